Source: an optimization exercise on an open RTL-to-GDS flow (aim: a short achievable clock period and few clock cycles). Production flows keep margins and buffers that such runs may drop.
The RTL was checked by simulation tests, not by an equivalence proof against the original design.
Order is by start time. A run may have started before the one above it ended, and the first run may already hold edits.
Some runs may be left out. An edit can pass the tests and still lose a function that they never use.
No activity file was given, so power comes from the tool's default toggle rates.

==> flow/design.v <==
`timescale 1ns/10ps
package rv_isa_pkg;
    localparam int XLEN       = 32;
    localparam int NUM_REGS   = 32;
    localparam int IMEM_DEPTH = 64;
    localparam int DMEM_DEPTH = 64;
    localparam int MEM_IDX_W  = $clog2(IMEM_DEPTH);   
    localparam int PC_STEP    = 4;
    typedef logic [XLEN-1:0]              word_t;
    typedef logic [$clog2(NUM_REGS)-1:0]  reg_addr_t;
    typedef logic [MEM_IDX_W-1:0]         mem_index_t;
    typedef logic [6:0]                   opcode_t;
    localparam opcode_t OPC_OP     = 7'b0110011;
    localparam opcode_t OPC_OP_IMM = 7'b0010011;
    localparam opcode_t OPC_LOAD   = 7'b0000011;
    localparam opcode_t OPC_STORE  = 7'b0100011;
    localparam opcode_t OPC_BRANCH = 7'b1100011;
    localparam opcode_t OPC_JAL    = 7'b1101111;
    localparam opcode_t OPC_JALR   = 7'b1100111;
    localparam opcode_t OPC_LUI    = 7'b0110111;
    localparam opcode_t OPC_AUIPC  = 7'b0010111;
    typedef enum logic [3:0] {
        ALU_ADD,
        ALU_SUB,
        ALU_AND,
        ALU_OR,
        ALU_XOR,
        ALU_SLL,
        ALU_SRL,
        ALU_SRA,
        ALU_SLT,
        ALU_SLTU,
        ALU_EQ      
    } alu_op_t;
endpackage
`timescale 1ns/10ps
package core_ctrl_pkg;
    typedef enum logic [3:0] {
        ALU_REG,
        ALU_IMM,
        LOAD,
        STORE,
        BRANCH,
        JAL,
        JALR,
        LUI,
        AUIPC,
        ILLEGAL
    } instr_class_t;
    typedef enum logic [2:0] {
        FETCH,
        DECODE,
        EXECUTE,
        MEMORY,
        WRITE_BACK,
        NEXT_PC
    } seq_state_t;
    typedef enum logic [1:0] {
        HOLD,         
        STEP,
        OFFSET,
        REG_TARGET
    } pc_sel_t;
    typedef enum logic [2:0] {
        LINK,
        IMM_U,
        PC_IMM_U,
        ALU,
        MEM
    } wb_sel_t;
    typedef struct packed {
        instr_class_t          instr_class;
        logic [3:0]           alu_op;
        logic [4:0]            rs1;
        logic [4:0]            rs2;
        logic [4:0]            rd;
        logic [31:0]           imm;      
        logic [31:0]           pc;       
        logic [2:0]            funct3;
    } decoded_t;
    typedef struct packed {
        logic    ir_load;
        pc_sel_t pc_sel;
        logic    use_imm;
        logic    result_load;
        logic    mem_we;
        logic    mem_re;
        logic    rf_we;
        wb_sel_t wb_sel;
    } ctrl_t;
    typedef struct packed {
        logic                  valid;
        logic [4:0]            rd;
        logic [31:0]           data;
    } wb_event_t;
    typedef struct packed {
        logic              valid;
        logic [31:0]       addr;     
        logic [31:0]       data;
    } store_event_t;
endpackage
`timescale 1ns/10ps
module alu (
    input  rv_isa_pkg::alu_op_t op,
    input  rv_isa_pkg::word_t   a,
    input  rv_isa_pkg::word_t   b,
    output rv_isa_pkg::word_t   result
);
    logic [4:0] shamt;
    logic       lt_s;
    logic       lt_u;
    assign shamt = b[4:0];
    assign lt_s  = $signed(a) < $signed(b);
    assign lt_u  = a < b;
    always_comb begin
        case (op)
            rv_isa_pkg::ALU_ADD:  result = a + b;
            rv_isa_pkg::ALU_SUB:  result = a - b;
            rv_isa_pkg::ALU_AND:  result = a & b;
            rv_isa_pkg::ALU_OR:   result = a | b;
            rv_isa_pkg::ALU_XOR:  result = a ^ b;
            rv_isa_pkg::ALU_SLL:  result = a << shamt;
            rv_isa_pkg::ALU_SRL:  result = a >> shamt;
            rv_isa_pkg::ALU_SRA:  result = rv_isa_pkg::word_t'($signed(a) >>> shamt);
            rv_isa_pkg::ALU_SLT:  result = {{(rv_isa_pkg::XLEN-1){1'b0}}, lt_s};
            rv_isa_pkg::ALU_SLTU: result = {{(rv_isa_pkg::XLEN-1){1'b0}}, lt_u};
            rv_isa_pkg::ALU_EQ:   result = {{(rv_isa_pkg::XLEN-1){1'b0}}, a == b};
            default:  result = '0;
        endcase
    end
endmodule
`timescale 1ns/10ps
module reg_file (
    input  logic                     clock,
    input  logic                     data_mem_rst,
    input  rv_isa_pkg::reg_addr_t    rs1_addr,
    input  rv_isa_pkg::reg_addr_t    rs2_addr,
    input  core_ctrl_pkg::wb_event_t write,
    output rv_isa_pkg::word_t        rs1_data,
    output rv_isa_pkg::word_t        rs2_data
);
    rv_isa_pkg::word_t regs [rv_isa_pkg::NUM_REGS];
    always_ff @(posedge clock) begin
        if (data_mem_rst) begin
            for (int i = 0; i < rv_isa_pkg::NUM_REGS; i++) begin
                regs[i] <= '0;
            end
        end else if (write.valid && (write.rd != '0)) begin
            regs[write.rd] <= write.data;
        end
    end
    assign rs1_data = regs[rs1_addr];
    assign rs2_data = regs[rs2_addr];
endmodule
`timescale 1ns/10ps
module instr_fetch (
    input  logic                    clock,
    input  logic                    data_mem_rst,
    input  logic                    imem_we,
    input  rv_isa_pkg::mem_index_t  imem_addr,
    input  rv_isa_pkg::word_t       imem_data,
    input  core_ctrl_pkg::ctrl_t    ctrl,
    input  rv_isa_pkg::word_t       jump_target,
    output core_ctrl_pkg::decoded_t decoded,
    output rv_isa_pkg::word_t       pc
);
    rv_isa_pkg::word_t      imem [rv_isa_pkg::IMEM_DEPTH];
    rv_isa_pkg::word_t      pc_q;
    rv_isa_pkg::word_t      ir_q;
    rv_isa_pkg::opcode_t    opcode;
    logic [2:0] funct3;
    logic       alt;       
    function automatic rv_isa_pkg::alu_op_t arith_op(input logic [2:0] f3, input logic sub_ok, input logic a);
        case (f3)
            3'b000:  arith_op = (sub_ok && a) ? rv_isa_pkg::ALU_SUB : rv_isa_pkg::ALU_ADD;
            3'b001:  arith_op = rv_isa_pkg::ALU_SLL;
            3'b010:  arith_op = rv_isa_pkg::ALU_SLT;
            3'b011:  arith_op = rv_isa_pkg::ALU_SLTU;
            3'b100:  arith_op = rv_isa_pkg::ALU_XOR;
            3'b101:  arith_op = a ? rv_isa_pkg::ALU_SRA : rv_isa_pkg::ALU_SRL;
            3'b110:  arith_op = rv_isa_pkg::ALU_OR;
            default: arith_op = rv_isa_pkg::ALU_AND;
        endcase
    endfunction
    always_ff @(posedge clock) begin
        if (imem_we) begin
            imem[imem_addr] <= imem_data;   
        end
    end
    always_ff @(posedge clock) begin
        if (ctrl.ir_load) begin
            ir_q <= imem[rv_isa_pkg::mem_index_t'(pc_q >> 2)];
        end
    end
    always_ff @(posedge clock) begin
        if (data_mem_rst) begin
            pc_q <= '0;
        end else begin
            case (ctrl.pc_sel)
                core_ctrl_pkg::STEP:       pc_q <= pc_q + rv_isa_pkg::word_t'(rv_isa_pkg::PC_STEP);
                core_ctrl_pkg::OFFSET:     pc_q <= pc_q + decoded.imm;   
                core_ctrl_pkg::REG_TARGET: pc_q <= jump_target;
                default:    pc_q <= pc_q;
            endcase
        end
    end
    assign opcode = ir_q[6:0];
    assign funct3 = ir_q[14:12];
    assign alt    = ir_q[30];
    always_comb begin
        decoded.rs1         = ir_q[19:15];
        decoded.rs2         = ir_q[24:20];
        decoded.rd          = ir_q[11:7];
        decoded.funct3      = funct3;
        decoded.pc          = pc_q;
        decoded.instr_class = core_ctrl_pkg::ILLEGAL;
        decoded.alu_op      = rv_isa_pkg::ALU_ADD;
        decoded.imm         = {{20{ir_q[31]}}, ir_q[31:20]};   
        case (opcode)
            rv_isa_pkg::OPC_OP: begin
                decoded.instr_class = core_ctrl_pkg::ALU_REG;
                decoded.alu_op      = arith_op(funct3, 1'b1, alt);
            end
            rv_isa_pkg::OPC_OP_IMM: begin
                decoded.instr_class = core_ctrl_pkg::ALU_IMM;
                decoded.alu_op      = arith_op(funct3, 1'b0, alt);
            end
            rv_isa_pkg::OPC_LOAD:   decoded.instr_class = core_ctrl_pkg::LOAD;
            rv_isa_pkg::OPC_JALR:   decoded.instr_class = core_ctrl_pkg::JALR;
            rv_isa_pkg::OPC_STORE: begin
                decoded.instr_class = core_ctrl_pkg::STORE;
                decoded.imm         = {{20{ir_q[31]}}, ir_q[31:25], ir_q[11:7]};
            end
            rv_isa_pkg::OPC_BRANCH: begin
                decoded.instr_class = (funct3[2:1] == 2'b01) ? core_ctrl_pkg::ILLEGAL : core_ctrl_pkg::BRANCH;
                decoded.alu_op      = !funct3[2] ? rv_isa_pkg::ALU_EQ : (funct3[1] ? rv_isa_pkg::ALU_SLTU : rv_isa_pkg::ALU_SLT);
                decoded.imm         = {{19{ir_q[31]}}, ir_q[31], ir_q[7], ir_q[30:25],
                                       ir_q[11:8], 1'b0};
            end
            rv_isa_pkg::OPC_JAL: begin
                decoded.instr_class = core_ctrl_pkg::JAL;
                decoded.imm         = {{11{ir_q[31]}}, ir_q[31], ir_q[19:12], ir_q[20],
                                       ir_q[30:21], 1'b0};
            end
            rv_isa_pkg::OPC_LUI, rv_isa_pkg::OPC_AUIPC: begin
                decoded.instr_class = (opcode == rv_isa_pkg::OPC_LUI) ? core_ctrl_pkg::LUI : core_ctrl_pkg::AUIPC;
                decoded.imm         = {ir_q[31:12], 12'b0};
            end
            default: ;   
        endcase
    end
    assign pc = pc_q;
endmodule
`timescale 1ns/10ps
module core_sequencer (
    input  logic                    clock,
    input  logic                    data_mem_rst,
    input  core_ctrl_pkg::decoded_t decoded,
    input  logic                    branch_taken,
    output core_ctrl_pkg::ctrl_t    ctrl
);
    core_ctrl_pkg::seq_state_t   state_q;
    core_ctrl_pkg::seq_state_t   state_d;
    logic         run_q;     
    core_ctrl_pkg::instr_class_t cls;
    assign cls = decoded.instr_class;
    always_ff @(posedge clock) begin
        if (data_mem_rst) begin
            state_q <= core_ctrl_pkg::FETCH;
            run_q   <= 1'b0;
        end else begin
            run_q <= 1'b1;
            if (run_q) begin
                state_q <= state_d;
            end
        end
    end
    always_comb begin
        case (state_q)
            core_ctrl_pkg::FETCH: state_d = core_ctrl_pkg::DECODE;
            core_ctrl_pkg::DECODE: begin
                case (cls)
                    core_ctrl_pkg::JAL, core_ctrl_pkg::LUI, core_ctrl_pkg::AUIPC: state_d = core_ctrl_pkg::WRITE_BACK;
                    core_ctrl_pkg::ILLEGAL:         state_d = core_ctrl_pkg::NEXT_PC;
                    default:         state_d = core_ctrl_pkg::EXECUTE;
                endcase
            end
            core_ctrl_pkg::EXECUTE: begin
                case (cls)
                    core_ctrl_pkg::LOAD, core_ctrl_pkg::STORE: state_d = core_ctrl_pkg::MEMORY;
                    core_ctrl_pkg::BRANCH:      state_d = core_ctrl_pkg::NEXT_PC;
                    default:     state_d = core_ctrl_pkg::WRITE_BACK;
                endcase
            end
            core_ctrl_pkg::MEMORY:     state_d = (cls == core_ctrl_pkg::LOAD) ? core_ctrl_pkg::WRITE_BACK : core_ctrl_pkg::NEXT_PC;
            core_ctrl_pkg::WRITE_BACK: state_d = core_ctrl_pkg::NEXT_PC;
            default:    state_d = core_ctrl_pkg::FETCH;
        endcase
    end
    always_comb begin
        ctrl = '0;
        if (run_q) begin
            case (state_q)
                core_ctrl_pkg::FETCH: ctrl.ir_load = 1'b1;
                core_ctrl_pkg::EXECUTE: begin
                    ctrl.result_load = 1'b1;
                    ctrl.use_imm     = (cls == core_ctrl_pkg::ALU_IMM) || (cls == core_ctrl_pkg::LOAD) ||
                                       (cls == core_ctrl_pkg::STORE) || (cls == core_ctrl_pkg::JALR);
                end
                core_ctrl_pkg::MEMORY: begin
                    ctrl.mem_we = (cls == core_ctrl_pkg::STORE);
                    ctrl.mem_re = (cls == core_ctrl_pkg::LOAD);
                end
                core_ctrl_pkg::WRITE_BACK: begin
                    ctrl.rf_we = 1'b1;
                    case (cls)
                        core_ctrl_pkg::LOAD:      ctrl.wb_sel = core_ctrl_pkg::MEM;
                        core_ctrl_pkg::JAL, core_ctrl_pkg::JALR: ctrl.wb_sel = core_ctrl_pkg::LINK;
                        core_ctrl_pkg::LUI:       ctrl.wb_sel = core_ctrl_pkg::IMM_U;
                        core_ctrl_pkg::AUIPC:     ctrl.wb_sel = core_ctrl_pkg::PC_IMM_U;
                        default:   ctrl.wb_sel = core_ctrl_pkg::ALU;
                    endcase
                end
                core_ctrl_pkg::NEXT_PC: begin
                    case (cls)
                        core_ctrl_pkg::BRANCH:  ctrl.pc_sel = branch_taken ? core_ctrl_pkg::OFFSET : core_ctrl_pkg::STEP;
                        core_ctrl_pkg::JAL:     ctrl.pc_sel = core_ctrl_pkg::OFFSET;
                        core_ctrl_pkg::JALR:    ctrl.pc_sel = core_ctrl_pkg::REG_TARGET;
                        default: ctrl.pc_sel = core_ctrl_pkg::STEP;   
                    endcase
                end
                default: ;
            endcase
        end
    end
endmodule
`timescale 1ns/10ps
module execute_unit (
    input  logic                        clock,
    input  logic                        data_mem_rst,
    input  core_ctrl_pkg::decoded_t     decoded,
    input  core_ctrl_pkg::ctrl_t        ctrl,
    input  rv_isa_pkg::word_t           rs1_data,
    input  rv_isa_pkg::word_t           rs2_data,
    output logic                        branch_taken,
    output rv_isa_pkg::word_t           jump_target,
    output core_ctrl_pkg::wb_event_t    wb,
    output core_ctrl_pkg::store_event_t store
);
    rv_isa_pkg::word_t      alu_b;
    rv_isa_pkg::word_t      alu_result;
    rv_isa_pkg::word_t      result_q;     
    rv_isa_pkg::word_t      load_q;
    rv_isa_pkg::word_t      wb_data;
    logic       taken_q;
    rv_isa_pkg::mem_index_t dmem_idx;
    rv_isa_pkg::word_t      dmem [rv_isa_pkg::DMEM_DEPTH];
    assign alu_b = ctrl.use_imm ? decoded.imm : rs2_data;
    alu u_alu (
        .op     (decoded.alu_op),
        .a      (rs1_data),
        .b      (alu_b),
        .result (alu_result)
    );
    always_ff @(posedge clock) begin
        if (ctrl.result_load) begin
            result_q <= alu_result;
        end
    end
    always_ff @(posedge clock) begin
        if (data_mem_rst) begin
            taken_q <= 1'b0;
        end else if (ctrl.result_load && (decoded.instr_class == core_ctrl_pkg::BRANCH)) begin
            taken_q <= alu_result[0] ^ decoded.funct3[0];   
        end
    end
    assign dmem_idx = rv_isa_pkg::mem_index_t'(result_q >> 2);
    always_ff @(posedge clock) begin
        if (data_mem_rst) begin
            for (int i = 0; i < rv_isa_pkg::DMEM_DEPTH; i++) begin
                dmem[i] <= '0;
            end
        end else if (ctrl.mem_we) begin
            dmem[dmem_idx] <= rs2_data;
        end
    end
    always_ff @(posedge clock) begin
        if (ctrl.mem_re) begin
            load_q <= dmem[dmem_idx];
        end
    end
    always_comb begin
        case (ctrl.wb_sel)
            core_ctrl_pkg::LINK:     wb_data = decoded.pc + rv_isa_pkg::word_t'(rv_isa_pkg::PC_STEP);
            core_ctrl_pkg::IMM_U:    wb_data = decoded.imm;
            core_ctrl_pkg::PC_IMM_U: wb_data = decoded.pc + decoded.imm;
            core_ctrl_pkg::ALU:      wb_data = result_q;
            default:  wb_data = load_q;
        endcase
    end
    assign wb.valid    = ctrl.rf_we;
    assign wb.rd       = decoded.rd;
    assign wb.data     = wb_data;
    assign store.valid = ctrl.mem_we;
    assign store.addr  = result_q;
    assign store.data  = rs2_data;
    assign branch_taken = taken_q;
    assign jump_target  = {result_q[rv_isa_pkg::XLEN-1:1], 1'b0};   
endmodule
`timescale 1ns/10ps
module rv_core (
    input  logic                        clock,
    input  logic                        data_mem_rst,
    input  logic                        imem_we,
    input  rv_isa_pkg::mem_index_t      imem_addr,
    input  rv_isa_pkg::word_t           imem_data,
    output rv_isa_pkg::word_t           pc,
    output logic                        retire_valid,
    output logic [4:0]                  retire_rd,
    output logic [31:0]                 retire_data,
    output logic                        store_valid,
    output logic [31:0]                 store_addr,
    output logic [31:0]                 store_data
);
    core_ctrl_pkg::wb_event_t    retire;
    core_ctrl_pkg::store_event_t store;
    assign retire_valid = retire.valid;
    assign retire_rd    = retire.rd;
    assign retire_data  = retire.data;
    assign store_valid  = store.valid;
    assign store_addr   = store.addr;
    assign store_data   = store.data;
    core_ctrl_pkg::decoded_t decoded;
    core_ctrl_pkg::ctrl_t    ctrl;
    rv_isa_pkg::word_t    rs1_data;
    rv_isa_pkg::word_t    rs2_data;
    rv_isa_pkg::word_t    jump_target;
    logic     branch_taken;
    instr_fetch u_instr_fetch (
        .clock        (clock),
        .data_mem_rst (data_mem_rst),
        .imem_we      (imem_we),
        .imem_addr    (imem_addr),
        .imem_data    (imem_data),
        .ctrl         (ctrl),
        .jump_target  (jump_target),
        .decoded      (decoded),
        .pc           (pc)
    );
    core_sequencer u_core_sequencer (
        .clock        (clock),
        .data_mem_rst (data_mem_rst),
        .decoded      (decoded),
        .branch_taken (branch_taken),
        .ctrl         (ctrl)
    );
    reg_file u_reg_file (
        .clock        (clock),
        .data_mem_rst (data_mem_rst),
        .rs1_addr     (decoded.rs1),
        .rs2_addr     (decoded.rs2),
        .write        (retire),       
        .rs1_data     (rs1_data),
        .rs2_data     (rs2_data)
    );
    execute_unit u_execute_unit (
        .clock        (clock),
        .data_mem_rst (data_mem_rst),
        .decoded      (decoded),
        .ctrl         (ctrl),
        .rs1_data     (rs1_data),
        .rs2_data     (rs2_data),
        .branch_taken (branch_taken),
        .jump_target  (jump_target),
        .wb           (retire),
        .store        (store)
    );
endmodule
==> flow/run.sh <==
#!/bin/bash
# synth_recipe.tcl (not shown) runs the flow's synth.tcl, then flattens the netlist and writes it again
# the make line also repeats each setting of config.mk as NAME=value (left out here)
make -C /OpenROAD-flow-scripts/flow DESIGN_CONFIG=/design/flow/config.mk WORK_HOME=/design/flow/orfs CLKGATE_MAP_FILE= SYNTH_SCRIPT=/design/flow/synth_recipe.tcl finish
==> flow/config.mk <==
export PLATFORM = sky130hd
export DESIGN_NAME = rv_core
export DESIGN_NICKNAME = rv_core
export VERILOG_FILES = /design/flow/design.v
export SDC_FILE = /design/flow/constraint.sdc
export NUM_CORES = 4
export LEC_CHECK = 0
export CAP_MARGIN = 20
export CORE_MARGIN = 2
export CORE_UTILIZATION = 25
export PLACE_DENSITY = 0.45
export SLEW_MARGIN = 20
==> flow/constraint.sdc <==
create_clock -name core_clock -period 20.0 [get_ports {clock}]
set_input_delay 4.0000 -clock core_clock [delete_from_list [all_inputs] [get_ports {clock}]]
set_output_delay 4.0000 -clock core_clock [all_outputs]
set_load 0.01 [all_outputs]
==> results.sh, run 1 <==
export IMPL_place_ws_ps=9536
export IMPL_htree_levels=6
export IMPL_grt_usage=0.1932
export IMPL_setup_slack_ps=8376
export IMPL_status="finished clean"
export IMPL_die_y_um=963.9
export IMPL_tightest_slew_ps=1258
export IMPL_dpl_hpwl_mm=541.4
export IMPL_wl_mm=933.3
export IMPL_ant_nets=0
export IMPL_routabilityCongestion=0.9228
export IMPL_synth_seq_area_share=0.6832
export IMPL_fin_skew_ps=144.8
export IMPL_slew_headroom=0.1506
export IMPL_cp_start_kind="flop"
export IMPL_grt_max_degree=139
export IMPL_num_io_pins=176
export IMPL_synth_edf_count=5216
export IMPL_ys_warn_count=5
export IMPL_die_width_um=963.9
export IMPL_area_growth_syn_to_layout_pct=15.89
export IMPL_synthFlopType="edfxtp_1"
export IMPL_tritoncts="done"
export IMPL_rr_startpoint="u_instr_fetch.ir_q[20]$_DFFE_PP_"
export IMPL_startpoint="u_instr_fetch.ir_q[3]$_DFFE_PP_"
export IMPL_cts_repair_resized=0
export IMPL_fillers=91921
export IMPL_grt_antenna_before_repair=89
export IMPL_grt_setup_unrepaired="no"
export IMPL_initial_core_util=0.2507
export IMPL_postCtsSetupRepairBufs=0
export IMPL_syn_mean_instance_area_sq_um=15.03
export IMPL_report_final_slew_viol_count=0
export IMPL_p_leak_nw=85.95
export IMPL_core_area_sq_um=918700
export IMPL_num_vias=146722
export IMPL_hold_class="flop to flop"
export IMPL_cts_root_buffer="clkbuf_16"
export IMPL_worst_setup_path_end_kind="output port"
export IMPL_critPathMaxFanout=32
export IMPL_hold_viol=0
export IMPL_layout_drive_gt1_share=0.1809
export IMPL_dieArea_sq_um=929100
export IMPL_clk_pin_slew_ps=60
export IMPL_synth_area_sq_um=230400
export IMPL_cp_required_ps=16000
export IMPL_drt_vias_per_instance=5.241
export IMPL_grt_pass1_wl_mm=1260
export IMPL_rows=352
export IMPL_min_to="u_instr_fetch.pc_q[0]$_SDFFE_PP0P_"
export IMPL_ys_ff_latch=5253
export IMPL_setup_viol=0
export IMPL_r2r_end="u_execute_unit.result_q[30]$_DFFE_PP_"
export IMPL_drtIter0Drc=19349
export IMPL_fin_crit_sh=0.5812
export IMPL_ff2ff_setup_slack_ps=10660
export IMPL_first_global_vias=143534
export IMPL_min_delay_path_depth=2
export IMPL_fin_cells=27996
export IMPL_synthCells=15324
export IMPL_ctsLongestPathBuffers=4
export IMPL_fin_nets=15447
export IMPL_post_drt_wl_per_cell_um=33.34
export IMPL_placedCellCount=26880
export IMPL_cellPowerDensity_nw_per_um2=94.96
export IMPL_reg2reg_depth=25
export IMPL_netlist_cell_type_count=105
export IMPL_io_buffers=175
export IMPL_fin_setup_tns_ps=0
export IMPL_grt_ovfl_total=0
export IMPL_fmax_mhz=86.03
export IMPL_drc_errors=0
export IMPL_maxCapViolCount=0
export IMPL_postCtsHoldBufs=0
export IMPL_cts_made_buffers=595
export IMPL_insertion_delay_ps=1140
export IMPL_hold_start="u_instr_fetch.pc_q[0]$_SDFFE_PP0P_"
export IMPL_drt_pass1_iterations=9
export IMPL_crit_type="flop to output port"
export IMPL_async_flop_share=0
export IMPL_worstPathArrival_ps=7620
export IMPL_clock_sinks=5253
export IMPL_total_power_mw=25.35
export IMPL_peakVddDrop_mv=0.1024
export IMPL_period_needed_ps=11620
-- synthesized netlist by cell type (all sizes together), types with 8 or more instances --
library cell / instances / area, sq um
o21ai: 152 / 760.7
a41oi: 37 / 324.1
o31ai: 19 / 142.6
a31oi: 141 / 882.1
mux2i: 462 / 4639
o22ai: 43 / 269.0
or3: 13 / 81.33
xor2: 33 / 289.0
o221ai: 16 / 140.1
nand4: 152 / 950.9
nand3: 183 / 920.9
nand2b: 22 / 137.6
o21a: 18 / 135.1
nor3: 42 / 210.2
o2111ai: 9 / 78.83
a21o: 61 / 465.4
mux2: 10 / 116.4
o211ai: 38 / 285.3
a221oi: 164 / 1443
a221o: 14 / 140.1
nor2: 3338 / 12530
a21boi: 8 / 60.05
inv: 184 / 695.7
o21bai: 9 / 67.56
xnor2: 47 / 411.6
nor2b: 27 / 168.9
or4: 10 / 78.82
ha: 130 / 1627
mux4: 1096 / 24690
dfxtp: 37 / 740.7
clkbuf: 939 / 3526
a211o: 21 / 183.9
a22o: 146 / 1279
and2: 19 / 118.9
a211oi: 37 / 277.8
nand2: 450 / 1689
a22oi: 1018 / 7642
edfxtp: 5216 / 156600
and3b: 8 / 70.07
nor3b: 14 / 105.1
a21oi: 266 / 1354
buf: 491 / 2522
nand3b: 18 / 135.1
nor4: 33 / 212.7
and3: 39 / 244.0
-- state kept, by name (all words and copies together), names as in the netlist --
name / flops
u_execute_unit.result_q: 32
u_instr_fetch.ir_q: 32
u_instr_fetch.pc_q: 32
u_execute_unit.load_q: 32
u_instr_fetch.imem: 2048
u_execute_unit.dmem: 2048
u_core_sequencer.state_q: 3
u_reg_file.regs: 1024
u_execute_unit.taken_q: 1
u_core_sequencer.run_q: 1
-- layout make-up --
class / count / area [sq um] / share of cell area
Antenna cell: 45 / 112.6 / 0.0004218
Inverter: 186 / 711.9 / 0.002667
Clock inverter: 321 / 3073 / 0.01151
Timing Repair Buffer: 751 / 6382 / 0.02391
Multi-Input combinational cell: 8486 / 68340 / 0.2560
Clock buffer: 741 / 15660 / 0.05866
Sequential cell: 5253 / 157400 / 0.5896
Tap cell: 12213 / 15280 / 0.05724
-- per-stage QoR --
stage / hold slack (ps) / cell area (sq um) / utilization
after detailed placement: 528.0 / 247900 / 0.2698
final: 535.5 / 267000 / 0.2906
after global routing: 583.2 / 266800 / 0.2905
after CTS: 539.8 / 266600 / 0.2902
after global placement: 500.5 / 247600 / 0.2695
after floorplan: 466.7 / 230500 / -
-- layout by cell type (no fill, tap or decap), types with 25 or more instances in the layout --
cell type | Yosys | routed
a211oi_1 | 37 | 35
a221oi_1 | 163 | 161
mux2i_1 | 458 | 431
buf_4 | 62 | 560
a21o_1 | 60 | 60
a21oi_1 | 264 | 258
and3_1 | 39 | 35
inv_1 | 178 | 176
nor2_4 | 0 | 65
clkdlybuf4s50_1 | 0 | 135
clkinv_2 | 1 | 61
nor2_1 | 3337 | 3271
a41oi_1 | 37 | 37
xor2_1 | 33 | 33
nand4_1 | 152 | 152
clkinv_1 | 1 | 166
conb_1 | 1 | 32
nor3_1 | 42 | 36
xnor2_1 | 47 | 47
clkbuf_16 | 0 | 605
nand2_1 | 450 | 312
ha_1 | 130 | 130
bufinv_16 | 0 | 29
diode_2 | 0 | 45
a22o_1 | 146 | 146
mux2i_4 | 0 | 27
a31oi_1 | 141 | 139
buf_12 | 5 | 26
clkinv_16 | 0 | 25
mux4_2 | 1093 | 1093
a22oi_1 | 1018 | 1017
edfxtp_1 | 5216 | 5216
o22ai_1 | 43 | 37
clkbuf_1 | 938 | 135
nand2_2 | 0 | 120
o211ai_1 | 38 | 38
nand3_1 | 182 | 181
dfxtp_1 | 37 | 31
o21ai_0 | 129 | 128
-- per-layer routing --
layer  vias to the layer above  part of all wire  GRT usage
li1                      59255                 -          -
met1                     78700              0.42     0.2623
met2                      7136              0.46     0.3045
met3                      1585             0.078    0.03524
met4                        46             0.049    0.08079
met5                         -           0.00032          0
-- worst max path at each step --
stage	cells past startpoint	slack, ps	endpoint
after floorplan	23	11200	retire_data[30]
after global placement	19	9450	retire_data[30]
after detailed placement	19	9540	retire_data[30]
after CTS	19	8260	retire_data[30]
after global routing	19	8080	retire_data[31]
final	19	8380	retire_data[27]
-- worst max-delay path, cell delays in order, from the launching register on --
cell,delay (ps)
edfxtp_1,510
and3b_1,570
nand3_1,590
nand2_1,690
mux2i_1,160
a22o_1,270
ha_1,250
a21o_1,170
a211oi_1,420
nand2_1,140
o2111ai_1,90
a21oi_1,90
nor2_1,290
o21ai_0,350
xnor2_1,320
nor2_1,130
o22ai_4,160
buf_4,390
inv_1,310
clkdlybuf4s50_1,570
-- report_power, final --
part	internal, mW	total (mW)	switching, mW
registers	12.3	12.4	0.0980
logic	0.574	2.21	1.64
clock network	5.97	10.7	4.72
total	18.9	25.4	6.45
-- cell families (layout without fill, tap and decap cells) --
kind of cell               count (synthesis)  in the layout  share of synthesized area
adders and majority gates                133            133                   0.007322
AOI/OAI and AO/OA                       2277           2277                    0.07159
other                                      1             77                 0.00001628
buffers and inverters                   1616           1999                    0.02931
and+or+nand+nor                         4396           4396                    0.07771
xor gates and xnor gates                  80             80                   0.003042
muxes                                   1568           1568                     0.1278
DFF                                     5253           5253                     0.6832
Testbench counts, summed over its fixed seeds: cycles 377,620.
==> inputs of run 2 (changes only) <==
==> flow/design.v (replaced) <==
`timescale 1ns/10ps
package rv_isa_pkg;
    localparam int XLEN       = 32;
    localparam int NUM_REGS   = 32;
    localparam int IMEM_DEPTH = 64;
    localparam int DMEM_DEPTH = 64;
    localparam int MEM_IDX_W  = $clog2(IMEM_DEPTH);   
    localparam int PC_STEP    = 4;
    typedef logic [XLEN-1:0]              word_t;
    typedef logic [$clog2(NUM_REGS)-1:0]  reg_addr_t;
    typedef logic [MEM_IDX_W-1:0]         mem_index_t;
    typedef logic [6:0]                   opcode_t;
    localparam opcode_t OPC_OP     = 7'b0110011;
    localparam opcode_t OPC_OP_IMM = 7'b0010011;
    localparam opcode_t OPC_LOAD   = 7'b0000011;
    localparam opcode_t OPC_STORE  = 7'b0100011;
    localparam opcode_t OPC_BRANCH = 7'b1100011;
    localparam opcode_t OPC_JAL    = 7'b1101111;
    localparam opcode_t OPC_JALR   = 7'b1100111;
    localparam opcode_t OPC_LUI    = 7'b0110111;
    localparam opcode_t OPC_AUIPC  = 7'b0010111;
    typedef enum logic [3:0] {
        ALU_ADD,
        ALU_SUB,
        ALU_AND,
        ALU_OR,
        ALU_XOR,
        ALU_SLL,
        ALU_SRL,
        ALU_SRA,
        ALU_SLT,
        ALU_SLTU,
        ALU_EQ      
    } alu_op_t;
endpackage
`timescale 1ns/10ps
package core_ctrl_pkg;
    typedef enum logic [3:0] {
        ALU_REG,
        ALU_IMM,
        LOAD,
        STORE,
        BRANCH,
        JAL,
        JALR,
        LUI,
        AUIPC,
        ILLEGAL
    } instr_class_t;
    typedef enum logic [2:0] {
        FETCH,
        DECODE,
        EXECUTE,
        MEMORY,
        WRITE_BACK,
        NEXT_PC
    } seq_state_t;
    typedef enum logic [1:0] {
        HOLD,         
        STEP,
        OFFSET,
        REG_TARGET
    } pc_sel_t;
    typedef enum logic [2:0] {
        LINK,
        IMM_U,
        PC_IMM_U,
        ALU,
        MEM
    } wb_sel_t;
    typedef struct packed {
        instr_class_t          instr_class;
        logic [3:0]           alu_op;
        logic [4:0]            rs1;
        logic [4:0]            rs2;
        logic [4:0]            rd;
        logic [31:0]           imm;      
        logic [31:0]           pc;       
        logic [2:0]            funct3;
    } decoded_t;
    typedef struct packed {
        logic    ir_load;
        pc_sel_t pc_sel;
        logic    use_imm;
        logic    result_load;
        logic    mem_we;
        logic    mem_re;
        logic    rf_we;
        wb_sel_t wb_sel;
    } ctrl_t;
    typedef struct packed {
        logic                  valid;
        logic [4:0]            rd;
        logic [31:0]           data;
    } wb_event_t;
    typedef struct packed {
        logic              valid;
        logic [31:0]       addr;     
        logic [31:0]       data;
    } store_event_t;
endpackage
`timescale 1ns/10ps
module alu (
    input  logic        sel_add,
    input  logic        sel_sub,
    input  logic        sel_and,
    input  logic        sel_or,
    input  logic        sel_xor,
    input  logic        sel_sll,
    input  logic        sel_srl,
    input  logic        sel_sra,
    input  logic        sel_slt,
    input  logic        sel_sltu,
    input  logic [31:0] a,
    input  logic [31:0] b,
    output logic [31:0] result
);
    logic [4:0]  shamt;
    logic [31:0] sum;
    logic [31:0] diff;
    logic        lt_s;
    logic        lt_u;
    logic [31:0] sll;
    logic [31:0] srx;
    assign shamt = b[4:0];
    assign sum   = a + b;
    assign diff  = a - b;
    assign lt_u  = a < b;
    assign lt_s  = (a[31] ^ b[31]) ? a[31] : lt_u;
    assign sll   = a << shamt;
    assign srx   = 32'($signed({sel_sra & a[31], a}) >>> shamt);
    assign result = ({32{sel_add}}  & sum)
                  | ({32{sel_sub}}  & diff)
                  | ({32{sel_and}}  & (a & b))
                  | ({32{sel_or}}   & (a | b))
                  | ({32{sel_xor}}  & (a ^ b))
                  | ({32{sel_sll}}  & sll)
                  | ({32{sel_srl | sel_sra}} & srx)
                  | {31'b0, (sel_slt & lt_s) | (sel_sltu & lt_u)};
endmodule
`timescale 1ns/10ps
module reg_file (
    input  logic        clock,
    input  logic        data_mem_rst,
    input  logic [4:0]  rs1_addr,
    input  logic [4:0]  rs2_addr,
    input  logic        we,
    input  logic [4:0]  rd,
    input  logic [31:0] wdata,
    output logic [31:0] rs1_data,
    output logic [31:0] rs2_data
);
    logic [31:0] regs [1:31];
    always_ff @(posedge clock) begin
        for (int i = 1; i < 32; i++) begin
            if (data_mem_rst) begin
                regs[i] <= '0;
            end else if (we && rd == 5'(i)) begin
                regs[i] <= wdata;
            end
        end
    end
    assign rs1_data = (rs1_addr == 5'd0) ? 32'd0 : regs[rs1_addr];
    assign rs2_data = (rs2_addr == 5'd0) ? 32'd0 : regs[rs2_addr];
endmodule
`timescale 1ns/10ps
module instr_fetch (
    input  logic        clock,
    input  logic        imem_we,
    input  logic [5:0]  imem_addr,
    input  logic [31:0] imem_data,
    input  logic [5:0]  seq_idx,
    input  logic [5:0]  tgt_idx,
    input  logic [5:0]  jr_idx,
    output logic [31:0] seq_word,
    output logic [31:0] tgt_word,
    output logic [31:0] jr_word,
    output logic [31:0] first_word    
);
    logic [31:0] imem [64];
    always_ff @(posedge clock) begin
        if (imem_we) begin
            imem[imem_addr] <= imem_data;   
        end
    end
    assign seq_word   = imem[seq_idx];
    assign tgt_word   = imem[tgt_idx];
    assign jr_word    = imem[jr_idx];
    assign first_word = (imem_we && imem_addr == 6'd0) ? imem_data : imem[0];
endmodule
`timescale 1ns/10ps
module core_sequencer (
    input  logic [2:0]  funct3,
    input  logic [31:0] a,
    input  logic [31:0] b,
    output logic        taken
);
    logic eq;
    logic lt_u;
    logic lt_s;
    logic cond;
    assign eq   = (a == b);
    assign lt_u = (a < b);
    assign lt_s = (a[31] ^ b[31]) ? a[31] : lt_u;
    always_comb begin
        case (funct3[2:1])
            2'b00:   cond = eq;
            2'b10:   cond = lt_s;
            default: cond = lt_u;
        endcase
    end
    assign taken = cond ^ funct3[0];
endmodule
`timescale 1ns/10ps
module execute_unit (
    input  logic        clock,
    input  logic        data_mem_rst,
    input  logic [5:0]  rd_idx,
    output logic [31:0] rd_word,
    input  logic        we,
    input  logic [5:0]  wr_idx,
    input  logic [31:0] wr_word
);
    logic [31:0] dmem [64];
    always_ff @(posedge clock) begin
        for (int i = 0; i < 64; i++) begin
            if (data_mem_rst) begin
                dmem[i] <= '0;
            end else if (we && wr_idx == 6'(i)) begin
                dmem[i] <= wr_word;
            end
        end
    end
    assign rd_word = dmem[rd_idx];
endmodule
`timescale 1ns/10ps
module rv_core (
    input  logic        clock,
    input  logic        data_mem_rst,
    input  logic        imem_we,
    input  logic [5:0]  imem_addr,
    input  logic [31:0] imem_data,
    output logic [31:0] pc,
    output logic        retire_valid,
    output logic [4:0]  retire_rd,
    output logic [31:0] retire_data,
    output logic        store_valid,
    output logic [31:0] store_addr,
    output logic [31:0] store_data
);
    logic [31:0] pc_q;       
    logic [31:0] ir_q;
    logic [6:0]  opc;
    logic [2:0]  f3;
    logic [4:0]  rd, rs1, rs2;
    logic        alt;
    logic        is_op, is_opi, is_ld, is_st, is_br, is_jal, is_jalr, is_lui, is_auipc;
    logic        writes_rd;
    logic [31:0] imm_i, imm_s, imm_b, imm_j, imm_u;
    assign opc = ir_q[6:0];
    assign f3  = ir_q[14:12];
    assign rd  = ir_q[11:7];
    assign rs1 = ir_q[19:15];
    assign rs2 = ir_q[24:20];
    assign alt = ir_q[30];
    assign is_op    = (opc == 7'b0110011);
    assign is_opi   = (opc == 7'b0010011);
    assign is_ld    = (opc == 7'b0000011);
    assign is_st    = (opc == 7'b0100011);
    assign is_br    = (opc == 7'b1100011) && (f3[2:1] != 2'b01);
    assign is_jal   = (opc == 7'b1101111);
    assign is_jalr  = (opc == 7'b1100111);
    assign is_lui   = (opc == 7'b0110111);
    assign is_auipc = (opc == 7'b0010111);
    assign writes_rd = is_op | is_opi | is_ld | is_jal | is_jalr | is_lui | is_auipc;
    assign imm_i = {{20{ir_q[31]}}, ir_q[31:20]};
    assign imm_s = {{20{ir_q[31]}}, ir_q[31:25], ir_q[11:7]};
    assign imm_b = {{19{ir_q[31]}}, ir_q[31], ir_q[7], ir_q[30:25], ir_q[11:8], 1'b0};
    assign imm_j = {{11{ir_q[31]}}, ir_q[31], ir_q[19:12], ir_q[20], ir_q[30:21], 1'b0};
    assign imm_u = {ir_q[31:12], 12'b0};
    logic [31:0] a, b;
    logic        rf_we;
    logic [31:0] wdata;
    assign rf_we = writes_rd && (rd != 5'd0);
    reg_file u_reg_file (
        .clock        (clock),
        .data_mem_rst (data_mem_rst),
        .rs1_addr     (rs1),
        .rs2_addr     (rs2),
        .we           (rf_we),
        .rd           (rd),
        .wdata        (wdata),
        .rs1_data     (a),
        .rs2_data     (b)
    );
    logic        is_alu;
    logic [31:0] alu_b;
    logic [31:0] alu_result;
    assign is_alu = is_op | is_opi;
    assign alu_b  = is_op ? b : imm_i;
    alu u_alu (
        .sel_add  (is_alu && f3 == 3'b000 && !(is_op && alt)),
        .sel_sub  (is_op  && f3 == 3'b000 && alt),
        .sel_and  (is_alu && f3 == 3'b111),
        .sel_or   (is_alu && f3 == 3'b110),
        .sel_xor  (is_alu && f3 == 3'b100),
        .sel_sll  (is_alu && f3 == 3'b001),
        .sel_srl  (is_alu && f3 == 3'b101 && !alt),
        .sel_sra  (is_alu && f3 == 3'b101 && alt),
        .sel_slt  (is_alu && f3 == 3'b010),
        .sel_sltu (is_alu && f3 == 3'b011),
        .a        (a),
        .b        (alu_b),
        .result   (alu_result)
    );
    logic taken;
    core_sequencer u_branch (
        .funct3 (f3),
        .a      (a),
        .b      (b),
        .taken  (taken)
    );
    logic [7:0]  ld_lo;
    logic [31:0] st_addr;
    logic [31:0] ld_word;
    assign ld_lo   = a[7:0] + imm_i[7:0];
    assign st_addr = a + imm_s;
    execute_unit u_dmem (
        .clock        (clock),
        .data_mem_rst (data_mem_rst),
        .rd_idx       (ld_lo[7:2]),
        .rd_word      (ld_word),
        .we           (is_st),
        .wr_idx       (st_addr[7:2]),
        .wr_word      (b)
    );
    logic [31:0] pc4;
    assign pc4 = pc_q + 32'd4;
    always_comb begin
        wdata = ({32{is_alu}}           & alu_result)
              | ({32{is_ld}}            & ld_word)
              | ({32{is_lui}}           & imm_u)
              | ({32{is_auipc}}         & (pc_q + imm_u))
              | ({32{is_jal | is_jalr}} & pc4);
    end
    logic        to_tgt;
    logic [31:0] imm_bj;
    logic [31:0] pc_tgt;
    logic [31:0] pc_jr;
    logic [7:0]  tgt_lo;
    logic [31:0] seq_word, tgt_word, jr_word, first_word;
    logic [31:0] next_pc;
    logic [31:0] next_ir;
    assign to_tgt = is_jal | (is_br & taken);
    assign imm_bj = is_jal ? imm_j : imm_b;
    assign pc_tgt = pc_q + imm_bj;
    assign pc_jr  = (a + imm_i) & ~32'd1;
    assign tgt_lo = pc_q[7:0] + imm_bj[7:0];
    instr_fetch u_instr_fetch (
        .clock      (clock),
        .imem_we    (imem_we),
        .imem_addr  (imem_addr),
        .imem_data  (imem_data),
        .seq_idx    (pc_q[7:2] + 6'd1),
        .tgt_idx    (tgt_lo[7:2]),
        .jr_idx     (ld_lo[7:2]),
        .seq_word   (seq_word),
        .tgt_word   (tgt_word),
        .jr_word    (jr_word),
        .first_word (first_word)
    );
    always_comb begin
        if (is_jalr) begin
            next_pc = pc_jr;
            next_ir = jr_word;
        end else if (to_tgt) begin
            next_pc = pc_tgt;
            next_ir = tgt_word;
        end else begin
            next_pc = pc4;
            next_ir = seq_word;
        end
    end
    always_ff @(posedge clock) begin
        if (data_mem_rst) begin
            pc_q <= '0;
            ir_q <= first_word;
        end else begin
            pc_q <= next_pc;
            ir_q <= next_ir;
        end
    end
    always_ff @(posedge clock) begin
        if (data_mem_rst) begin
            pc           <= '0;
            retire_valid <= 1'b0;
            store_valid  <= 1'b0;
        end else begin
            pc           <= pc_q;
            retire_valid <= writes_rd;
            store_valid  <= is_st;
        end
        retire_rd   <= rd;
        retire_data <= wdata;
        store_addr  <= st_addr;
        store_data  <= b;
    end
endmodule
==> results.sh, run 2 <==
export IMPL_slew_headroom=0.07944
export IMPL_synth_top_cell_area_share=0.2424
export IMPL_synthCells=26482
export IMPL_crit_type="flop to flop"
export IMPL_tightest_slew_ps=1372
export IMPL_critPathMaxFanout=32
export IMPL_grt_usage=0.2817
export IMPL_cts_repair_resized=0
export IMPL_area_growth_syn_to_layout_pct=16.23
export IMPL_cts_root_buffer="clkbuf_16"
export IMPL_p_comb_frac=0.455
export IMPL_grt_setup_unrepaired="no"
export IMPL_async_flop_share=0
export IMPL_final_cell_mix="5435 x nand2_1, 3225 x dfxtp_1, 2596 x a21oi_1, 2048 x edfxtp_1, 1700 x mux4_2"
export IMPL_clkPwrFrac=0.277
export IMPL_netlist_cell_type_count=104
export IMPL_first_global_vias=229689
export IMPL_die_width_mm=1.038
export IMPL_seqPwrFrac=0.267
export IMPL_cp_required_ps=20980
export IMPL_worstPathArrival_ps=14100
export IMPL_switchingPower_mw=18.73
export IMPL_ant_nets=0
export IMPL_fin_crit_sh=0.6563
export IMPL_clk_pin_slew_ps=70
export IMPL_insertion_delay_ps=1210
export IMPL_cp_common_cell="buf_4"
export IMPL_layout_drive_gt1_share=0.1674
export IMPL_synth_top_area_cell="dfxtp_1"
export IMPL_worst_setup_path_end_kind="flop"
export IMPL_p_leak_nw=98.32
export IMPL_dieArea_sq_um=1078000
export IMPL_swShare=0.4326
export IMPL_cp_start_kind="flop"
export IMPL_whs_ps=452.7
export IMPL_cellPowerDensity_nw_per_um2=139.3
export IMPL_routabilityCongestion=1.004
export IMPL_rows=379
export IMPL_synth_seq_area_share=0.4725
export IMPL_clock_sinks=5285
export IMPL_cts_made_buffers=638
export IMPL_drc_errors=0
export IMPL_wl_mm=1592
export IMPL_synth_area_sq_um=267300
export IMPL_fin_nets=25985
export IMPL_fin_setup_tns_ps=0
export IMPL_ctsLongestPathBuffers=5
export IMPL_placedCellCount=39174
export IMPL_io_buffers=174
export IMPL_grt_max_degree=216
export IMPL_synth_edf_count=2048
export IMPL_ys_warn_count=39
export IMPL_num_io_pins=176
export IMPL_synth_common_cells="5509 x nand2_1, 3237 x dfxtp_1, 2652 x a21oi_1"
export IMPL_fmax_mhz=76.18
export IMPL_finish_utilization=0.2916
export IMPL_drtIter0Drc=46067
export IMPL_hold_class="flop to flop"
export IMPL_yosysMostFrequentCell="nand2_1"
export IMPL_postCtsSetupRepairBufs=0
export IMPL_peakVddDrop_mv=0.1592
export IMPL_fin_skew_ps=157.1
export IMPL_reg_largest_list="u_dmem.dmem: 2048 flops, u_instr_fetch.imem: 2048 flops, u_reg_file.regs: 992 flops"
export IMPL_maxCapViolCount=0
export IMPL_htree_levels=6
export IMPL_tritoncts="done"
export IMPL_max_stage_delay_ps=1150
export IMPL_period_needed_ps=13130
export IMPL_fin_cells=40520
export IMPL_num_vias=251078
export IMPL_status="finished clean"
export IMPL_hold_viol=0
export IMPL_postCtsHoldBufs=0
export IMPL_grt_pass1_wl_mm=2103
export IMPL_drt_pass1_iterations=11
export IMPL_post_drt_wl_per_cell_um=39.29
export IMPL_dpl_hpwl_mm=978.6
export IMPL_setup_viol=0
export IMPL_synthTopCellsByArea="dfxtp_1 24%, edfxtp_1 23%, mux4_2 14%, nand2_1 7.7%, a21oi_1 5.0%"
export IMPL_drt_vias_per_instance=6.196
export IMPL_syn_mean_instance_area_sq_um=10.09
export IMPL_grt_antenna_before_repair=202
export IMPL_initial_core_util=0.2509
export IMPL_p_int_mw=24.56
export IMPL_synthFlopType="dfxtp_1"
export IMPL_die_y_mm=1.038
export IMPL_final_common_cell="nand2_1"
export IMPL_cp_slowest_cell="nor4_1"
export IMPL_core_area_sq_um=1066000
export IMPL_report_final_slew_viol_count=0
export IMPL_ys_ff_latch=5285
export IMPL_grt_ovfl_total=0
run 2: layer usage:
metal | track usage | vias up | share of wire | wire length, um
met5 | 0.009080 | - | 0.0011 | 1707
met4 | 0.1922 | 113 | 0.081 | 129200
met3 | 0.1070 | 5617 | 0.14 | 217400
met2 | 0.4032 | 21114 | 0.41 | 655300
met1 | 0.3495 | 126306 | 0.37 | 588600
li1 | - | 97928 | - | -
run 2: path summary, 6_finish.rpt:
path                            cells after the start  slack, ps                        startpoint                                    to
worst max-delay path                               26       6870                  ir_q[19]$_DFF_P_  u_reg_file.regs[30][23]$_SDFFE_PP0P_
worst min-delay path                                2        450  u_dmem.dmem[39][20]$_SDFFE_PP0P_      u_dmem.dmem[39][20]$_SDFFE_PP0P_
worst max register to register                     26       6870                  ir_q[19]$_DFF_P_  u_reg_file.regs[30][23]$_SDFFE_PP0P_
worst min register to register                      2        450  u_dmem.dmem[39][20]$_SDFFE_PP0P_      u_dmem.dmem[39][20]$_SDFFE_PP0P_
run 2: through the flow:
step | area (sq um) | setup WS [ps] | total power [mW]
floorplan | 267300 | 13260 | 22.56
global placement | 288700 | 7662 | 30.65
detailed placement | 289200 | 8075 | 30.71
CTS | 310000 | 7990 | 42.59
global route | 310400 | 7309 | 43.96
finish | 310700 | 6873 | 43.29
run 2: logic make-up after synthesis:
kind of cell | share of synthesized area
flops | 0.4725
other cells | 0.00001403
mux | 0.1549
simple gates | 0.1489
buf+inv | 0.04098
compound gates | 0.1678
fa+ha+maj | 0.01051
xor+xnor | 0.004522
run 2: worst max-delay path: cells and delay by family (launching register included):
kind / cells / cell delay [ps]
simple gates: 6 / 3590
compound gates: 11 / 4900
fa+ha+maj: 1 / 560
xor+xnor: 1 / 170
buf+inv: 7 / 2600
flops: 1 / 830
run 2: layout make-up:
class / count / area (sq um)
Antenna cell: 212 / 530.5
Clock buffer: 886 / 17930
Clock inverter: 242 / 2940
Fill cell: 109261 / 754900
Inverter: 222 / 838.3
Multi-Input combinational cell: 18359 / 134300
Sequential cell: 5285 / 126300
Tap cell: 14097 / 17640
Timing Repair Buffer: 1217 / 10170
run 2: power groups by stage:
stage	clock network [mW]	registers, mW	logic, mW
finish	12.0	11.6	19.7
global route	12.5	11.6	19.9
floorplan	0	11.7	10.9
CTS	12.1	11.6	19.0
detailed placement	0	11.8	18.9
global placement	0	11.8	18.8
Testbench counts for the RTL of run 2, summed over its fixed seeds: cycles 78,722.
==> inputs of run 3 (changes only) <==
--- a/flow/design.v
+++ b/flow/design.v
@@ -142,8 +142,8 @@
 module reg_file (
     input  logic        clock,
     input  logic        data_mem_rst,
-    input  logic [4:0]  rs1_addr,
-    input  logic [4:0]  rs2_addr,
+    input  logic [31:0] rs1_sel,
+    input  logic [31:0] rs2_sel,
     input  logic        we,
     input  logic [4:0]  rd,
     input  logic [31:0] wdata,
@@ -160,8 +160,14 @@
             end
         end
     end
-    assign rs1_data = (rs1_addr == 5'd0) ? 32'd0 : regs[rs1_addr];
-    assign rs2_data = (rs2_addr == 5'd0) ? 32'd0 : regs[rs2_addr];
+    always_comb begin
+        rs1_data = '0;
+        rs2_data = '0;
+        for (int i = 1; i < 32; i++) begin
+            rs1_data = rs1_data | ({32{rs1_sel[i]}} & regs[i]);
+            rs2_data = rs2_data | ({32{rs2_sel[i]}} & regs[i]);
+        end
+    end
 endmodule
 `timescale 1ns/10ps
 module instr_fetch (
@@ -175,7 +181,8 @@
     output logic [31:0] seq_word,
     output logic [31:0] tgt_word,
     output logic [31:0] jr_word,
-    output logic [31:0] first_word    
+    output logic [31:0] word0,
+    output logic        bypass0       
 );
     logic [31:0] imem [64];
     always_ff @(posedge clock) begin
@@ -186,7 +193,8 @@
     assign seq_word   = imem[seq_idx];
     assign tgt_word   = imem[tgt_idx];
     assign jr_word    = imem[jr_idx];
-    assign first_word = (imem_we && imem_addr == 6'd0) ? imem_data : imem[0];
+    assign word0   = imem[0];
+    assign bypass0 = imem_we && imem_addr == 6'd0;
 endmodule
 `timescale 1ns/10ps
 module core_sequencer (
@@ -195,16 +203,35 @@
     input  logic [31:0] b,
     output logic        taken
 );
-    logic eq;
-    logic lt_u;
-    logic lt_s;
-    logic cond;
-    assign eq   = (a == b);
-    assign lt_u = (a < b);
-    assign lt_s = (a[31] ^ b[31]) ? a[31] : lt_u;
+    logic [30:0] lt [6];    
+    logic [30:0] eq [6];
+    logic        eq_all;
+    logic        lt_u;
+    logic        lt_s;
+    logic        cond;
+    always_comb begin
+        for (int i = 0; i < 31; i++) begin
+            lt[0][i] = !a[i] && b[i];
+            eq[0][i] = !(a[i] ^ b[i]);
+        end
+        for (int k = 1; k < 6; k++) begin
+            for (int i = 0; i < 31; i++) begin
+                if (i >= (1 << (k - 1))) begin
+                    lt[k][i] = lt[k-1][i] || (eq[k-1][i] && lt[k-1][i - (1 << (k - 1))]);
+                    eq[k][i] = eq[k-1][i] && eq[k-1][i - (1 << (k - 1))];
+                end else begin
+                    lt[k][i] = lt[k-1][i];
+                    eq[k][i] = eq[k-1][i];
+                end
+            end
+        end
+    end
+    assign eq_all = eq[5][30] && (a[31] == b[31]);
+    assign lt_u   = (!a[31] && b[31]) || ((a[31] == b[31]) && lt[5][30]);
+    assign lt_s   = (a[31] && !b[31]) || ((a[31] == b[31]) && lt[5][30]);
     always_comb begin
         case (funct3[2:1])
-            2'b00:   cond = eq;
+            2'b00:   cond = eq_all;
             2'b10:   cond = lt_s;
             default: cond = lt_u;
         endcase
@@ -248,8 +275,30 @@
     output logic [31:0] store_addr,
     output logic [31:0] store_data
 );
-    logic [31:0] pc_q;       
-    logic [31:0] ir_q;
+    function automatic logic [31:0] reg_sel(input logic [4:0] r);
+        reg_sel = (32'd1 << r) & ~32'd1;   
+    endfunction
+    logic [31:0] ir_a;
+    logic [31:0] pc_a;
+    logic [31:0] s1_a, s2_a;    
+    logic        v_b;           
+    logic        ret_b;         
+    logic        wr_b;          
+    logic        st_b, ld_b, alu_b;
+    logic        add_b, sub_b, and_b, or_b, xor_b, sll_b, srl_b, sra_b, slt_b, sltu_b;
+    logic [4:0]  rd_b;
+    logic [31:0] pc_b;
+    logic [31:0] a_b;           
+    logic [31:0] op_b;          
+    logic [31:0] s_b;           
+    logic [31:0] off_b;         
+    logic [31:0] early_b;       
+    logic        chk_b;         
+    logic        pred_b;        
+    logic [2:0]  f3_b;
+    logic [31:0] alt_b;         
+    logic [31:0] rec_word;      
+    logic [31:0] rec_s1, rec_s2;
     logic [6:0]  opc;
     logic [2:0]  f3;
     logic [4:0]  rd, rs1, rs2;
@@ -257,12 +306,12 @@
     logic        is_op, is_opi, is_ld, is_st, is_br, is_jal, is_jalr, is_lui, is_auipc;
     logic        writes_rd;
     logic [31:0] imm_i, imm_s, imm_b, imm_j, imm_u;
-    assign opc = ir_q[6:0];
-    assign f3  = ir_q[14:12];
-    assign rd  = ir_q[11:7];
-    assign rs1 = ir_q[19:15];
-    assign rs2 = ir_q[24:20];
-    assign alt = ir_q[30];
+    assign opc = ir_a[6:0];
+    assign f3  = ir_a[14:12];
+    assign rd  = ir_a[11:7];
+    assign rs1 = ir_a[19:15];
+    assign rs2 = ir_a[24:20];
+    assign alt = ir_a[30];
     assign is_op    = (opc == 7'b0110011);
     assign is_opi   = (opc == 7'b0010011);
     assign is_ld    = (opc == 7'b0000011);
@@ -273,122 +322,195 @@
     assign is_lui   = (opc == 7'b0110111);
     assign is_auipc = (opc == 7'b0010111);
     assign writes_rd = is_op | is_opi | is_ld | is_jal | is_jalr | is_lui | is_auipc;
-    assign imm_i = {{20{ir_q[31]}}, ir_q[31:20]};
-    assign imm_s = {{20{ir_q[31]}}, ir_q[31:25], ir_q[11:7]};
-    assign imm_b = {{19{ir_q[31]}}, ir_q[31], ir_q[7], ir_q[30:25], ir_q[11:8], 1'b0};
-    assign imm_j = {{11{ir_q[31]}}, ir_q[31], ir_q[19:12], ir_q[20], ir_q[30:21], 1'b0};
-    assign imm_u = {ir_q[31:12], 12'b0};
-    logic [31:0] a, b;
-    logic        rf_we;
-    logic [31:0] wdata;
-    assign rf_we = writes_rd && (rd != 5'd0);
+    assign imm_i = {{20{ir_a[31]}}, ir_a[31:20]};
+    assign imm_s = {{20{ir_a[31]}}, ir_a[31:25], ir_a[11:7]};
+    assign imm_b = {{19{ir_a[31]}}, ir_a[31], ir_a[7], ir_a[30:25], ir_a[11:8], 1'b0};
+    assign imm_j = {{11{ir_a[31]}}, ir_a[31], ir_a[19:12], ir_a[20], ir_a[30:21], 1'b0};
+    assign imm_u = {ir_a[31:12], 12'b0};
+    logic [31:0] rv1, rv2;
+    logic [31:0] res_b;
     reg_file u_reg_file (
         .clock        (clock),
         .data_mem_rst (data_mem_rst),
-        .rs1_addr     (rs1),
-        .rs2_addr     (rs2),
-        .we           (rf_we),
-        .rd           (rd),
-        .wdata        (wdata),
-        .rs1_data     (a),
-        .rs2_data     (b)
+        .rs1_sel      (s1_a),
+        .rs2_sel      (s2_a),
+        .we           (v_b & wr_b),
+        .rd           (rd_b),
+        .wdata        (res_b),
+        .rs1_data     (rv1),
+        .rs2_data     (rv2)
     );
-    logic        is_alu;
-    logic [31:0] alu_b;
-    logic [31:0] alu_result;
-    assign is_alu = is_op | is_opi;
-    assign alu_b  = is_op ? b : imm_i;
+    logic        early_res_b;   
+    logic        fwd1, fwd2;
+    logic        late1, late2;
+    logic [31:0] ca, cb;        
+    assign early_res_b = !alu_b && !ld_b;
+    assign fwd1  = v_b && wr_b && (rd_b == rs1);
+    assign fwd2  = v_b && wr_b && (rd_b == rs2);
+    assign late1 = fwd1 && !early_res_b;
+    assign late2 = fwd2 && !early_res_b;
+    assign ca    = (fwd1 && early_res_b) ? early_b : rv1;
+    assign cb    = (fwd2 && early_res_b) ? early_b : rv2;
+    logic        predict;       
+    logic [1:0]  bht [64];      
+    logic        stall;         
+    logic [31:0] imm_bj;
+    logic [7:0]  tgt_lo, jr_lo;
+    assign predict = is_br && bht[pc_a[7:2]][1];
+    assign stall   = is_jalr && late1;
+    assign imm_bj  = is_jal ? imm_j : imm_b;
+    assign tgt_lo  = pc_a[7:0] + imm_bj[7:0];
+    assign jr_lo   = ca[7:0] + imm_i[7:0];
+    logic [31:0] alu_out;
+    logic [31:0] mem_addr;
+    logic [7:0]  mem_lo;
+    logic [31:0] ld_word;
+    logic        taken_b;
+    logic        miss;
     alu u_alu (
-        .sel_add  (is_alu && f3 == 3'b000 && !(is_op && alt)),
-        .sel_sub  (is_op  && f3 == 3'b000 && alt),
-        .sel_and  (is_alu && f3 == 3'b111),
-        .sel_or   (is_alu && f3 == 3'b110),
-        .sel_xor  (is_alu && f3 == 3'b100),
-        .sel_sll  (is_alu && f3 == 3'b001),
-        .sel_srl  (is_alu && f3 == 3'b101 && !alt),
-        .sel_sra  (is_alu && f3 == 3'b101 && alt),
-        .sel_slt  (is_alu && f3 == 3'b010),
-        .sel_sltu (is_alu && f3 == 3'b011),
-        .a        (a),
-        .b        (alu_b),
-        .result   (alu_result)
-    );
-    logic taken;
-    core_sequencer u_branch (
-        .funct3 (f3),
-        .a      (a),
-        .b      (b),
-        .taken  (taken)
+        .sel_add  (add_b),
+        .sel_sub  (sub_b),
+        .sel_and  (and_b),
+        .sel_or   (or_b),
+        .sel_xor  (xor_b),
+        .sel_sll  (sll_b),
+        .sel_srl  (srl_b),
+        .sel_sra  (sra_b),
+        .sel_slt  (slt_b),
+        .sel_sltu (sltu_b),
+        .a        (a_b),
+        .b        (op_b),
+        .result   (alu_out)
     );
-    logic [7:0]  ld_lo;
-    logic [31:0] st_addr;
-    logic [31:0] ld_word;
-    assign ld_lo   = a[7:0] + imm_i[7:0];
-    assign st_addr = a + imm_s;
+    assign mem_addr = a_b + off_b;
+    assign mem_lo   = a_b[7:0] + off_b[7:0];
     execute_unit u_dmem (
         .clock        (clock),
         .data_mem_rst (data_mem_rst),
-        .rd_idx       (ld_lo[7:2]),
+        .rd_idx       (mem_lo[7:2]),
         .rd_word      (ld_word),
-        .we           (is_st),
-        .wr_idx       (st_addr[7:2]),
-        .wr_word      (b)
+        .we           (v_b & st_b),
+        .wr_idx       (mem_lo[7:2]),
+        .wr_word      (s_b)
     );
-    logic [31:0] pc4;
-    assign pc4 = pc_q + 32'd4;
-    always_comb begin
-        wdata = ({32{is_alu}}           & alu_result)
-              | ({32{is_ld}}            & ld_word)
-              | ({32{is_lui}}           & imm_u)
-              | ({32{is_auipc}}         & (pc_q + imm_u))
-              | ({32{is_jal | is_jalr}} & pc4);
+    assign res_b = alu_b ? alu_out : (ld_b ? ld_word : early_b);
+    core_sequencer u_branch_b (
+        .funct3 (f3_b),
+        .a      (a_b),
+        .b      (s_b),
+        .taken  (taken_b)
+    );
+    assign miss = v_b && chk_b && (taken_b != pred_b);
+    always_ff @(posedge clock) begin
+        for (int i = 0; i < 64; i++) begin
+            if (data_mem_rst) begin
+                bht[i] <= 2'b10;
+            end else if (v_b && chk_b && pc_b[7:2] == 6'(i)) begin
+                if (taken_b && bht[i] != 2'b11) begin
+                    bht[i] <= bht[i] + 2'b01;
+                end else if (!taken_b && bht[i] != 2'b00) begin
+                    bht[i] <= bht[i] - 2'b01;
+                end
+            end
+        end
     end
-    logic        to_tgt;
-    logic [31:0] imm_bj;
-    logic [31:0] pc_tgt;
-    logic [31:0] pc_jr;
-    logic [7:0]  tgt_lo;
-    logic [31:0] seq_word, tgt_word, jr_word, first_word;
-    logic [31:0] next_pc;
-    logic [31:0] next_ir;
-    assign to_tgt = is_jal | (is_br & taken);
-    assign imm_bj = is_jal ? imm_j : imm_b;
-    assign pc_tgt = pc_q + imm_bj;
-    assign pc_jr  = (a + imm_i) & ~32'd1;
-    assign tgt_lo = pc_q[7:0] + imm_bj[7:0];
+    logic [31:0] seq_word, tgt_word, jr_word, word0;
+    logic        bypass0;
     instr_fetch u_instr_fetch (
         .clock      (clock),
         .imem_we    (imem_we),
         .imem_addr  (imem_addr),
         .imem_data  (imem_data),
-        .seq_idx    (pc_q[7:2] + 6'd1),
+        .seq_idx    (pc_a[7:2] + 6'd1),
         .tgt_idx    (tgt_lo[7:2]),
-        .jr_idx     (ld_lo[7:2]),
+        .jr_idx     (jr_lo[7:2]),
         .seq_word   (seq_word),
         .tgt_word   (tgt_word),
         .jr_word    (jr_word),
-        .first_word (first_word)
+        .word0      (word0),
+        .bypass0    (bypass0)
     );
+    logic        pre_tgt;
+    logic [31:0] pc_seq, pc_tgt, pc_jr;
+    logic [31:0] pre_pc, nxt_pc;
+    logic [31:0] pre_word, nxt_word;
+    logic [31:0] pre_s1, pre_s2, nxt_s1, nxt_s2;
+    logic [31:0] seq_s1, seq_s2, tgt_s1, tgt_s2, jr_s1, jr_s2;
+    assign pc_seq = pc_a + 32'd4;
+    assign pc_tgt = pc_a + imm_bj;
+    assign pc_jr  = (ca + imm_i) & ~32'd1;
+    assign seq_s1 = reg_sel(seq_word[19:15]);
+    assign seq_s2 = reg_sel(seq_word[24:20]);
+    assign tgt_s1 = reg_sel(tgt_word[19:15]);
+    assign tgt_s2 = reg_sel(tgt_word[24:20]);
+    assign jr_s1  = reg_sel(jr_word[19:15]);
+    assign jr_s2  = reg_sel(jr_word[24:20]);
+    assign pre_tgt   = is_jal || (is_br && predict);
     always_comb begin
         if (is_jalr) begin
-            next_pc = pc_jr;
-            next_ir = jr_word;
-        end else if (to_tgt) begin
-            next_pc = pc_tgt;
-            next_ir = tgt_word;
+            pre_pc = pc_jr;  pre_word = jr_word;  pre_s1 = jr_s1;  pre_s2 = jr_s2;
+        end else if (pre_tgt) begin
+            pre_pc = pc_tgt; pre_word = tgt_word; pre_s1 = tgt_s1; pre_s2 = tgt_s2;
         end else begin
-            next_pc = pc4;
-            next_ir = seq_word;
+            pre_pc = pc_seq; pre_word = seq_word; pre_s1 = seq_s1; pre_s2 = seq_s2;
         end
+        nxt_pc = pre_pc; nxt_word = pre_word; nxt_s1 = pre_s1; nxt_s2 = pre_s2;
     end
     always_ff @(posedge clock) begin
         if (data_mem_rst) begin
-            pc_q <= '0;
-            ir_q <= first_word;
+            pc_a <= '0;
+            ir_a <= bypass0 ? imem_data : word0;
+            s1_a <= bypass0 ? reg_sel(imem_data[19:15]) : reg_sel(word0[19:15]);
+            s2_a <= bypass0 ? reg_sel(imem_data[24:20]) : reg_sel(word0[24:20]);
+        end else if (miss) begin
+            pc_a <= alt_b;
+            ir_a <= rec_word;
+            s1_a <= rec_s1;
+            s2_a <= rec_s2;
+        end else if (!stall) begin
+            pc_a <= nxt_pc;
+            ir_a <= nxt_word;
+            s1_a <= nxt_s1;
+            s2_a <= nxt_s2;
+        end
+    end
+    logic is_alu;
+    assign is_alu = is_op | is_opi;
+    always_ff @(posedge clock) begin
+        if (data_mem_rst) begin
+            v_b <= 1'b0;
         end else begin
-            pc_q <= next_pc;
-            ir_q <= next_ir;
+            v_b <= !miss && !stall;
         end
+        ret_b  <= writes_rd;
+        wr_b   <= writes_rd && (rd != 5'd0);
+        st_b   <= is_st;
+        ld_b   <= is_ld;
+        alu_b  <= is_alu;
+        add_b  <= is_alu && f3 == 3'b000 && !(is_op && alt);
+        sub_b  <= is_op  && f3 == 3'b000 && alt;
+        and_b  <= is_alu && f3 == 3'b111;
+        or_b   <= is_alu && f3 == 3'b110;
+        xor_b  <= is_alu && f3 == 3'b100;
+        sll_b  <= is_alu && f3 == 3'b001;
+        srl_b  <= is_alu && f3 == 3'b101 && !alt;
+        sra_b  <= is_alu && f3 == 3'b101 && alt;
+        slt_b  <= is_alu && f3 == 3'b010;
+        sltu_b <= is_alu && f3 == 3'b011;
+        rd_b   <= rd;
+        pc_b   <= pc_a;
+        a_b    <= fwd1 ? res_b : rv1;
+        s_b    <= fwd2 ? res_b : rv2;
+        op_b   <= is_op ? (fwd2 ? res_b : rv2) : imm_i;
+        off_b  <= is_st ? imm_s : imm_i;
+        early_b <= is_lui ? imm_u : (is_auipc ? pc_a + imm_u : pc_a + 32'd4);
+        chk_b  <= is_br;
+        pred_b <= predict;
+        f3_b   <= f3;
+        alt_b    <= predict ? pc_seq : pc_tgt;      
+        rec_word <= predict ? seq_word : tgt_word;
+        rec_s1   <= predict ? seq_s1 : tgt_s1;
+        rec_s2   <= predict ? seq_s2 : tgt_s2;
     end
     always_ff @(posedge clock) begin
         if (data_mem_rst) begin
@@ -396,13 +518,13 @@
             retire_valid <= 1'b0;
             store_valid  <= 1'b0;
         end else begin
-            pc           <= pc_q;
-            retire_valid <= writes_rd;
-            store_valid  <= is_st;
-        end
-        retire_rd   <= rd;
-        retire_data <= wdata;
-        store_addr  <= st_addr;
-        store_data  <= b;
+            pc           <= pc_b;
+            retire_valid <= v_b && ret_b;
+            store_valid  <= v_b && st_b;
+        end
+        retire_rd   <= rd_b;
+        retire_data <= res_b;
+        store_addr  <= mem_addr;
+        store_data  <= s_b;
     end
 endmodule
==> flow/flow/run.sh (new file) <==
#!/bin/bash
# Standard layout, with the timing repair steps aiming for a setup slack of SETUP_SLACK_MARGIN ns
# (the design's SDC is unchanged). The make output goes to flow.log; ORFS keeps each step's log
# under orfs/logs.
set -euo pipefail
bash standard.sh SETUP_SLACK_MARGIN=14.3 finish > flow.log 2>&1
==> flow/standard.sh (new file) <==
#!/bin/bash
# synth_recipe.tcl (not shown) runs the flow's synth.tcl, then flattens the netlist and writes it again
# the make line also repeats each setting of config.mk as NAME=value (left out here)
make -C /OpenROAD-flow-scripts/flow DESIGN_CONFIG=/design/flow/config.mk WORK_HOME=/design/flow/orfs CLKGATE_MAP_FILE= SYNTH_SCRIPT=/design/flow/synth_recipe.tcl "${@:-finish}"
--- a/flow/config.mk
+++ b/flow/config.mk
@@ -7,6 +7,6 @@
 export LEC_CHECK = 0
 export CAP_MARGIN = 20
 export CORE_MARGIN = 2
-export CORE_UTILIZATION = 25
-export PLACE_DENSITY = 0.45
+export CORE_UTILIZATION = 35
+export PLACE_DENSITY = 0.5
 export SLEW_MARGIN = 20
removed: flow/run.sh
==> results.sh, run 3 <==
export IMPL_drc_errors=0
export IMPL_hold_start="alt_b[22]$_DFF_P_"
export IMPL_seqPwrFrac=0.367
export IMPL_grt_usage=0.3779
export IMPL_area_growth_syn_to_layout_pct=22.96
export IMPL_switchingPower_mw=10.97
export IMPL_finish_utilization=0.4321
export IMPL_synthCells=28120
export IMPL_dieArea_sq_um=814000
export IMPL_whs_ps=332.3
export IMPL_ys_ff_latch=5800
export IMPL_peakVddDrop_mv=0.1174
export IMPL_async_flop_share=0
export IMPL_synth_area_sq_um=282400
export IMPL_grt_ovfl_total=0
export IMPL_fin_cells=39958
export IMPL_cellPowerDensity_nw_per_um2=98.89
export IMPL_p_comb_frac=0.260
export IMPL_fin_nets=28726
export IMPL_first_global_vias=242317
export IMPL_worstPathArrival_ps=7560
export IMPL_fin_setup_tns_ps=0
export IMPL_critPathMaxFanout=7
export IMPL_slew_headroom=0.05490
export IMPL_synth_top_area_cell="dfxtp_1"
export IMPL_p_leak_nw=117.5
export IMPL_tritoncts="done"
export IMPL_ctsLongestPathBuffers=4
export IMPL_wl_mm=1645
export IMPL_placedCellCount=37420
export IMPL_ys_warn_count=10
export IMPL_rr_startpoint="off_b[0]$_DFF_P_"
export IMPL_insertion_delay_ps=1270
export IMPL_ff2ff_setup_slack_ps=13550
export IMPL_cp_buffers_inverters=10
export IMPL_final_common_cell="nand2_1"
export IMPL_drtIter0Drc=56157
export IMPL_status="finished clean"
export IMPL_grt_setup_unrepaired="yes"
export IMPL_report_final_slew_viol_count=0
export IMPL_layout_drive_gt1_share=0.2381
export IMPL_clock_sinks=5800
export IMPL_syn_mean_instance_area_sq_um=10.04
export IMPL_drt_pass1_iterations=22
export IMPL_critPathTopFamily="compound AO/OA/AOI/OAI gates"
export IMPL_synth_top_cell_area_share=0.2593
export IMPL_swShare=0.3194
export IMPL_total_power_mw=34.33
export IMPL_cp_common_cell="buf_12"
export IMPL_final_cell_mix="6575 x nand2_1, 3511 x dfxtp_1, 3043 x a21oi_1, 2142 x edfxtp_1, 1741 x mux4_2"
export IMPL_synth_edf_count=2142
export IMPL_dpl_hpwl_mm=908.5
export IMPL_rows=329
export IMPL_fmax_mhz=155.0
export IMPL_synth_seq_area_share=0.4871
export IMPL_io_buffers=175
export IMPL_maxCapViolCount=0
export IMPL_worst_setup_path_end_kind="flop"
export IMPL_fin_crit_sh=0.3227
export IMPL_reg2reg_depth=25
export IMPL_fin_skew_ps=193.7
export IMPL_hold_viol=0
export IMPL_period_needed_ps=6453
export IMPL_cts_made_buffers=665
export IMPL_cp_slowest_cell="nor4_4"
export IMPL_postCtsHoldBufs=0
export IMPL_clk_pin_slew_ps=70
export IMPL_routabilityCongestion=0.9784
export IMPL_num_vias=274435
export IMPL_drt_vias_per_instance=6.868
export IMPL_synthFlopType="dfxtp_1"
export IMPL_die_width_um=902.2
export IMPL_core_area_sq_um=803500
export IMPL_grt_pass1_wl_mm=2139
export IMPL_initial_core_util=0.3514
export IMPL_netlist_cell_type_count=111
export IMPL_grt_antenna_before_repair=196
export IMPL_yosysMostFrequentCell="nand2_1"
export IMPL_grt_max_degree=207
export IMPL_setup_viol=0
export IMPL_synthTopCellsByArea="dfxtp_1 26%, edfxtp_1 23%, mux4_2 14%, nand2_1 9.2%, a21oi_1 5.9%"
export IMPL_min_to="pc_a[22]$_SDFFE_PP0P_"
export IMPL_num_io_pins=176
export IMPL_min_delay_path_depth=2
export IMPL_post_drt_wl_per_cell_um=41.16
export IMPL_ant_nets=0
export IMPL_cp_start_kind="flop"
export IMPL_htree_levels=6
export IMPL_tightest_slew_ps=1418
export IMPL_clkPwrFrac=0.373
export IMPL_crit_type="flop to flop"
export IMPL_p_int_mw=23.37
export IMPL_die_y_um=902.2
export IMPL_r2r_end="op_b[18]$_DFF_P_"
export IMPL_cts_root_buffer="clkbuf_16"
export IMPL_max_stage_delay_ps=1070
export IMPL_hold_class="flop to flop"
export IMPL_fillers=75297
export IMPL_reg_largest_list="u_dmem.dmem: 2048 flops, u_instr_fetch.imem: 2048 flops, u_reg_file.regs: 992 flops"
export IMPL_cp_required_ps=21100
export IMPL_synth_common_cells="6944 x nand2_1, 3658 x dfxtp_1, 3326 x a21oi_1"
## run 3: cell count changes in the layout (fill, tap and decap cells not counted), moves of 234 or more
cell	before	now
nand2_1	5435	6575
a211oi_1	992	230
a21oi_1	2596	3043
buf_6	5	362
nand3_1	850	521
dfxtp_1	3225	3511
a21oi_2	7	262
buf_12	45	279
## run 3: what timing repair did
| item | in CTS | in global routing |
|---|---|---|
| endpoints found under the setup margin | 4949 | 2478 |
| resized for setup | 2305 | 1366 |
| setup buffers | 513 | 370 |
| cloned | 121 | 88 |
| pin swaps | 412 | 521 |
## run 3: layout make-up
cell class	instances	area [sq um]	area share
multi-input combinational	19597	145000	0.4178
sequential	5800	137900	0.3972
timing repair buffer	2174	27160	0.07822
clock buffer	938	18910	0.05446
tap	10757	13460	0.03876
clock inverter	271	3367	0.009697
inverter	197	809.5	0.002331
antenna	224	560.5	0.001614
## run 3: cells by family after synthesis
group,share of synthesized area
buffers and inverters,0.03921
DFF,0.4871
adders and majority gates,0.01124
and+or+nand+nor,0.1449
xor gates and xnor gates,0.005193
AOI/OAI and AO/OA,0.1599
muxes,0.1524
## run 3: per-layer routing
layer | track usage | up-vias | share of wire
met4 | 0.2797 | 98 | 0.096
met2 | 0.5140 | 27058 | 0.39
met1 | 0.4747 | 135199 | 0.35
li1 | - | 104763 | -
met3 | 0.1604 | 7317 | 0.16
met5 | 0.002565 | - | 0.00082
## run 3: how the worst max path moves through the flow
stage / start / to / slack [ps] / cells past startpoint
after floorplan: data_mem_rst / ir_a[0]$_DFFE_PP_ / 11800 / 3
after global placement: ir_a[5]$_DFFE_PP_ / ir_a[5]$_DFFE_PP_ / 10790 / 22
after detailed placement: ir_a[5]$_DFFE_PP_ / ir_a[5]$_DFFE_PP_ / 10880 / 22
after CTS: s1_a[24]$_DFFE_PP_ / ir_a[16]$_DFFE_PP_ / 13980 / 25
after global routing: off_b[0]$_DFF_P_ / op_b[23]$_DFF_P_ / 13680 / 28
final: off_b[0]$_DFF_P_ / op_b[18]$_DFF_P_ / 13550 / 25
## run 3: power groups by stage
stage | clock network (mW) | registers [mW] | logic [mW]
after detailed placement | 0 | 12.9 | 6.64
after floorplan | 0 | 12.8 | 4.28
final | 12.8 | 12.6 | 8.92
after CTS | 12.8 | 12.6 | 7.90
after global routing | 13.2 | 12.6 | 9.03
after global placement | 0 | 12.9 | 6.62
## run 3: stage by stage
stage / area, sq um / setup WS, ps
finish: 347200 / 13550
global route: 346900 / 13680
CTS: 335300 / 13980
detailed placement: 297700 / 10880
global placement: 297500 / 10790
floorplan: 283400 / 11800
## run 3: tightest hold or removal path, stage by stage, from the launching register on
cell and delay, ps:
dfxtp_1 300, nor2_1 90, nor3_1 50
Testbench counts for the RTL of run 3, summed over its fixed seeds: cycles 80,232.
==> inputs of run 4 (changes only) <==
==> flow/design.v (replaced) <==
`timescale 1ns/10ps
package rv_isa_pkg;
    localparam int XLEN       = 32;
    localparam int NUM_REGS   = 32;
    localparam int IMEM_DEPTH = 64;
    localparam int DMEM_DEPTH = 64;
    localparam int MEM_IDX_W  = $clog2(IMEM_DEPTH);   
    localparam int PC_STEP    = 4;
    typedef logic [XLEN-1:0]              word_t;
    typedef logic [$clog2(NUM_REGS)-1:0]  reg_addr_t;
    typedef logic [MEM_IDX_W-1:0]         mem_index_t;
    typedef logic [6:0]                   opcode_t;
    localparam opcode_t OPC_OP     = 7'b0110011;
    localparam opcode_t OPC_OP_IMM = 7'b0010011;
    localparam opcode_t OPC_LOAD   = 7'b0000011;
    localparam opcode_t OPC_STORE  = 7'b0100011;
    localparam opcode_t OPC_BRANCH = 7'b1100011;
    localparam opcode_t OPC_JAL    = 7'b1101111;
    localparam opcode_t OPC_JALR   = 7'b1100111;
    localparam opcode_t OPC_LUI    = 7'b0110111;
    localparam opcode_t OPC_AUIPC  = 7'b0010111;
    typedef enum logic [3:0] {
        ALU_ADD,
        ALU_SUB,
        ALU_AND,
        ALU_OR,
        ALU_XOR,
        ALU_SLL,
        ALU_SRL,
        ALU_SRA,
        ALU_SLT,
        ALU_SLTU,
        ALU_EQ      
    } alu_op_t;
endpackage
`timescale 1ns/10ps
package core_ctrl_pkg;
    typedef enum logic [3:0] {
        ALU_REG,
        ALU_IMM,
        LOAD,
        STORE,
        BRANCH,
        JAL,
        JALR,
        LUI,
        AUIPC,
        ILLEGAL
    } instr_class_t;
    typedef enum logic [2:0] {
        FETCH,
        DECODE,
        EXECUTE,
        MEMORY,
        WRITE_BACK,
        NEXT_PC
    } seq_state_t;
    typedef enum logic [1:0] {
        HOLD,         
        STEP,
        OFFSET,
        REG_TARGET
    } pc_sel_t;
    typedef enum logic [2:0] {
        LINK,
        IMM_U,
        PC_IMM_U,
        ALU,
        MEM
    } wb_sel_t;
    typedef struct packed {
        instr_class_t          instr_class;
        logic [3:0]           alu_op;
        logic [4:0]            rs1;
        logic [4:0]            rs2;
        logic [4:0]            rd;
        logic [31:0]           imm;      
        logic [31:0]           pc;       
        logic [2:0]            funct3;
    } decoded_t;
    typedef struct packed {
        logic    ir_load;
        pc_sel_t pc_sel;
        logic    use_imm;
        logic    result_load;
        logic    mem_we;
        logic    mem_re;
        logic    rf_we;
        wb_sel_t wb_sel;
    } ctrl_t;
    typedef struct packed {
        logic                  valid;
        logic [4:0]            rd;
        logic [31:0]           data;
    } wb_event_t;
    typedef struct packed {
        logic              valid;
        logic [31:0]       addr;     
        logic [31:0]       data;
    } store_event_t;
endpackage
`timescale 1ns/10ps
module alu (
    input  logic        sel_add,
    input  logic        sel_sub,
    input  logic        sel_and,
    input  logic        sel_or,
    input  logic        sel_xor,
    input  logic        sel_sll,
    input  logic        sel_srl,
    input  logic        sel_sra,
    input  logic        sel_slt,
    input  logic        sel_sltu,
    input  logic [31:0] a,
    input  logic [31:0] b,
    output logic [31:0] result
);
    logic [4:0]  shamt;
    logic [31:0] sum;
    logic [31:0] diff;
    logic        lt_s;
    logic        lt_u;
    logic [31:0] sll;
    logic [31:0] srx;
    assign shamt = b[4:0];
    assign sum   = a + b;
    assign diff  = a - b;
    assign lt_u  = a < b;
    assign lt_s  = (a[31] ^ b[31]) ? a[31] : lt_u;
    assign sll   = a << shamt;
    assign srx   = 32'($signed({sel_sra & a[31], a}) >>> shamt);
    assign result = ({32{sel_add}}  & sum)
                  | ({32{sel_sub}}  & diff)
                  | ({32{sel_and}}  & (a & b))
                  | ({32{sel_or}}   & (a | b))
                  | ({32{sel_xor}}  & (a ^ b))
                  | ({32{sel_sll}}  & sll)
                  | ({32{sel_srl | sel_sra}} & srx)
                  | {31'b0, (sel_slt & lt_s) | (sel_sltu & lt_u)};
endmodule
module sum_decode (
    input  logic [7:0]  a,
    input  logic [7:0]  b,
    output logic [63:0] line
);
    logic       c2;            
    logic [7:2] p, g;
    logic [7:2] e [2][2];      
    assign c2 = (a[1] & b[1]) | ((a[1] ^ b[1]) & a[0] & b[0]);
    assign p  = a[7:2] ^ b[7:2];
    assign g  = a[7:2] & b[7:2];
    always_comb begin
        for (int ki = 0; ki < 2; ki++) begin
            for (int kl = 0; kl < 2; kl++) begin
                e[ki][kl][2] = (p[2] ^ ki[0]) == c2;
                for (int i = 3; i < 8; i++) begin
                    e[ki][kl][i] = (p[i] ^ ki[0]) == (g[i-1] | (p[i-1] & !kl[0]));
                end
            end
        end
        for (int k = 0; k < 64; k++) begin
            line[k] = e[k[0]][0][2];
            for (int i = 3; i < 8; i++) begin
                line[k] = line[k] & e[k[i-2]][k[i-3]][i];
            end
        end
    end
endmodule
`timescale 1ns/10ps
module reg_file (
    input  logic        clock,
    input  logic        data_mem_rst,
    input  logic [31:0] sel_a1,
    input  logic [31:0] sel_a2,
    input  logic [31:0] sel_x1,
    input  logic [31:0] sel_x2,
    input  logic        we,
    input  logic [4:0]  rd,
    input  logic [31:0] wdata,
    output logic [31:0] data_a1,
    output logic [31:0] data_a2,
    output logic [31:0] data_x1,
    output logic [31:0] data_x2
);
    logic [31:0] regs [1:31];
    always_ff @(posedge clock) begin
        for (int i = 1; i < 32; i++) begin
            if (data_mem_rst) begin
                regs[i] <= '0;
            end else if (we && rd == 5'(i)) begin
                regs[i] <= wdata;
            end
        end
    end
    always_comb begin
        data_a1 = '0;
        data_a2 = '0;
        data_x1 = '0;
        data_x2 = '0;
        for (int i = 1; i < 32; i++) begin
            data_a1 = data_a1 | ({32{sel_a1[i]}} & regs[i]);
            data_a2 = data_a2 | ({32{sel_a2[i]}} & regs[i]);
            data_x1 = data_x1 | ({32{sel_x1[i]}} & regs[i]);
            data_x2 = data_x2 | ({32{sel_x2[i]}} & regs[i]);
        end
    end
endmodule
`timescale 1ns/10ps
module instr_fetch (
    input  logic        clock,
    input  logic        imem_we,
    input  logic [5:0]  imem_addr,
    input  logic [31:0] imem_data,
    input  logic [5:0]  seq_idx,
    input  logic [5:0]  tgt_idx,
    input  logic [63:0] jr_line,     
    input  logic [5:0]  seq2_idx,
    input  logic [5:0]  br_idx,
    output logic [31:0] seq_word,
    output logic [31:0] tgt_word,
    output logic [31:0] jr_word,
    output logic [31:0] seq2_word,
    output logic [31:0] seqt_word,   
    output logic [5:0]  seqt_idx,    
    output logic [31:0] word0
);
    logic [31:0] imem [64];
    logic [5:0]  tidx [64];
    always_ff @(posedge clock) begin
        if (imem_we) begin
            imem[imem_addr] <= imem_data;   
            tidx[imem_addr] <= imem_addr + {imem_data[27:25], imem_data[11:9]};
        end
    end
    assign seq_word  = imem[seq_idx];
    assign tgt_word  = imem[tgt_idx];
    always_comb begin
        jr_word = '0;
        for (int k = 0; k < 64; k++) begin
            jr_word = jr_word | ({32{jr_line[k]}} & imem[k]);
        end
    end
    assign seq2_word = imem[seq2_idx];
    assign seqt_idx  = tidx[br_idx];
    assign seqt_word = imem[seqt_idx];
    assign word0     = imem[0];
endmodule
`timescale 1ns/10ps
module core_sequencer (
    input  logic [2:0]  funct3,
    input  logic [31:0] a,
    input  logic [31:0] b,
    output logic        taken
);
    logic [30:0] lt [6];    
    logic [30:0] eq [6];
    logic        eq_all;
    logic        lt_u;
    logic        lt_s;
    logic        cond;
    always_comb begin
        for (int i = 0; i < 31; i++) begin
            lt[0][i] = !a[i] && b[i];
            eq[0][i] = !(a[i] ^ b[i]);
        end
        for (int k = 1; k < 6; k++) begin
            for (int i = 0; i < 31; i++) begin
                if (i >= (1 << (k - 1))) begin
                    lt[k][i] = lt[k-1][i] || (eq[k-1][i] && lt[k-1][i - (1 << (k - 1))]);
                    eq[k][i] = eq[k-1][i] && eq[k-1][i - (1 << (k - 1))];
                end else begin
                    lt[k][i] = lt[k-1][i];
                    eq[k][i] = eq[k-1][i];
                end
            end
        end
    end
    assign eq_all = eq[5][30] && (a[31] == b[31]);
    assign lt_u   = (!a[31] && b[31]) || ((a[31] == b[31]) && lt[5][30]);
    assign lt_s   = (a[31] && !b[31]) || ((a[31] == b[31]) && lt[5][30]);
    always_comb begin
        case (funct3[2:1])
            2'b00:   cond = eq_all;
            2'b10:   cond = lt_s;
            default: cond = lt_u;
        endcase
    end
    assign taken = cond ^ funct3[0];
endmodule
module instr_decode (
    input  logic [31:0] ir,
    output logic        is_op,
    output logic        is_opi,
    output logic        is_ld,
    output logic        is_st,
    output logic        is_br,       
    output logic        is_jal,
    output logic        is_jalr,
    output logic        is_lui,
    output logic        is_auipc,
    output logic        writes_rd,
    output logic [4:0]  rd,
    output logic [4:0]  rs1,
    output logic [4:0]  rs2,
    output logic [2:0]  f3,
    output logic [31:0] imm_i,
    output logic [31:0] imm_s,
    output logic [31:0] imm_b,
    output logic [31:0] imm_j,
    output logic [31:0] imm_u,
    output logic [9:0]  alu_sel      
);
    logic [6:0] opc;
    logic       alt;
    logic       is_alu;
    assign opc = ir[6:0];
    assign f3  = ir[14:12];
    assign rd  = ir[11:7];
    assign rs1 = ir[19:15];
    assign rs2 = ir[24:20];
    assign alt = ir[30];
    assign is_op     = (opc == 7'b0110011);
    assign is_opi    = (opc == 7'b0010011);
    assign is_ld     = (opc == 7'b0000011);
    assign is_st     = (opc == 7'b0100011);
    assign is_br     = (opc == 7'b1100011) && (f3[2:1] != 2'b01);
    assign is_jal    = (opc == 7'b1101111);
    assign is_jalr   = (opc == 7'b1100111);
    assign is_lui    = (opc == 7'b0110111);
    assign is_auipc  = (opc == 7'b0010111);
    assign writes_rd = is_op | is_opi | is_ld | is_jal | is_jalr | is_lui | is_auipc;
    assign is_alu    = is_op | is_opi;
    assign imm_i = {{20{ir[31]}}, ir[31:20]};
    assign imm_s = {{20{ir[31]}}, ir[31:25], ir[11:7]};
    assign imm_b = {{19{ir[31]}}, ir[31], ir[7], ir[30:25], ir[11:8], 1'b0};
    assign imm_j = {{11{ir[31]}}, ir[31], ir[19:12], ir[20], ir[30:21], 1'b0};
    assign imm_u = {ir[31:12], 12'b0};
    assign alu_sel[0] = is_alu && f3 == 3'b000 && !(is_op && alt);   
    assign alu_sel[1] = is_op  && f3 == 3'b000 && alt;               
    assign alu_sel[2] = is_alu && f3 == 3'b111;                      
    assign alu_sel[3] = is_alu && f3 == 3'b110;                      
    assign alu_sel[4] = is_alu && f3 == 3'b100;                      
    assign alu_sel[5] = is_alu && f3 == 3'b001;                      
    assign alu_sel[6] = is_alu && f3 == 3'b101 && !alt;              
    assign alu_sel[7] = is_alu && f3 == 3'b101 && alt;               
    assign alu_sel[8] = is_alu && f3 == 3'b010;                      
    assign alu_sel[9] = is_alu && f3 == 3'b011;                      
endmodule
`timescale 1ns/10ps
module execute_unit (
    input  logic        clock,
    input  logic        data_mem_rst,
    input  logic [63:0] line,        
    output logic [31:0] rd_word,
    input  logic        we,
    input  logic [31:0] wr_word
);
    logic [31:0] dmem [64];
    always_ff @(posedge clock) begin
        for (int i = 0; i < 64; i++) begin
            if (data_mem_rst) begin
                dmem[i] <= '0;
            end else if (we && line[i]) begin
                dmem[i] <= wr_word;
            end
        end
    end
    always_comb begin
        rd_word = '0;
        for (int k = 0; k < 64; k++) begin
            rd_word = rd_word | ({32{line[k]}} & dmem[k]);
        end
    end
endmodule
`timescale 1ns/10ps
module rv_core (
    input  logic        clock,
    input  logic        data_mem_rst,
    input  logic        imem_we,
    input  logic [5:0]  imem_addr,
    input  logic [31:0] imem_data,
    output logic [31:0] pc,
    output logic        retire_valid,
    output logic [4:0]  retire_rd,
    output logic [31:0] retire_data,
    output logic        store_valid,
    output logic [31:0] store_addr,
    output logic [31:0] store_data
);
    function automatic logic [31:0] reg_sel(input logic [4:0] r);
        reg_sel = (32'd1 << r) & ~32'd1;   
    endfunction
    logic [31:0] ir_a;
    logic [31:0] pc_a;
    logic [31:0] s1_a, s2_a;    
    logic        fm;            
    logic [31:0] ir_s, s1_s, s2_s;
    logic [31:0] ir_t, s1_t, s2_t;
    logic [5:0]  xs_idx, xt_idx;    
    logic [5:0]  js_idx, jt_idx;    
    logic        pred_q;        
    logic        fixw;          
    logic        st_we;         
    logic [5:0]  st_addr;
    logic [31:0] st_data;
    logic [31:0] word0_now;     
    logic        v_b;           
    logic        ret_b;         
    logic        wr_b;          
    logic        st_b, ld_b, alu_b;
    logic [9:0]  sel_b;         
    logic [4:0]  rd_b;
    logic [31:0] pc_b;
    logic [31:0] a_b;           
    logic [31:0] op_b;          
    logic [31:0] s_b;           
    logic [31:0] off_b;         
    logic [31:0] early_b;       
    logic        jchk_b;        
    logic [31:0] jp_b;
    logic        chk_b;         
    logic        pred_b;        
    logic [2:0]  cf3_b;         
    logic [31:0] ca_b, cb_b;    
    logic [5:0]  cidx_b;        
    logic [31:0] alt_b;         
    logic [31:0] rec_word;      
    logic [31:0] rec_s1, rec_s2;
    logic        a_op, a_opi, a_ld, a_st, a_br, a_jal, a_jalr, a_lui, a_auipc, a_wr;
    logic [4:0]  a_rd, a_rs1, a_rs2;
    logic [2:0]  a_f3;
    logic [31:0] a_imm_i, a_imm_s, a_imm_b, a_imm_j, a_imm_u;
    logic [9:0]  a_sel;
    instr_decode u_dec_a (
        .ir (ir_a), .is_op (a_op), .is_opi (a_opi), .is_ld (a_ld), .is_st (a_st), .is_br (a_br),
        .is_jal (a_jal), .is_jalr (a_jalr), .is_lui (a_lui), .is_auipc (a_auipc),
        .writes_rd (a_wr), .rd (a_rd), .rs1 (a_rs1), .rs2 (a_rs2), .f3 (a_f3),
        .imm_i (a_imm_i), .imm_s (a_imm_s), .imm_b (a_imm_b), .imm_j (a_imm_j), .imm_u (a_imm_u),
        .alu_sel (a_sel)
    );
    logic        pred_a;        
    logic [1:0]  bht [64];      
    logic [31:0] ir_x, s1_x, s2_x;    
    logic [31:0] pc_s, pc_t, pc_x;
    assign pred_a = pred_q;
    assign ir_x   = pred_a ? ir_t : ir_s;
    assign s1_x   = pred_a ? s1_t : s1_s;
    assign s2_x   = pred_a ? s2_t : s2_s;
    assign pc_s   = pc_a + 32'd4;
    assign pc_t   = pc_a + a_imm_b;
    assign pc_x   = pred_a ? pc_t : pc_s;
    logic        x_op, x_opi, x_ld, x_st, x_br, x_jal, x_jalr, x_lui, x_auipc, x_wr;
    logic [4:0]  x_rd, x_rs1, x_rs2;
    logic [2:0]  x_f3;
    logic [31:0] x_imm_i, x_imm_s, x_imm_b, x_imm_j, x_imm_u;
    logic [9:0]  x_sel;
    instr_decode u_dec_x (
        .ir (ir_x), .is_op (x_op), .is_opi (x_opi), .is_ld (x_ld), .is_st (x_st), .is_br (x_br),
        .is_jal (x_jal), .is_jalr (x_jalr), .is_lui (x_lui), .is_auipc (x_auipc),
        .writes_rd (x_wr), .rd (x_rd), .rs1 (x_rs1), .rs2 (x_rs2), .f3 (x_f3),
        .imm_i (x_imm_i), .imm_s (x_imm_s), .imm_b (x_imm_b), .imm_j (x_imm_j), .imm_u (x_imm_u),
        .alu_sel (x_sel)
    );
    logic fold_go;
    assign fold_go = fm && !x_br && !x_jalr;
    logic [31:0] rva1, rva2, rvx1, rvx2;
    logic [31:0] res_b;
    logic        cm_b;          
    reg_file u_reg_file (
        .clock        (clock),
        .data_mem_rst (data_mem_rst),
        .sel_a1       (s1_a),
        .sel_a2       (s2_a),
        .sel_x1       (s1_x),
        .sel_x2       (s2_x),
        .we           (cm_b & wr_b),
        .rd           (rd_b),
        .wdata        (res_b),
        .data_a1      (rva1),
        .data_a2      (rva2),
        .data_x1      (rvx1),
        .data_x2      (rvx2)
    );
    logic        early_res_b;   
    logic        fa1, fa2, fx1, fx2;
    logic [31:0] opa1, opa2, opx1, opx2;
    assign early_res_b = !alu_b && !ld_b;
    assign fa1  = v_b && wr_b && (rd_b == a_rs1);
    assign fa2  = v_b && wr_b && (rd_b == a_rs2);
    assign fx1  = v_b && wr_b && (rd_b == x_rs1);
    assign fx2  = v_b && wr_b && (rd_b == x_rs2);
    assign opa1 = fa1 ? res_b : rva1;
    assign opa2 = fa2 ? res_b : rva2;
    assign opx1 = fx1 ? res_b : rvx1;
    assign opx2 = fx2 ? res_b : rvx2;
    logic        predict;       
    logic        stall;         
    logic [31:0] a_imm_bj;
    logic [7:0]  tgt_lo;
    logic [5:0]  x_idx;
    assign predict  = a_br && pred_a;
    assign stall    = a_jalr && v_b && jchk_b;
    assign a_imm_bj = a_jal ? a_imm_j : a_imm_b;
    assign tgt_lo   = pc_a[7:0] + a_imm_bj[7:0];
    logic [7:0]  jt_lo [64];
    logic [7:0]  p_lo;
    logic [63:0] p_line;
    logic [31:0] p_pc;
    assign p_lo   = jt_lo[pc_a[7:2]];
    assign p_line = 64'd1 << p_lo[7:2];
    assign p_pc   = {pc_a[31:8], p_lo};
    assign x_idx    = pred_a ? xt_idx : xs_idx;
    logic [31:0] alu_out;
    logic [31:0] mem_addr;
    logic [31:0] ld_word;
    logic        taken_b;
    logic        miss;
    alu u_alu (
        .sel_add  (sel_b[0]),
        .sel_sub  (sel_b[1]),
        .sel_and  (sel_b[2]),
        .sel_or   (sel_b[3]),
        .sel_xor  (sel_b[4]),
        .sel_sll  (sel_b[5]),
        .sel_srl  (sel_b[6]),
        .sel_sra  (sel_b[7]),
        .sel_slt  (sel_b[8]),
        .sel_sltu (sel_b[9]),
        .a        (a_b),
        .b        (op_b),
        .result   (alu_out)
    );
    assign mem_addr = a_b + off_b;
    logic [63:0] mem_line;
    sum_decode u_mem_line (
        .a    (a_b[7:0]),
        .b    (off_b[7:0]),
        .line (mem_line)
    );
    execute_unit u_dmem (
        .clock        (clock),
        .data_mem_rst (data_mem_rst),
        .line         (mem_line),
        .rd_word      (ld_word),
        .we           (cm_b & st_b),
        .wr_word      (s_b)
    );
    assign res_b = alu_b ? alu_out : (ld_b ? ld_word : early_b);
    core_sequencer u_branch_b (
        .funct3 (cf3_b),
        .a      (ca_b),
        .b      (cb_b),
        .taken  (taken_b)
    );
    assign miss = v_b && chk_b && (taken_b != pred_b);
    logic [31:0] j_act;
    logic        jmiss;
    assign j_act = mem_addr & ~32'd1;
    assign jmiss = v_b && jchk_b && (j_act != jp_b);
    always_ff @(posedge clock) begin
        for (int i = 0; i < 64; i++) begin
            if (data_mem_rst) begin
                jt_lo[i] <= '0;
            end else if (v_b && jchk_b && pc_b[7:2] == 6'(i)) begin
                jt_lo[i] <= j_act[7:0];
            end
        end
    end
    assign cm_b = v_b && !miss;
    always_ff @(posedge clock) begin
        for (int i = 0; i < 64; i++) begin
            if (data_mem_rst) begin
                bht[i] <= 2'b10;
            end else if (v_b && chk_b && cidx_b == 6'(i)) begin
                if (taken_b && bht[i] != 2'b11) begin
                    bht[i] <= bht[i] + 2'b01;
                end else if (!taken_b && bht[i] != 2'b00) begin
                    bht[i] <= bht[i] - 2'b01;
                end
            end
        end
    end
    logic [31:0] seq_word, tgt_word, jr_word, seq2_word, seqt_word, word0;
    logic [5:0]  seq_idx, tgt_idx, seq2_idx, br_idx, seqt_idx;
    logic [63:0] bht_t;         
    assign word0_now = (st_we && st_addr == 6'd0) ? st_data : word0;
    assign seq_idx  = fm ? x_idx + 6'd1 : pc_a[7:2] + 6'd1;
    assign tgt_idx  = fm ? (pred_a ? jt_idx : js_idx) : tgt_lo[7:2];
    assign br_idx   = fm ? (x_br ? x_idx : x_idx + 6'd1) : pc_a[7:2] + 6'd1;
    assign seq2_idx = br_idx + 6'd1;
    always_comb begin
        for (int i = 0; i < 64; i++) begin
            bht_t[i] = bht[i][1];
        end
    end
    instr_fetch u_instr_fetch (
        .clock      (clock),
        .imem_we    (st_we),
        .imem_addr  (st_addr),
        .imem_data  (st_data),
        .seq_idx    (seq_idx),
        .tgt_idx    (tgt_idx),
        .jr_line    ((v_b && jchk_b) ? mem_line : p_line),
        .seq2_idx   (seq2_idx),
        .br_idx     (br_idx),
        .seq_word   (seq_word),
        .tgt_word   (tgt_word),
        .jr_word    (jr_word),
        .seq2_word  (seq2_word),
        .seqt_word  (seqt_word),
        .seqt_idx   (seqt_idx),
        .word0      (word0)
    );
    logic        go_jr, go_tgt;
    logic        fold_in;       
    logic [31:0] nxt_pc, nxt_word, nxt_s1, nxt_s2;
    logic        nxt_pred;
    logic [31:0] seq_s1, seq_s2, tgt_s1, tgt_s2, jr_s1, jr_s2;
    assign seq_s1 = reg_sel(seq_word[19:15]);
    assign seq_s2 = reg_sel(seq_word[24:20]);
    assign tgt_s1 = reg_sel(tgt_word[19:15]);
    assign tgt_s2 = reg_sel(tgt_word[24:20]);
    assign jr_s1  = reg_sel(jr_word[19:15]);
    assign jr_s2  = reg_sel(jr_word[24:20]);
    assign go_jr   = !fm && a_jalr;
    assign go_tgt  = fm ? x_jal : (a_jal || predict);
    logic seq_is_br;
    assign seq_is_br = (seq_word[6:0] == 7'b1100011) && (seq_word[13] == 1'b0 || seq_word[14])
                       && !seq_word[8];
    assign fold_in = fm ? (x_br ? !ir_x[8] : (fold_go && !x_jal && seq_is_br))
                        : (!a_jalr && !a_jal && !predict && (pc_a[1:0] == 2'b00) && seq_is_br);
    always_comb begin
        if (fm && !fold_go) begin
            nxt_pc = pc_x;                  nxt_word = ir_x;     nxt_s1 = s1_x;   nxt_s2 = s2_x;
            nxt_pred = bht_t[x_idx];
        end else if (go_jr) begin
            nxt_pc = p_pc;                  nxt_word = jr_word;  nxt_s1 = jr_s1;  nxt_s2 = jr_s2;
            nxt_pred = |(bht_t & p_line);
        end else if (go_tgt) begin
            nxt_pc = fm ? pc_x + x_imm_j : pc_a + a_imm_bj;
                                            nxt_word = tgt_word; nxt_s1 = tgt_s1; nxt_s2 = tgt_s2;
            nxt_pred = bht_t[tgt_idx];
        end else begin
            nxt_pc = fm ? pc_x + 32'd4 : pc_s;
                                            nxt_word = seq_word; nxt_s1 = seq_s1; nxt_s2 = seq_s2;
            nxt_pred = bht_t[seq_idx];
        end
    end
    always_ff @(posedge clock) begin
        st_we   <= imem_we;
        st_addr <= imem_addr;
        st_data <= imem_data;
        fixw    <= data_mem_rst && imem_we;
        if (data_mem_rst || fixw) begin
            pc_a   <= '0;
            ir_a   <= word0_now;
            s1_a   <= reg_sel(word0_now[19:15]);
            s2_a   <= reg_sel(word0_now[24:20]);
            fm     <= 1'b0;
            pred_q <= 1'b1;   
        end else if (miss) begin
            pc_a   <= alt_b;
            ir_a   <= rec_word;
            s1_a   <= rec_s1;
            s2_a   <= rec_s2;
            fm     <= 1'b0;
            pred_q <= bht_t[alt_b[7:2]];
        end else if (jmiss) begin
            pc_a   <= j_act;
            ir_a   <= jr_word;
            s1_a   <= jr_s1;
            s2_a   <= jr_s2;
            fm     <= 1'b0;
            pred_q <= |(bht_t & mem_line);
        end else if (!stall) begin
            pc_a   <= nxt_pc;
            ir_a   <= nxt_word;
            s1_a   <= nxt_s1;
            s2_a   <= nxt_s2;
            fm     <= fold_in;
            pred_q <= nxt_pred;
        end
        ir_s <= seq2_word;
        s1_s <= reg_sel(seq2_word[19:15]);
        s2_s <= reg_sel(seq2_word[24:20]);
        ir_t <= seqt_word;
        s1_t <= reg_sel(seqt_word[19:15]);
        s2_t <= reg_sel(seqt_word[24:20]);
        xs_idx <= seq2_idx;
        xt_idx <= seqt_idx;
        js_idx <= seq2_idx + seq2_word[27:22];    
        jt_idx <= seqt_idx + seqt_word[27:22];
    end
    always_ff @(posedge clock) begin
        if (data_mem_rst || fixw) begin
            v_b <= 1'b0;
        end else begin
            v_b <= !miss && !jmiss && !stall;
        end
        if (fold_go) begin
            ret_b   <= x_wr;
            wr_b    <= x_wr && (x_rd != 5'd0);
            st_b    <= x_st;
            ld_b    <= x_ld;
            alu_b   <= x_op || x_opi;
            sel_b   <= x_sel;
            rd_b    <= x_rd;
            pc_b    <= pc_x;
            a_b     <= opx1;
            s_b     <= opx2;
            op_b    <= x_op ? opx2 : x_imm_i;
            off_b   <= x_st ? x_imm_s : x_imm_i;
            early_b <= x_lui ? x_imm_u : (x_auipc ? pc_x + x_imm_u : pc_x + 32'd4);
        end else begin
            ret_b   <= a_wr;
            wr_b    <= a_wr && (a_rd != 5'd0);
            st_b    <= a_st;
            ld_b    <= a_ld;
            alu_b   <= a_op || a_opi;
            sel_b   <= a_sel;
            rd_b    <= a_rd;
            pc_b    <= pc_a;
            a_b     <= opa1;
            s_b     <= opa2;
            op_b    <= a_op ? opa2 : a_imm_i;
            off_b   <= a_st ? a_imm_s : a_imm_i;
            early_b <= a_lui ? a_imm_u : (a_auipc ? pc_a + a_imm_u : pc_s);
        end
        jchk_b <= a_jalr && !fm;
        jp_b   <= p_pc;
        chk_b  <= a_br;
        pred_b <= predict;
        cf3_b  <= a_f3;
        ca_b   <= opa1;
        cb_b   <= opa2;
        cidx_b <= pc_a[7:2];
        if (fm) begin
            alt_b    <= pred_a ? pc_s : pc_t;
            rec_word <= pred_a ? ir_s : ir_t;
            rec_s1   <= pred_a ? s1_s : s1_t;
            rec_s2   <= pred_a ? s2_s : s2_t;
        end else begin
            alt_b    <= predict ? pc_s : pc_a + a_imm_b;
            rec_word <= predict ? seq_word : tgt_word;
            rec_s1   <= predict ? seq_s1 : tgt_s1;
            rec_s2   <= predict ? seq_s2 : tgt_s2;
        end
    end
    always_ff @(posedge clock) begin
        if (data_mem_rst) begin
            pc           <= '0;
            retire_valid <= 1'b0;
            store_valid  <= 1'b0;
        end else begin
            pc           <= pc_b;
            retire_valid <= cm_b && ret_b;
            store_valid  <= cm_b && st_b;
        end
        retire_rd   <= rd_b;
        retire_data <= res_b;
        store_addr  <= mem_addr;
        store_data  <= s_b;
    end
endmodule
==> flow/flow/run.sh (replaced) <==
#!/bin/bash
# Standard layout (standard.sh) with two changes in how it is made: the timing repair steps
# aim for a setup slack of SETUP_SLACK_MARGIN ns (the design's SDC is unchanged), and global
# routing uses flow/fastroute.tcl. The make output goes to flow.log; ORFS keeps each step's log
# under orfs/logs.
set -euo pipefail
bash standard.sh SETUP_SLACK_MARGIN=14.2 FASTROUTE_TCL="$PWD/flow/fastroute.tcl" finish > flow.log 2>&1
==> flow/flow/fastroute.tcl (new file) <==
# Global routing layers as the platform sets them, with more of met1 and met2 held back so that
# global routing moves more wiring to met3 and met4, which the detailed router then finishes faster
set_global_routing_layer_adjustment $::env(MIN_ROUTING_LAYER)-$::env(MAX_ROUTING_LAYER) 0.2
set_global_routing_layer_adjustment met1 0.5
set_global_routing_layer_adjustment met2 0.35

set_routing_layers -clock $::env(MIN_CLK_ROUTING_LAYER)-$::env(MAX_ROUTING_LAYER)
set_routing_layers -signal $::env(MIN_ROUTING_LAYER)-$::env(MAX_ROUTING_LAYER)
==> results.sh, run 4 <==
export IMPL_yosysMostFrequentCell="nand2_1"
export IMPL_synth_area_sq_um=388500
export IMPL_stop_error="[ERROR GRT-0232] Routing congestion too high. Check the congestion heatmap in the GUI."
export IMPL_synth_top_area_cell="dfxtp_1"
export IMPL_synth_seq_area_share=0.4251
export IMPL_grt_usage=0.7194
export IMPL_postCtsHoldBufs=0
export IMPL_die_width_mm=1.058
export IMPL_dpl_hpwl_mm=1984
export IMPL_synth_top_cell_area_share=0.2299
export IMPL_status="stopped before the end"
export IMPL_ys_ff_latch=6988
export IMPL_cts_made_buffers=825
export IMPL_synthCells=42122
export IMPL_routabilityCongestion=1.102
export IMPL_io_buffers=175
export IMPL_stop_stage="global routing"
export IMPL_synth_edf_count=2526
export IMPL_grt_ovfl_total=1
export IMPL_htree_levels=6
export IMPL_syn_mean_instance_area_sq_um=9.224
export IMPL_netlist_cell_type_count=146
export IMPL_grt_max_degree=170
export IMPL_initial_core_util=0.3506
export IMPL_die_y_mm=1.058
export IMPL_synth_common_cells="9244 x nand2_1, 4462 x dfxtp_1, 4146 x a21oi_1"
export IMPL_cts_root_buffer="clkbuf_16"
export IMPL_rows=387
export IMPL_ctsLongestPathBuffers=5
export IMPL_num_io_pins=176
export IMPL_clock_sinks=6988
export IMPL_ys_warn_count=13
export IMPL_synthTopCellsByArea="dfxtp_1 23%, edfxtp_1 20%, mux4_2 10%, nand2_1 8.9%, a21oi_1 5.3%"
export IMPL_synthFlopType="dfxtp_1"
export IMPL_async_flop_share=0
## run 4: cell types whose count changed after synthesis, sizes merged, moves of 312 or more
cell / change
a221oi: +879
mux2i: +644
dfxtp: +804
a21oi: +818
nand2: +2301
nand3: +871
edfxtp: +384
buf: +439
nand4: +401
nor2: +795
clkbuf: +1153
a22oi: +624
a22o: +698
a222oi: +312
## run 4: repair_timing
action | 4_1_cts
pin swaps | 838
gates resized for setup | 4571
setup buffers | 1475
setup endpoints to repair | 4025
cloned | 307
## run 4: power groups by stage
| stage | Combinational (mW) | Sequential, mW | Clock [mW] |
|---|---|---|---|
| 3_5_place_dp | 14.5 | 15.8 | 0 |
| 4_1_cts | 18.8 | 15.5 | 16.5 |
| 3_3_place_gp | 14.6 | 15.8 | 0 |
| 2_1_floorplan | 7.81 | 15.6 | 0 |
## run 4: stage by stage
stage	cells	instance area [sq um]	setup slack [ps]
after detailed placement	54792	411900	8368
after floorplan	42122	389300	13380
after CTS	58102	481200	13500
after global placement	54780	411500	8398
## run 4: per-layer routing
metal,GRT usage,GRT overflow
met5,0.4084,0
met4,0.6793,1
met3,0.6505,0
met2,0.8180,0
met1,0.7516,0
## run 4: kinds of logic after synthesis
family	share of synthesized area
AND/OR/NAND/NOR	0.1712
AO/OA/AOI/OAI	0.2084
flip-flops	0.4251
buffers and inverters	0.04782
multiplexers	0.1304
adder cells (fa/ha/maj)	0.01020
XOR/XNOR	0.006830
## run 4: worst max-delay path by stage
| stage | startpoint | end | slack (ps) | cells after the start |
|---|---|---|---|---|
| after detailed placement | pred_q$_SDFFE_PN1P_ | ir_t[4]$_DFF_P_ | 8370 | 23 |
| after CTS | pc_a[2]$_SDFFE_PN0P_ | jt_idx[5]$_DFF_P_ | 13500 | 30 |
| after floorplan | data_mem_rst | ir_a[0]$_DFFE_PP_ | 13380 | 5 |
| after global placement | pred_q$_SDFFE_PN1P_ | ir_t[4]$_DFF_P_ | 8400 | 23 |
Testbench counts for the RTL of run 4, summed over its fixed seeds: cycles 73,003.
==> inputs of run 5 (changes only) <==
--- a/flow/config.mk
+++ b/flow/config.mk
@@ -7,6 +7,6 @@
 export LEC_CHECK = 0
 export CAP_MARGIN = 20
 export CORE_MARGIN = 2
-export CORE_UTILIZATION = 35
-export PLACE_DENSITY = 0.5
+export CORE_UTILIZATION = 28
+export PLACE_DENSITY = 0.42
 export SLEW_MARGIN = 20
==> results.sh, run 5 <==
export IMPL_status="stopped before the end"
export IMPL_stop_stage="global routing"
export IMPL_stop_error="[ERROR GRT-0232] Routing congestion too high. Check the congestion heatmap in the GUI."
export IMPL_place_area_sq_um=416400
export IMPL_cts_root_buffer="clkbuf_16"
export IMPL_grt_usage=0.5725
export IMPL_synthCells=42122
export IMPL_routabilityCongestion=1.076
export IMPL_synth_edf_count=2526
export IMPL_async_flop_share=0
export IMPL_io_buffers=175
export IMPL_synthTopCellsByArea="dfxtp_1 23%, edfxtp_1 20%, mux4_2 10%, nand2_1 8.9%, a21oi_1 5.3%"
export IMPL_cts_made_buffers=864
export IMPL_clock_sinks=6988
export IMPL_die_y_mm=1.182
export IMPL_grt_ovfl_total=2
export IMPL_grt_max_degree=142
export IMPL_dpl_hpwl_mm=1974
export IMPL_ys_warn_count=13
export IMPL_netlist_cell_type_count=146
export IMPL_yosysMostFrequentCell="nand2_1"
export IMPL_synth_top_cell_area_share=0.2299
export IMPL_synth_area_sq_um=388500
export IMPL_num_io_pins=176
export IMPL_synth_common_cells="9244 x nand2_1, 4462 x dfxtp_1, 4146 x a21oi_1"
export IMPL_syn_mean_instance_area_sq_um=9.224
export IMPL_die_width_mm=1.182
export IMPL_synthFlopType="dfxtp_1"
export IMPL_ctsLongestPathBuffers=5
export IMPL_initial_core_util=0.2808
export IMPL_synth_seq_area_share=0.4251
export IMPL_postCtsHoldBufs=0
export IMPL_htree_levels=6
export IMPL_rows=432
export IMPL_ys_ff_latch=6988
export IMPL_synth_top_area_cell="dfxtp_1"
[run 5: power groups by stage]
stage	Sequential, mW	Clock (mW)	Combinational (mW)
CTS	15.5	17.3	18.9
detailed placement	15.8	0	14.5
global placement	15.8	0	14.6
floorplan	15.6	0	7.81
[run 5: routing by layer]
layer / GRT usage / overflow
met4: 0.5171 / 0
met2: 0.6678 / 0
met5: 0.2294 / 0
met1: 0.6236 / 0
met3: 0.5017 / 2
[run 5: worst min-delay path by stage]
stage / from / end / slack [ps] / cells past startpoint
CTS: s_b[28]$_DFF_P_ / store_data[28]$_DFF_P_ / 370 / 0
detailed placement: pc_a[7]$_SDFFE_PN0P_ / cidx_b[5]$_DFF_P_ / 380 / 0
global placement: pc_a[7]$_SDFFE_PN0P_ / cidx_b[5]$_DFF_P_ / 370 / 0
floorplan: pc_a[31]$_SDFFE_PN0P_ / jp_b[31]$_DFF_P_ / 330 / 0
[run 5: kinds of logic after synthesis]
family,after synthesis,share of synthesized area
compound gates,11716,0.2084
mux,2864,0.1304
simple gates,15462,0.1712
fa+ha+maj,307,0.01020
buf+inv,4491,0.04782
flops,6988,0.4251
xor+xnor,294,0.006830
[run 5: per-stage QoR]
step | worst slack [ps] | std cells
after detailed placement | 7770 | 58431
after floorplan | 13380 | 42122
after CTS | 13300 | 62084
after global placement | 7282 | 58411
[run 5: timing repair]
item                                    in CTS
setup buffers                             1720
endpoints found under the setup margin    4019
cloned                                     331
gates resized for setup                   5364
pin swaps                                 1020

## afterwards: timing with drivers on the ports
How much do the figures lean on ideal ports? The routed layouts below were timed once more, with nothing changed but the port constraints.
Step 1, drivers: a clkbuf_16 drives clock and a buf_2 each remaining input, both assumed.
Step 2 moves the port delays by t, midway between the first and last clock arrival at a register: inputs arrive t later, outputs are due t later. That takes back most of the time a late clock gives input paths.
Slacks: ideal ports / drivers / drivers and shift; pairs: ideal ports / drivers.
run	t, ns	setup slack, ns	worst register clock-pin slew, ns	pins driven straight from the clock port
run 1	1.200	8.376 / 8.242 / 9.442	0.08 / 0.08	1
run 2	1.271	6.873 / 6.873 / 6.873	0.08 / 0.08	1
run 3	1.327	13.547 / 13.547 / 12.753	0.07 / 0.07	1
After both steps every run listed still meets setup and hold. The setup slack of run 3, which loses most, moves by 0.000 ns with the drivers and by -0.794 ns with both steps.
